Background: an optimization exercise with open tools, aiming at small area, a short achievable clock period and few clock cycles per item. Do not read the settings as production practice.
The RTL was checked by simulation tests, not by an equivalence proof against the original design.
Order is by start time. A run may have started before the one above it ended, and the first run may already hold edits.
Some runs may be left out. An edit can pass the tests and still lose a function that they never use.

[flow/run.sh]
#!/bin/bash
# synth_recipe.tcl (not shown) runs the flow's synth.tcl, then flattens the netlist and writes it again
# the make line also repeats each setting of config.mk as NAME=value (left out here)
make -C /OpenROAD-flow-scripts/flow DESIGN_CONFIG=/design/flow/config.mk WORK_HOME=/design/flow/orfs CLKGATE_MAP_FILE= SYNTH_SCRIPT=/design/flow/synth_recipe.tcl finish
[flow/config.mk]
export PLATFORM = sky130hd
export DESIGN_NAME = cix32_imem_responder
export DESIGN_NICKNAME = cix32_imem_responder
export VERILOG_FILES = /design/flow/design.v
export SDC_FILE = /design/flow/constraint.sdc
export NUM_CORES = 4
export LEC_CHECK = 0
export CAP_MARGIN = 20
export CORE_MARGIN = 2
export CORE_UTILIZATION = 40
export SLEW_MARGIN = 20
[flow/constraint.sdc]
create_clock -name core_clock -period 5.0 [get_ports {clk}]
set_input_delay 1.0000 -clock core_clock [delete_from_list [all_inputs] [get_ports {clk}]]
set_output_delay 1.0000 -clock core_clock [all_outputs]
set_load 0.01 [all_outputs]
[flow/design.v]
`default_nettype none
module cix32_imem_responder #(
  parameter int ADDR_BITS   = 8,
  parameter int WAIT_STATES = 1
) (
  input  logic        clk,
  input  logic        rst_n,
  input  logic        req_valid,
  output logic        req_ready,
  input  logic [31:0] req_addr,
  input  logic        req_we,
  input  logic [7:0]  req_wdata,
  output logic        rsp_valid,
  input  logic        rsp_ready,
  output logic [7:0]  rsp_data,
  output logic        rsp_err
);
  localparam int         c_depth     = 2 ** ADDR_BITS;
  localparam logic [1:0] c_idle      = 2'd0;
  localparam logic [1:0] c_wait      = 2'd1;
  localparam logic [1:0] c_resp      = 2'd2;
  localparam logic [3:0] c_wait_init = (WAIT_STATES > 0) ? 4'(WAIT_STATES - 1) : 4'd0;
  logic [1:0]           state_q, state_d;
  logic [3:0]           cnt_q, cnt_d;
  logic                 req_ready_q, req_ready_d;
  logic                 rsp_valid_q, rsp_valid_d;
  logic [7:0]           rsp_data_q, rsp_data_d;
  logic                 rsp_err_q, rsp_err_d;
  logic [ADDR_BITS-1:0] addr_q;
  logic                 we_q;
  logic [7:0]           wdata_q;
  logic                 oor_q;
  logic w_accept;
  logic w_commit;
  logic w_oor;
  logic [7:0] mem_q [c_depth];
  assign w_oor    = (req_addr >> ADDR_BITS) != 32'd0;
  assign w_accept = (state_q == c_idle) && req_valid && req_ready_q;
  assign w_commit = (state_q == c_resp) && !rsp_valid_q;
  always_ff @(posedge clk or negedge rst_n) begin
    if (!rst_n) begin
      state_q     <= c_idle;
      cnt_q       <= 4'd0;
      req_ready_q <= 1'b1;
      rsp_valid_q <= 1'b0;
      rsp_data_q  <= 8'h00;
      rsp_err_q   <= 1'b0;
      addr_q      <= '0;
      we_q        <= 1'b0;
      wdata_q     <= 8'h00;
      oor_q       <= 1'b0;
    end else begin
      state_q     <= state_d;
      cnt_q       <= cnt_d;
      req_ready_q <= req_ready_d;
      rsp_valid_q <= rsp_valid_d;
      rsp_data_q  <= rsp_data_d;
      rsp_err_q   <= rsp_err_d;
      if (w_accept) begin
        addr_q  <= req_addr[ADDR_BITS-1:0];
        we_q    <= req_we;
        wdata_q <= req_wdata;
        oor_q   <= w_oor;
      end
    end
  end
  always_ff @(posedge clk) begin
    if (w_commit && we_q && !oor_q) begin
      mem_q[addr_q] <= wdata_q;
    end
  end
  always_comb begin
    state_d = state_q;
    cnt_d   = cnt_q;
    case (state_q)
      c_idle: begin
        if (w_accept) begin
          if (WAIT_STATES > 0) begin
            state_d = c_wait;
            cnt_d   = c_wait_init;
          end else begin
            state_d = c_resp;
          end
        end
      end
      c_wait: begin
        if (cnt_q == 4'd0) begin
          state_d = c_resp;
        end else begin
          cnt_d = cnt_q - 4'd1;
        end
      end
      c_resp: begin
        if (rsp_valid_q && rsp_ready) begin
          state_d = c_idle;
        end
      end
      default: state_d = c_idle;
    endcase
  end
  always_comb begin
    req_ready_d = (state_d == c_idle);
    rsp_valid_d = rsp_valid_q;
    rsp_data_d  = rsp_data_q;
    rsp_err_d   = rsp_err_q;
    if (w_commit) begin
      rsp_valid_d = 1'b1;
      if (oor_q) begin
        rsp_data_d = 8'h00;
        rsp_err_d  = 1'b1;
      end else begin
        rsp_data_d = we_q ? wdata_q : mem_q[addr_q];
        rsp_err_d  = 1'b0;
      end
    end else if (rsp_valid_q && rsp_ready) begin
      rsp_valid_d = 1'b0;
    end
  end
  assign req_ready = req_ready_q;
  assign rsp_valid = rsp_valid_q;
  assign rsp_data  = rsp_data_q;
  assign rsp_err   = rsp_err_q;
endmodule
`default_nettype wire
==> qor.yml, run 1 <==
outcome: "complete, no violations"
syn_to_final_growth_pct: 14.3
slowest_stage: "dfrtp_4"
crit_type: "reg2reg"
synth_edf_count: 2048
io_buffer_count: 55
fin_skew_ns: 0.0498
placed_cell_area_um2: 84600
synth.avg_cell_area_um2: 21.9
max_clock_freq_ghz: 0.242
cp_slowest_stage_delay_ns: 1.10
numCtsBuffers: 203
fill_cells: 16200
use_met3_pct: 3.47
crit_start: "addr_q[0]$_DFFE_PN0P_"
dr.pass1.iters: 5
synth_cell_types: 35
drv_cap: 0
ys_seq_elements: 2083
synth-seq-area-share_pct: 78.3
htreeDepth: 4
path_cells: "buf_4 > buf_4 > mux4_2 > a22oi_1 > a21oi_1 > o41ai_1 > buf_4 > and4_1 > o21ai_1"
final_max_slew_viol_count: 0
layout_min_cycle_time_ns: 4.12
hold_viol_final: 0
fp.dieW_um: 450
rsz0062_at_grt: "false"
cp.arrival_ns: 4.85
track_usage_pct: 19.4
grt_pass1_wl_um: 286000
yosysTopAreaCellShare_pct: 77.2
pre_cts_ws_ns: 0.767
postCtsSetupRepairBufs: 0
drt-initial-drc-count: 4324
grt_pass1_vias: 39000
vias: 38500
crit_fanout: 42
fp-row-count: 163
ctsResizeCount: 0
routed_wl_um: 198000
grt_max_degree: 176
finalSetupTns_ns: 0
nets: 3946
critPathLaunchType: "flip-flop"
tightestPinTransition_ns: 1.09
detail-route-antenna-nets: 0
start_util_pct: 40.3
place_congestion: 0.839
syn_nets: 3687
cp.required_ns: 5.72
numClockSinks: 2083
cts-root-buf: "clkbuf_16"
grt.overflow.total: 0
hold_buffers: 0
critPathCaptureType: "flip-flop"
clock_latency_ns: 0.85
cp_num_buf_inv: 3
netlist_top_cells_count: "edfxtp_1 (2,048), mux4_2 (512), nor2_1 (270), a22oi_1 (256), a21oi_1 (130)"
syn-instance-count: 3640
synth_flop_cell: "edfxtp_1"
drive_above_1_share_pct: 26.3
grt_use_met2_pct: 30.8
core_um2: 198000
synth_warnings: 1
worst_path_most_repeated_cell: "buf_4"
async_flop_share_pct: 1.68
fin_util_pct: 46.1
setup_ws_ns: 0.876
drcViolationCount: 0
yosysTopAreaCell: "edfxtp_1"
clock_path_buffers: 3
fin_area_um2: 91100
fp.dieH_um: 450
antenna_found_initial: 6
tritoncts: "built"
clk_pin_slew_worst_paths_ns: 0.06
hp-class: "in2async"
viasPerCell: 5.73
grt-busiest-layer: "met2"
pin_count: 56
timing.rr.start: "addr_q[0]$_DFFE_PN0P_"
synth.area.top_cells: "edfxtp_1 (77%), mux4_2 (14%), a22oi_1 (2.4%)"
post-synth-top-count-cell: "edfxtp_1"
setup_viol_count_final: 0
hpwl_um: 117000
relSlewSlack_pct: 27.0
fin_crit_sh_pct: 82.5
met1_usage_pct: 27.3
syn_area_um2: 79700
wl_per_cell_um: 29.4
die_area_um2: 203000
cp_top_family: "flip-flops"
-- layout by cell type, fill, tap and decap left out, drive strengths merged, types with 15 or more instances in the layout --
| cell | Yosys | routed |
|---|---|---|
| mux4 | 512 | 512 |
| nor2 | 271 | 271 |
| clkbuf | 129 | 254 |
| clkinv | 0 | 88 |
| a21oi | 130 | 130 |
| buf | 98 | 227 |
| nand2 | 39 | 39 |
| o41ai | 32 | 32 |
| dfrtp | 34 | 34 |
| edfxtp | 2048 | 2048 |
| a22oi | 256 | 256 |
| bufinv | 0 | 15 |
| clkdlybuf4s50 | 0 | 54 |
| mux2 | 17 | 17 |
-- flip-flops by register name, indices dropped and copies added (netlist names) --
| signal | cells |
|---|---|
| mem_q | 2048 |
| addr_q | 8 |
| rsp_data_q | 8 |
| wdata_q | 8 |
| cnt_q | 4 |
| state_q | 2 |
| oor_q | 1 |
| req_ready_q | 1 |
| rsp_err_q | 1 |
| rsp_valid_q | 1 |
| we_q | 1 |
-- metal layers --
layer / share of wire (%) / vias up
met5: 0.021 / -
met4: 3.2 / 6
met3: 6.9 / 313
met2: 48 / 1565
met1: 41 / 20700
li1: - / 15900
-- kinds of logic (layout without fill, tap and decap cells) --
kind of cell | after synthesis | in the layout | synth area share, %
AOI/OAI and AO/OA | 441 | 441 | 3.77
adders and majority gates | 2 | 2 | 0.0314
buffers and inverters | 232 | 661 | 1.42
DFF | 2083 | 2083 | 78.3
muxes | 530 | 530 | 14.7
other | 0 | 2 | 0
and+or+nand+nor | 352 | 352 | 1.81
-- area by class of cell --
class	instances	area [um2]	share of cell area, %
clock inverters	121	1160	1.27
clock buffers	254	5320	5.84
flip-flops and latches	2083	62400	68.5
inverters	5	18.8	0.0206
repair buffers	281	2610	2.86
diodes	2	5.00	0.00549
well taps	2640	3300	3.63
multi-input cells	1325	16300	17.9
-- through the flow --
step / hold WS, ns / std cells
2_1_floorplan: 0.519 / 3640
4_1_cts: 0.296 / 6709
3_5_place_dp: 0.503 / 6334
3_3_place_gp: 0.497 / 6334
6_report: 0.329 / 6711
5_1_grt: 0.348 / 6709
-- final timing paths --
check	endpoint	slack (ns)	cells past startpoint
max	rsp_data_q[4]$_DFFE_PN0P_	0.88	9
min	wdata_q[4]$_DFFE_PN0P_	0.33	1
max reg2reg	rsp_data_q[4]$_DFFE_PN0P_	0.88	9
min reg2reg	rsp_data_q[0]$_DFFE_PN0P_	0.52	2
max in group asynchronous	wdata_q[5]$_DFFE_PN0P_	3.95	1
min in group core_clock	rsp_data_q[0]$_DFFE_PN0P_	0.52	2
Testbench counts, summed over its fixed seeds: cycles 96,000, items 24,000.
Power of run 1 is not shown: the default activity estimate is doubtful for this run.
==> inputs of run 2 (changes only) <==
==> flow/design.v (replaced) <==
`default_nettype none
module cix32_imem_responder (
  input  logic        clk,
  input  logic        rst_n,
  input  logic        req_valid,
  output logic        req_ready,
  input  logic [31:0] req_addr,
  input  logic        req_we,
  input  logic [7:0]  req_wdata,
  output logic        rsp_valid,
  input  logic        rsp_ready,
  output logic [7:0]  rsp_data,
  output logic        rsp_err
);
  logic       s1_v;
  logic [7:0] s1_addr;
  logic       s1_we;
  logic [7:0] s1_wdata;
  logic       s1_oor;
  logic       rsp_v_q;
  logic [7:0] rsp_data_q;
  logic       rsp_err_q;
  logic [7:0] mem_q [256];
  logic adv;      
  logic accept;
  assign adv       = s1_v && (!rsp_v_q || rsp_ready);
  assign req_ready = !s1_v || !rsp_v_q || rsp_ready;
  assign accept    = req_valid && req_ready;
  always_ff @(posedge clk or negedge rst_n) begin
    if (!rst_n) begin
      s1_v    <= 1'b0;
      rsp_v_q <= 1'b0;
    end else begin
      if (req_ready) s1_v <= req_valid;
      if (adv) rsp_v_q <= 1'b1;
      else if (rsp_ready) rsp_v_q <= 1'b0;
    end
  end
  always_ff @(posedge clk) begin
    if (req_ready) begin
      s1_addr  <= req_addr[7:0];
      s1_we    <= req_we;
      s1_wdata <= req_wdata;
      s1_oor   <= |req_addr[31:8];
    end
  end
  always_ff @(posedge clk) begin
    if (adv && s1_we && !s1_oor) begin
      mem_q[s1_addr] <= s1_wdata;
    end
  end
  always_ff @(posedge clk) begin
    if (adv) begin
      rsp_err_q  <= s1_oor;
      rsp_data_q <= s1_oor ? 8'h00 : (s1_we ? s1_wdata : mem_q[s1_addr]);
    end
  end
  assign rsp_valid = rsp_v_q;
  assign rsp_data  = rsp_data_q;
  assign rsp_err   = rsp_err_q;
endmodule
`default_nettype wire
==> qor.yml, run 2 <==
fin_crit_sh_pct: 87.1
drive_above_1_share_pct: 27.7
synth.area.top_cells: "edfxtp_1 (77%), mux4_2 (13%), mux2i_1 (2.2%)"
hp-class: "in2async"
hold_viol_final: 0
start_util_pct: 40.4
hold_buffers: 0
pin_count: 56
layout_min_cycle_time_ns: 4.36
critPathCaptureType: "flip-flop"
synth_cell_types: 55
cp.required_ns: 5.56
syn_nets: 3871
fp-row-count: 164
pre_cts_ws_ns: 0.733
top_register: "mem_q"
timing.rr.start: "s1_addr[0]$_DFFE_PP_"
synth_warnings: 1
core_um2: 200000
async_flop_share_pct: 0.0963
outcome: "complete, no violations"
max_clock_freq_ghz: 0.230
postCtsSetupRepairBufs: 0
cts-root-buf: "clkbuf_16"
tritoncts: "built"
yosysTopAreaCell: "edfxtp_1"
crit_fanout: 43
wl_per_cell_um: 30.5
r2r-end: "rsp_data_q[7]$_SDFFCE_PP0P_"
grt.overflow.total: 0
ctsResizeCount: 0
maxUsedRoutingLayer: "met4"
final_common_cell: "edfxtp_1"
fp.dieH_um: 454
setup_viol_count_final: 0
rrSetupSlack_ns: 0.64
post-synth-top-count-cell: "edfxtp_1"
dr.pass1.iters: 5
syn-instance-count: 3826
io_buffer_count: 55
grt_pass1_vias: 40400
wl_met1_um: 89600
synth_edf_count: 2075
fill_cells: 16600
critPathLaunchType: "flip-flop"
drv_cap: 0
fin_util_pct: 46.6
crit_type: "reg2reg"
relSlewSlack_pct: 21.1
fp.dieW_um: 454
drcViolationCount: 0
grt_max_degree: 202
clock_path_buffers: 3
clock_latency_ns: 0.85
synth_flop_cell: "edfxtp_1"
cp.arrival_ns: 4.91
netlist_top_cells_count: "edfxtp_1 (2,075), mux4_2 (469), nor2_1 (308), mux2i_1 (177), nand2_1 (94)"
wl_met3_um: 19600
detail-route-antenna-nets: 0
place_congestion: 0.883
vias: 41100
wl_met2_um: 100000
viasPerCell: 5.82
antenna_found_initial: 3
yosysTopAreaCellShare_pct: 77.1
synth-seq-area-share_pct: 77.2
fin_skew_ns: 0.0488
numCtsBuffers: 202
hold-worst-slack_ns: 0.318
nets: 4286
final_cell_mix: "edfxtp_1 (2,075), mux4_2 (469), buf_4 (345), nor2_1 (307), clkbuf_16 (203)"
clk_pin_slew_worst_paths_ns: 0.06
drt-initial-drc-count: 5751
die_area_um2: 206000
finalSetupTns_ns: 0
track_usage_pct: 20.9
largest_reg_flops: 2048
setup_ws_ns: 0.644
tightestPinTransition_ns: 1.18
hpwl_um: 135000
syn_to_final_growth_pct: 15.5
routed_wl_um: 215000
rsz0062_at_grt: "false"
synth.avg_cell_area_um2: 21.1
reg2reg_depth: 10
numClockSinks: 2077
grt_pass1_wl_um: 307000
syn_area_um2: 80800
htreeDepth: 4
ys_seq_elements: 2077
final_max_slew_viol_count: 0
run 2: cell types whose count changed after synthesis, moves of 42 or more:
cell / previous run / this run
a22oi_1: 256 / 53
buf_2: 29 / 79
mux2i_1: 1 / 177
clkbuf_1: 129 / 81
nand2_1: 39 / 94
o22ai_1: 0 / 55
mux2_2: 17 / 71
a21oi_1: 130 / 41
nand3_1: 5 / 47
mux4_2: 512 / 469
run 2: how the worst max path moves through the flow:
stage	from	endpoint
after CTS	s1_addr[0]$_DFFE_PP_	rsp_data_q[7]$_SDFFCE_PP0P_
after floorplan	s1_wdata[4]$_DFFE_PP_	rsp_data_q[4]$_SDFFCE_PP0P_
after global routing	s1_addr[0]$_DFFE_PP_	rsp_data_q[7]$_SDFFCE_PP0P_
after global placement	s1_addr[0]$_DFFE_PP_	rsp_data_q[7]$_SDFFCE_PP0P_
final	s1_addr[0]$_DFFE_PP_	rsp_data_q[7]$_SDFFCE_PP0P_
after detailed placement	s1_addr[0]$_DFFE_PP_	rsp_data_q[7]$_SDFFCE_PP0P_
run 2: layout make-up:
| class | instances | area [um2] | share of cell area [%] |
|---|---|---|---|
| antenna | 3 | 7.51 | 0.00804 |
| clock inverter | 112 | 1250 | 1.33 |
| inverter | 10 | 40.0 | 0.0429 |
| sequential | 2077 | 62400 | 66.8 |
| timing repair buffer | 437 | 3880 | 4.15 |
| multi-input combinational | 1513 | 17300 | 18.5 |
| clock buffer | 251 | 5260 | 5.63 |
| tap | 2656 | 3320 | 3.56 |
run 2: worst max-delay path, cell delays in order (launching register included):
cell	delay, ns
edfxtp_1	0.81
buf_12	0.38
buf_4	0.37
buf_4	0.28
mux2_2	0.36
o21ai_0	0.16
a21oi_1	0.08
o21ai_0	0.36
a31oi_1	0.30
a311oi_1	0.62
o32ai_1	0.25
run 2: per-layer routing:
metal | track usage (%) | up-vias
met5 | 0 | -
met4 | 5.64 | 0
met3 | 4.06 | 337
met2 | 32.2 | 2115
met1 | 30.5 | 21900
li1 | - | 16700
run 2: logic make-up (layout without fill, tap and decap cells):
| family | Yosys count | count (layout) | share of synthesized area [%] |
|---|---|---|---|
| compound gates | 265 | 265 | 2.20 |
| buf+inv | 236 | 810 | 1.57 |
| flops | 2077 | 2077 | 77.2 |
| mux | 717 | 717 | 16.2 |
| other cells | 0 | 3 | 0 |
| simple gates | 531 | 531 | 2.83 |
run 2: metrics by stage:
stage	cells	instance area [um2]
after floorplan	3826	80800
after global routing	7058	93400
after CTS	7056	93400
final	7059	93400
after global placement	6690	86800
after detailed placement	6693	86900
Testbench counts for the RTL of run 2, summed over its fixed seeds: cycles 24,016, items 24,000.
Power of run 2 is not shown: the default activity estimate is doubtful for this run.
==> inputs of run 3 (changes only) <==
--- a/flow/design.v
+++ b/flow/design.v
@@ -17,15 +17,40 @@
   logic       s1_we;
   logic [7:0] s1_wdata;
   logic       s1_oor;
+  logic       s2_v;
+  logic [7:0] s2_addr;
+  logic [7:0] s2_val;
+  logic       par_q;
   logic       rsp_v_q;
   logic [7:0] rsp_data_q;
   logic       rsp_err_q;
-  logic [7:0] mem_q [256];
-  logic adv;      
-  logic accept;
-  assign adv       = s1_v && (!rsp_v_q || rsp_ready);
-  assign req_ready = !s1_v || !rsp_v_q || rsp_ready;
-  assign accept    = req_valid && req_ready;
+  logic        s1_wr, conflict, adv, clr_go, kill, set_go, fwd;
+  logic [255:0] row_sel;
+  logic [7:0]   bus [16];
+  logic [7:0]   mrd [256];
+  logic [7:0]   rdata;
+  assign s1_wr    = s1_v && s1_we && !s1_oor;
+  assign conflict = s1_wr && s2_v && (s1_addr[3:0] == s2_addr[3:0])
+                    && (s1_addr[7:4] != s2_addr[7:4]);
+  assign adv      = s1_v && (!rsp_v_q || rsp_ready) && !conflict;
+  assign req_ready = !s1_v || adv;
+  assign clr_go   = adv && s1_wr;
+  assign kill     = clr_go && (s1_addr == s2_addr);
+  assign set_go   = s2_v && !kill;
+  always_comb begin
+    for (int i = 0; i < 256; i++) begin
+      row_sel[i] = (clr_go && s1_addr == 8'(i)) || (set_go && s2_addr == 8'(i));
+    end
+    for (int b = 0; b < 16; b++) begin
+      bus[b] = (set_go && s2_addr[3:0] == 4'(b)) ? (s2_val ^ {8{par_q}}) : 8'hFF;
+    end
+  end
+  for (genvar i = 0; i < 256; i++) begin : g_row
+    logic [7:0] q;
+    always_ff @(posedge clk) q <= ~(({8{row_sel[i]}} & bus[i % 16]) | q);
+    assign mrd[i] = q;
+  end
+  always_ff @(posedge clk) par_q <= ~par_q;
   always_ff @(posedge clk or negedge rst_n) begin
     if (!rst_n) begin
       s1_v    <= 1'b0;
@@ -45,14 +70,16 @@
     end
   end
   always_ff @(posedge clk) begin
-    if (adv && s1_we && !s1_oor) begin
-      mem_q[s1_addr] <= s1_wdata;
-    end
+    s2_v    <= clr_go;
+    s2_addr <= s1_addr;
+    s2_val  <= s1_wdata;
   end
+  assign fwd   = s2_v && (s2_addr == s1_addr);
+  assign rdata = fwd ? s2_val : (mrd[s1_addr] ^ {8{par_q}});
   always_ff @(posedge clk) begin
     if (adv) begin
       rsp_err_q  <= s1_oor;
-      rsp_data_q <= s1_oor ? 8'h00 : (s1_we ? s1_wdata : mem_q[s1_addr]);
+      rsp_data_q <= s1_oor ? 8'h00 : (s1_we ? s1_wdata : rdata);
     end
   end
   assign rsp_valid = rsp_v_q;
==> qor.yml, run 3 <==
async_flop_share_pct: 0.0955
synth_warnings: 3
grt.overflow.total: 166
syn-instance-count: 7235
yosysTopAreaCellShare_pct: 58.2
pin_count: 56
yosysTopAreaCell: "dfxtp_1"
fp.dieH_um: 425
grt_max_degree: 41
synth_edf_count: 27
post-synth-top-count-cell: "a21oi_1"
track_usage_pct: 81.3
syn_nets: 7280
synth.avg_cell_area_um2: 9.81
grt_pass1_vias: 87300
fp-row-count: 154
clock_path_buffers: 3
syn_area_um2: 71000
stop_error: "[ERROR GRT-0116] Global routing finished with congestion. Check the congestion regions in the DRC Viewer."
start_util_pct: 40.3
fp.dieW_um: 425
grt_pass1_wl_um: 980000
hold_buffers: 0
pre_cts_ws_ns: -0.507
ys_seq_elements: 2095
stop_stage: "global routing"
outcome: "did not finish"
synth_flop_cell: "dfxtp_1"
cts-root-buf: "clkbuf_16"
hpwl_um: 509000
place_congestion: 1.44
numCtsBuffers: 213
io_buffer_count: 55
synth-seq-area-share_pct: 59.5
postCtsSetupRepairBufs: 0
netlist_top_cells_count: "a21oi_1 (2,130), dfxtp_1 (2,066), a22oi_1 (518), nand2_1 (375), clkbuf_1 (347)"
synth_cell_types: 64
synth.area.top_cells: "dfxtp_1 (58%), a21oi_1 (15%), a22oi_1 (5.5%)"
numClockSinks: 2095
htreeDepth: 4
==> run 3: changes by cell type after synthesis, moves of 233 or more <==
| cell | before | now |
|---|---|---|
| a21oi_1 | 41 | 2130 |
| a32oi_1 | 7 | 240 |
| mux4_2 | 469 | 0 |
| a22oi_1 | 53 | 518 |
| nand2_1 | 94 | 375 |
| clkbuf_1 | 81 | 347 |
| o22ai_1 | 55 | 344 |
| dfxtp_1 | 0 | 2066 |
| edfxtp_1 | 2075 | 27 |
==> run 3: worst max-delay path by stage <==
stage	start	endpoint	slack (ns)	depth (start not counted)
CTS	s1_addr[2]$_DFFE_PP_	rsp_data_q[6]$_SDFFCE_PP0P_	0.0007	15
detailed placement	s1_addr[6]$_DFFE_PP_	rsp_data_q[2]$_SDFFCE_PP0P_	-0.51	13
global placement	s1_addr[6]$_DFFE_PP_	rsp_data_q[2]$_SDFFCE_PP0P_	-0.96	13
floorplan	s1_addr[7]$_DFFE_PP_	req_ready	1.53	8
==> run 3: cells by family after synthesis <==
family                    Yosys count  synth area share [%]
AOI/OAI and AO/OA                3491                  29.5
xor gates and xnor gates           29                 0.358
DFF                              2095                  59.5
and+or+nand+nor                  1109                  7.77
buffers and inverters             511                  2.91
==> run 3: per-stage QoR <==
stage                     utilization, %  hold WS, ns  setup TNS (ns)  std cells  area (um2)
after floorplan                        -        0.339               0       7235       71000
after global placement              47.0        0.352           -2.18      10200       82900
after detailed placement            47.1        0.358          -0.813      10200       83000
after CTS                           51.3        0.258               0      10600       90400
==> run 3: timing repair <==
item                                    CTS
endpoints found under the setup margin    3
gates resized for setup                   7
hold endpoints to repair                  0
==> run 3: routing by layer <==
| metal | GRT overflow | track usage (%) |
|---|---|---|
| met5 | 0 | 57.2 |
| met2 | 85 | 88.4 |
| met1 | 9 | 84.0 |
| met3 | 13 | 75.3 |
| met4 | 59 | 74.2 |
Testbench counts for the RTL of run 3, summed over its fixed seeds: cycles 24,205, items 24,000.
==> inputs of run 4 (changes only) <==
==> flow/design.v (replaced) <==
`default_nettype none
module cix32_imem_responder (
  input  logic        clk,
  input  logic        rst_n,
  input  logic        req_valid,
  output logic        req_ready,
  input  logic [31:0] req_addr,
  input  logic        req_we,
  input  logic [7:0]  req_wdata,
  output logic        rsp_valid,
  input  logic        rsp_ready,
  output logic [7:0]  rsp_data,
  output logic        rsp_err
);
  logic        sk_v;
  logic [7:0]  sk_addr;
  logic        sk_we;
  logic [7:0]  sk_wdata;
  logic        sk_oor;
  logic        s1_v;
  logic [7:0]  s1_addr;
  logic [15:0] s1_hi, s1_lo;
  logic        s1_we;
  logic [7:0]  s1_wdata;
  logic        s1_oor;
  logic        s2_v;
  logic [7:0]  s2_addr;
  logic [7:0]  s2_val;
  logic        par_q;
  logic        rsp_v_q;
  logic [7:0]  rsp_data_q;
  logic        rsp_err_q;
  logic        in_oor, accept, s1_load, s1_wr, conflict, adv, clr_go, kill, set_go, fwd;
  logic [7:0]  n_addr;
  logic        n_we, n_oor;
  logic [7:0]  n_wdata;
  logic [255:0] row_sel;
  logic [7:0]   bus [16];
  logic [7:0]   mrd [256];
  logic [7:0]   grp [16];
  logic [7:0]   mraw, rdata;
  assign in_oor  = |req_addr[31:8];
  assign accept  = req_valid && !sk_v;
  assign s1_wr    = s1_v && s1_we && !s1_oor;
  assign conflict = s1_wr && s2_v && (s1_addr[7:4] == s2_addr[7:4])
                    && (s1_addr[3:0] != s2_addr[3:0]);
  assign adv      = s1_v && (!rsp_v_q || rsp_ready) && !conflict;
  assign s1_load  = !s1_v || adv;
  assign clr_go   = adv && s1_wr;
  assign kill     = clr_go && (s1_addr == s2_addr);
  assign set_go   = s2_v && !kill;
  assign n_addr  = sk_v ? sk_addr  : req_addr[7:0];
  assign n_we    = sk_v ? sk_we    : req_we;
  assign n_wdata = sk_v ? sk_wdata : req_wdata;
  assign n_oor   = sk_v ? sk_oor   : in_oor;
  always_ff @(posedge clk or negedge rst_n) begin
    if (!rst_n) begin
      sk_v    <= 1'b0;
      s1_v    <= 1'b0;
      rsp_v_q <= 1'b0;
    end else begin
      if (s1_load) begin
        s1_v <= sk_v || accept;
        sk_v <= 1'b0;
      end else if (accept) begin
        sk_v <= 1'b1;
      end
      if (adv) rsp_v_q <= 1'b1;
      else if (rsp_ready) rsp_v_q <= 1'b0;
    end
  end
  always_ff @(posedge clk) begin
    if (!sk_v) begin
      sk_addr  <= req_addr[7:0];
      sk_we    <= req_we;
      sk_wdata <= req_wdata;
      sk_oor   <= in_oor;
    end
    if (s1_load) begin
      s1_addr  <= n_addr;
      s1_we    <= n_we;
      s1_wdata <= n_wdata;
      s1_oor   <= n_oor;
      for (int k = 0; k < 16; k++) begin
        s1_hi[k] <= (n_addr[7:4] == 4'(k));
        s1_lo[k] <= (n_addr[3:0] == 4'(k));
      end
    end
  end
  always_ff @(posedge clk) begin
    s2_v    <= clr_go;
    s2_addr <= s1_addr;
    s2_val  <= s1_wdata;
  end
  always_ff @(posedge clk) par_q <= ~par_q;
  always_comb begin
    for (int i = 0; i < 256; i++) begin
      row_sel[i] = (clr_go && s1_hi[i / 16] && s1_lo[i % 16])
                || (set_go && s2_addr == 8'(i));
    end
    for (int g = 0; g < 16; g++) begin
      bus[g] = (set_go && s2_addr[7:4] == 4'(g)) ? (s2_val ^ {8{par_q}}) : 8'hFF;
    end
  end
  for (genvar i = 0; i < 256; i++) begin : g_row
    logic [7:0] q;
    always_ff @(posedge clk) q <= ~(({8{row_sel[i]}} & bus[i / 16]) | q);
    assign mrd[i] = q;
  end
  always_comb begin
    for (int g = 0; g < 16; g++) begin
      grp[g] = 8'h00;
      for (int k = 0; k < 16; k++) grp[g] = grp[g] | (mrd[16 * g + k] & {8{s1_lo[k]}});
    end
    mraw = 8'h00;
    for (int g = 0; g < 16; g++) mraw = mraw | (grp[g] & {8{s1_hi[g]}});
  end
  assign fwd   = s2_v && (s2_addr == s1_addr);
  assign rdata = fwd ? s2_val : (mraw ^ {8{par_q}});
  always_ff @(posedge clk) begin
    if (adv) begin
      rsp_err_q  <= s1_oor;
      rsp_data_q <= s1_oor ? 8'h00 : (s1_we ? s1_wdata : rdata);
    end
  end
  assign req_ready = !sk_v;
  assign rsp_valid = rsp_v_q;
  assign rsp_data  = rsp_data_q;
  assign rsp_err   = rsp_err_q;
endmodule
`default_nettype wire
==> qor.yml, run 4 <==
drcViolationCount: 0
synth_flop_cell: "dfxtp_1"
drv_cap: 0
relSlewSlack_pct: 19.8
numClockSinks: 2146
grt_pass1_wl_um: 402000
grt_pass1_vias: 57800
clock_path_buffers: 3
top_register: "g_row.q"
fin_crit_sh_pct: 89.5
ys_seq_elements: 2146
synth_warnings: 4
netlist_top_cells_count: "dfxtp_1 (2,084), a21oi_1 (2,048), nand2_1 (475), a22oi_1 (428), a22o_1 (319)"
clock_latency_ns: 0.86
slowest_stage: "edfxtp_1"
r2r-end: "rsp_data_q[5]$_SDFFCE_PP0P_"
die_area_um2: 182000
synth_edf_count: 59
core_um2: 178000
critPathCaptureType: "flip-flop"
syn_nets: 6991
wl_per_cell_um: 29.0
cp_slowest_stage_delay_ns: 0.82
ctsResizeCount: 0
setup_viol_count_final: 0
fp.dieH_um: 427
post-synth-top-count-cell: "dfxtp_1"
crit_fanout: 27
yosysTopAreaCell: "dfxtp_1"
cp_top_family: "compound AO/OA/AOI/OAI gates"
nets: 7128
synth-seq-area-share_pct: 60.9
tightestPinTransition_ns: 1.20
top_regs: "g_row.q: 2048 flops, s1_hi: 16 flops, s1_lo: 16 flops"
place_congestion: 0.939
tritoncts: "built"
htreeDepth: 4
fin_skew_ns: 0.0550
cp.required_ns: 5.58
cp_num_buf_inv: 2
viasPerCell: 6.34
final_common_cell: "dfxtp_1"
crit_end: "rsp_data_q[5]$_SDFFCE_PP0P_"
syn_to_final_growth_pct: 16.7
crit_start: "s1_lo[3]$_DFFE_PN_"
hpwl_um: 176000
synth.avg_cell_area_um2: 10.3
fp.dieW_um: 427
hold_buffers: 0
vias: 61000
dr.pass1.iters: 9
fill_cells: 16300
async_flop_share_pct: 0.140
grt_max_degree: 60
synth.area.top_cells: "dfxtp_1 (58%), a21oi_1 (14%), a22oi_1 (4.5%)"
crit_type: "reg2reg"
reg2reg_depth: 9
clk_pin_slew_worst_paths_ns: 0.06
critPathLaunchType: "flip-flop"
pin_count: 56
start_util_pct: 40.2
final_cell_mix: "dfxtp_1 (2,083), a21oi_1 (2,048), nand2_1 (466), a22oi_1 (428), a22o_1 (319)"
syn_area_um2: 71500
grt.overflow.total: 0
timing.rr.start: "s1_lo[3]$_DFFE_PN_"
outcome: "complete, no violations"
yosysTopAreaCellShare_pct: 58.3
postCtsSetupRepairBufs: 0
numCtsBuffers: 209
layout_min_cycle_time_ns: 4.47
detail-route-antenna-nets: 0
drt-initial-drc-count: 7933
fp-row-count: 155
crit_cells: 9
max_clock_freq_ghz: 0.223
rsz0062_at_grt: "false"
io_buffer_count: 55
finalSetupTns_ns: 0
syn-instance-count: 6946
final_max_slew_viol_count: 0
cts-root-buf: "clkbuf_16"
path_cells: "buf_12 > buf_12 > a22oi_1 > nand4_1 > o31ai_1 > nand4_1 > a2111oi_0 > a21bo_2 > nand3_1"
hp-class: "in2async"
drive_above_1_share_pct: 12.8
synth_cell_types: 53
hold_viol_final: 0
antenna_found_initial: 14
routed_wl_um: 279000
largest_reg_flops: 2048
rrSetupSlack_ns: 0.53
cp.arrival_ns: 5.06
track_usage_pct: 29.7
-- run 4: changes by cell type after synthesis, sizes merged, moves of 150 or more --
cell,change
o22ai,-344
a221oi,+286
nor2,-150
a32oi,-240
a22o,+250
o21ai,+220
-- run 4: metal layers --
metal	track usage [%]	part of all wire [%]	vias to the layer above
met5	0	0.036	-
met4	16.4	6.2	14
met3	8.01	12	890
met2	43.4	42	3720
met1	39.7	40	29800
li1	-	-	26500
-- run 4: logic make-up (layout without fill, tap and decap cells) --
group                  Yosys count  after routing  share of synthesized area, %
AO/OA/AOI/OAI                 3451           3451                          30.1
XOR/XNOR                        17             17                         0.208
buffers and inverters          499            812                          3.01
flip-flops                    2146           2146                          60.9
multiplexers                    17             17                         0.254
other                            0              4                             0
AND/OR/NAND/NOR                816            816                          5.52
-- run 4: worst register-to-register path, stage by stage, from the launching register on --
cell and delay [ns]:
edfxtp_1 0.82, buf_12 0.37, buf_12 0.21, a22oi_1 0.20, nand4_1 0.14, o31ai_1 0.78, nand4_1 0.56, a2111oi_0 0.77
a21bo_2 0.24, nand3_1 0.11
-- run 4: worst min-delay path by stage --
stage	slack [ns]	cells after the start	end	startpoint
after floorplan	0.35	0	s2_val[0]$_DFF_P_	s1_wdata[0]$_DFFE_PN_
after global placement	0.36	0	s2_val[7]$_DFF_P_	s1_wdata[7]$_DFFE_PN_
after detailed placement	0.36	0	s2_val[7]$_DFF_P_	s1_wdata[7]$_DFFE_PN_
after CTS	0.30	1	rsp_v_q$_DFFE_PN0P_	rst_n
after global routing	0.31	1	s1_v$_DFFE_PN0N_	rst_n
final	0.32	1	rsp_v_q$_DFFE_PN0P_	rst_n
-- run 4: through the flow --
stage | setup slack, ns | instance area (um2) | hold slack (ns) | utilization, % | cells
finish | 0.525 | 83400 | 0.325 | 46.9 | 9618
global route | 0.651 | 83400 | 0.312 | 46.9 | 9614
CTS | 0.879 | 83400 | 0.302 | 46.9 | 9614
floorplan | 0.900 | 71500 | 0.348 | - | 6946
global placement | 0.767 | 76100 | 0.358 | 42.8 | 9227
detailed placement | 0.748 | 76100 | 0.361 | 42.8 | 9227
-- run 4: final cells by class --
cell class	instances	area [um2]	share of cell area, %
flip-flops and latches	2146	43600	52.2
clock inverters	77	1030	1.23
inverters	26	97.6	0.117
clock buffers	310	6270	7.51
diodes	4	10.0	0.0120
repair buffers	399	3570	4.28
multi-input cells	4301	25900	31.1
well taps	2355	2950	3.53
Testbench counts for the RTL of run 4, summed over its fixed seeds: cycles 24,199, items 24,000.
Power of run 4 is not shown: the default activity estimate is doubtful for this run.
==> inputs of run 5 (changes only) <==
--- a/flow/config.mk
+++ b/flow/config.mk
@@ -5,7 +5,9 @@
 export SDC_FILE = /design/flow/constraint.sdc
 export NUM_CORES = 4
 export LEC_CHECK = 0
+export ABC_CLOCK_PERIOD_IN_PS = 2700
 export CAP_MARGIN = 20
 export CORE_MARGIN = 2
 export CORE_UTILIZATION = 40
+export SETUP_SLACK_MARGIN = 2.3
 export SLEW_MARGIN = 20
==> qor.yml, run 5 <==
outcome: "complete, no violations"
relSlewSlack_pct: 16.7
numClockSinks: 2146
final_max_slew_viol_count: 0
antenna_found_initial: 9
drv_cap: 0
netlist_top_cells_count: "dfxtp_1 (2,084), a21oi_1 (2,048), nand2_1 (475), a22oi_1 (428), a22o_1 (319)"
synth_cell_types: 53
ys_seq_elements: 2146
syn_to_final_growth_pct: 25.8
final_cell_mix: "dfxtp_1 (2,079), a21oi_1 (2,048), buf_4 (408), a22oi_1 (403), nand2_1 (379)"
syn-instance-count: 6946
cp.arrival_ns: 4.09
grt_pass1_vias: 59300
setup_viol_count_final: 0
routed_wl_um: 303000
max_clock_freq_ghz: 0.297
grt_pass1_wl_um: 423000
wl_met2_um: 126000
final_common_cell: "dfxtp_1"
io_buffer_count: 55
die_area_um2: 182000
hold_buffers: 0
synth_edf_count: 59
setup_ws_ns: 1.63
dr.pass1.iters: 8
htreeDepth: 4
maxUsedRoutingLayer: "met5"
yosysTopAreaCellShare_pct: 58.3
pin_count: 56
vias: 63700
detail-route-antenna-nets: 0
clk_pin_slew_worst_paths_ns: 0.06
cts-root-buf: "clkbuf_16"
top_register: "g_row.q"
wl_met1_um: 116000
rrSetupSlack_ns: 1.63
syn_nets: 6991
crit_fanout: 16
post-synth-top-count-cell: "dfxtp_1"
drive_above_1_share_pct: 19.8
async_flop_share_pct: 0.140
hp-class: "in2async"
nets: 7382
grt_max_degree: 59
tritoncts: "built"
core_um2: 178000
track_usage_pct: 31.6
largest_reg_flops: 2048
viasPerCell: 6.45
pre_cts_ws_ns: 0.635
grt.overflow.total: 0
critPathLaunchType: "flip-flop"
wl_met3_um: 40200
top_regs: "g_row.q: 2048 flops, s1_hi: 16 flops, s1_lo: 16 flops"
numCtsBuffers: 213
start_util_pct: 40.2
synth-seq-area-share_pct: 60.9
crit_type: "reg2reg"
tightestPinTransition_ns: 1.24
synth_warnings: 4
fp-row-count: 155
r2r-end: "rsp_data_q[6]$_SDFFCE_PP0P_"
rsz0062_at_grt: "true"
drt-initial-drc-count: 8954
cp.required_ns: 5.72
yosysTopAreaCell: "dfxtp_1"
placed_cell_area_um2: 76100
wl_per_cell_um: 30.7
reg2reg_depth: 10
fin_crit_sh_pct: 67.4
timing.rr.start: "s1_lo[5]$_DFFE_PN_"
fin_util_pct: 50.5
fin_area_um2: 90000
syn_area_um2: 71500
critPathCaptureType: "flip-flop"
synth.avg_cell_area_um2: 10.3
fin_skew_ns: 0.0582
hold_viol_final: 0
synth.area.top_cells: "dfxtp_1 (58%), a21oi_1 (14%), a22oi_1 (4.5%)"
synth_flop_cell: "dfxtp_1"
drcViolationCount: 0
hpwl_um: 172000
layout_min_cycle_time_ns: 3.37
finalSetupTns_ns: 0
fp.dieH_um: 427
fp.dieW_um: 427
clock_path_buffers: 3
clock_latency_ns: 0.87
place_congestion: 0.942
## run 5: cell counts after synthesis
Identical to the previous run, type by type.
## run 5: how the worst max path moves through the flow
stage                       start                     endpoint  slack [ns]  depth (start not counted)
2_1_floorplan           rsp_ready      g_row[167].q[0]$_DFF_P_        2.36                          9
3_3_place_gp            rsp_ready      g_row[145].q[2]$_DFF_P_        0.70                          8
3_5_place_dp            rsp_ready      g_row[146].q[4]$_DFF_P_        0.64                          8
4_1_cts        s1_lo[0]$_DFFE_PN_  rsp_data_q[3]$_SDFFCE_PP0P_        1.79                         10
5_1_grt        s1_lo[5]$_DFFE_PN_  rsp_data_q[6]$_SDFFCE_PP0P_        1.54                         10
6_report       s1_lo[5]$_DFFE_PN_  rsp_data_q[6]$_SDFFCE_PP0P_        1.63                         10
## run 5: what timing repair did
action	CTS	global route
pin swaps	100	96
setup buffers	163	68
setup endpoints to repair	2128	1774
resized for setup	407	241
gates cloned	24	9
## run 5: kinds of logic after synthesis
| kind of cell | share of synthesized area [%] |
|---|---|
| DFF | 60.9 |
| xor gates and xnor gates | 0.208 |
| and+or+nand+nor | 5.52 |
| muxes | 0.254 |
| AOI/OAI and AO/OA | 30.1 |
| buffers and inverters | 3.01 |
## run 5: final cells by class
class | instances | area, um2
Antenna cell | 4 | 10.0
Clock inverter | 62 | 802
Timing Repair Buffer | 649 | 7310
Clock buffer | 334 | 6420
Inverter | 26 | 97.6
Multi-Input combinational cell | 4301 | 28800
Sequential cell | 2146 | 43600
Fill cell | 15700 | 88100
Tap cell | 2355 | 2950
## run 5: critical path: stages (launching register included)
cell and delay, ns:
edfxtp_1 0.44, buf_12 0.20, buf_4 0.17, bufbuf_16 0.31, a22o_1 0.24, a221oi_1 0.29, nand4_1 0.28, a22oi_2 0.46
nand2_2 0.13, or4_4 0.57, nand3_4 0.13
## run 5: through the flow
step	hold slack, ns	cells
CTS	0.279	9796
detailed placement	0.362	9213
global placement	0.370	9213
floorplan	0.348	6946
finish	0.307	9877
global route	0.300	9873
## run 5: routing by layer
layer	vias up	GRT usage [%]
met5	-	0
met4	12	18.8
met3	1095	8.77
met2	4354	45.6
met1	31100	41.9
li1	27100	-
Power of run 5 is not shown: the default activity estimate is doubtful for this run.
==> inputs of run 6 (changes only) <==
==> flow/design.v (replaced) <==
`default_nettype none
module cix32_imem_responder (
  input  logic        clk,
  input  logic        rst_n,
  input  logic        req_valid,
  output logic        req_ready,
  input  logic [31:0] req_addr,
  input  logic        req_we,
  input  logic [7:0]  req_wdata,
  output logic        rsp_valid,
  input  logic        rsp_ready,
  output logic [7:0]  rsp_data,
  output logic        rsp_err
);
  logic        sk_v;
  logic        rdy_q;       
  logic [7:0]  sk_addr;
  logic        sk_we;
  logic [7:0]  sk_wdata;
  logic        sk_oor;
  logic        s1_v;
  logic [7:0]  s1_addr;
  logic [3:0]  s1_quad, s1_mid;
  logic [15:0] s1_hi, s1_lo;   
  logic        s1_we;
  logic [7:0]  s1_wdata;
  logic        s1_oor;
  logic        s1_wrq;      
  logic        s1_eqhi;     
  logic        s1_eqlo;     
  logic        adv_q;       
  logic        clr_q;       
  logic        r_v;
  logic [3:0][7:0] r_cand;
  logic [3:0]  r_quad;
  logic        r_mem;       
  logic        r_par;
  logic [7:0]  r_alt;       
  logic        r_err;
  logic        s2_v;
  logic [15:0] s2_hq;       
  logic [15:0] s2_lq;       
  logic [15:0] s2_gq;       
  logic [7:0]  s2_dv;       
  logic        par_q;
  logic        rsp_v_q;
  logic [7:0]  rsp_data_q;
  logic        rsp_err_q;
  logic        rk0_v, rk1_v;
  logic [7:0]  rk0_data, rk1_data;
  logic        rk0_err, rk1_err;
  logic        in_oor, accept, s1_load, clr_go, fwd, pop;
  logic        s1_v_n, s1_wrq_n, eqhi_n, eqlo_n, conflict_n, adv_n, clr_n, kill_n;
  logic        rsp_v_n, rk0_v_n, rk1_v_n, room_n;
  logic [7:0]  n_addr, h_addr;
  logic        n_we, n_oor;
  logic [7:0]  n_wdata;
  logic [7:0]  s2_val;
  logic [255:0] row_sel;
  logic [15:0]  c_hi, c_lo;
  logic [7:0]   bus [16];
  logic [7:0]   mrd [256];
  logic [3:0][7:0] gsel [4];
  logic [3:0][7:0] cand;
  logic [7:0]   rmem, n_data;
  assign in_oor  = |req_addr[31:8];
  assign accept  = req_valid && rdy_q;
  assign s1_load = !s1_v || adv_q;
  assign clr_go  = clr_q;
  assign pop     = rsp_v_q && rsp_ready;
  assign n_addr  = sk_v ? sk_addr  : req_addr[7:0];
  assign n_we    = sk_v ? sk_we    : req_we;
  assign n_wdata = sk_v ? sk_wdata : req_wdata;
  assign n_oor   = sk_v ? sk_oor   : in_oor;
  assign h_addr  = s1_load ? n_addr : s1_addr;
  assign rsp_v_n = (pop ? rk0_v : rsp_v_q) || r_v;
  assign rk0_v_n = (pop ? rk1_v : rk0_v) || ((pop ? rk0_v : rsp_v_q) && r_v);
  assign rk1_v_n = (!pop && rk1_v) || ((pop ? rk1_v : rk0_v) && r_v);
  assign s1_v_n     = s1_load ? (sk_v || accept) : s1_v;
  assign s1_wrq_n   = s1_load ? (n_we && !n_oor) : s1_wrq;
  assign eqhi_n     = s1_load ? (n_addr[7:4] == s1_addr[7:4]) : s1_eqhi;
  assign eqlo_n     = s1_load ? (n_addr[3:0] == s1_addr[3:0]) : s1_eqlo;
  assign conflict_n = s1_wrq_n && clr_go && eqhi_n && !eqlo_n;
  assign room_n     = adv_q ? !rk0_v_n : !rk1_v_n;
  assign adv_n      = s1_v_n && room_n && !conflict_n;
  assign clr_n      = adv_n && s1_wrq_n;
  assign kill_n     = clr_n && eqhi_n && eqlo_n;
  always_ff @(posedge clk or negedge rst_n) begin
    if (!rst_n) begin
      sk_v    <= 1'b0;
      rdy_q   <= 1'b0;
      s1_v    <= 1'b0;
      adv_q   <= 1'b0;
      clr_q   <= 1'b0;
      r_v     <= 1'b0;
      rsp_v_q <= 1'b0;
      rk0_v   <= 1'b0;
      rk1_v   <= 1'b0;
    end else begin
      if (s1_load) begin
        sk_v  <= 1'b0;
        rdy_q <= 1'b1;
      end else if (accept) begin
        sk_v  <= 1'b1;
        rdy_q <= 1'b0;
      end else begin
        rdy_q <= !sk_v;
      end
      s1_v    <= s1_v_n;
      adv_q   <= adv_n;
      clr_q   <= clr_n;
      r_v     <= adv_q;
      rsp_v_q <= rsp_v_n;
      rk0_v   <= rk0_v_n;
      rk1_v   <= rk1_v_n;
    end
  end
  always_ff @(posedge clk) begin
    if (!sk_v) begin
      sk_addr  <= req_addr[7:0];
      sk_we    <= req_we;
      sk_wdata <= req_wdata;
      sk_oor   <= in_oor;
    end
    if (s1_load) begin
      s1_addr  <= n_addr;
      s1_we    <= n_we;
      s1_wdata <= n_wdata;
      s1_oor   <= n_oor;
    end
    for (int k = 0; k < 4; k++) begin
      s1_quad[k] <= (h_addr[7:6] == 2'(k));
      s1_mid[k]  <= (h_addr[5:4] == 2'(k));
    end
    for (int k = 0; k < 16; k++) begin
      s1_hi[k] <= (h_addr[7:4] == 4'(k));
      s1_lo[k] <= (h_addr[3:0] == 4'(k));
    end
    s1_wrq  <= s1_wrq_n;
    s1_eqhi <= eqhi_n;
    s1_eqlo <= eqlo_n;
  end
  always_comb begin
    for (int k = 0; k < 16; k++) begin
      c_hi[k] = s1_hi[k];
      c_lo[k] = clr_go && s1_lo[k];
    end
  end
  always_ff @(posedge clk) begin
    s2_v  <= clr_go;
    s2_hq <= c_hi;
    s2_lq <= c_lo;
    s2_gq <= c_hi & {16{clr_go && !kill_n}};
    s2_dv <= s1_wdata ^ {8{par_q}};
  end
  assign s2_val = s2_dv ^ {8{~par_q}};
  always_ff @(posedge clk) par_q <= ~par_q;
  always_comb begin
    for (int i = 0; i < 256; i++) begin
      row_sel[i] = (c_hi[i / 16] && c_lo[i % 16]) || (s2_hq[i / 16] && s2_lq[i % 16]);
    end
    for (int g = 0; g < 16; g++) begin
      bus[g] = ~({8{s2_gq[g]}} & s2_dv);
    end
  end
  for (genvar i = 0; i < 256; i++) begin : g_row
    logic [7:0] q;
    always_ff @(posedge clk) q <= ~(({8{row_sel[i]}} & bus[i / 16]) | q);
    assign mrd[i] = q;
  end
  always_comb begin
    for (int c = 0; c < 4; c++) begin
      cand[c] = 8'h00;
      for (int m = 0; m < 4; m++) begin
        gsel[c][m] = 8'h00;
        for (int l = 0; l < 16; l++)
          gsel[c][m] = gsel[c][m] | (mrd[64 * c + 16 * m + l] & {8{s1_lo[l]}});
        cand[c] = cand[c] | (gsel[c][m] & {8{s1_mid[m]}});
      end
    end
  end
  assign fwd = s2_v && s1_eqhi && s1_eqlo;
  always_ff @(posedge clk) begin
    r_cand <= cand;
    r_quad <= s1_quad;
    r_par  <= par_q;
    r_mem  <= !s1_oor && !s1_we && !fwd;
    r_alt  <= s1_oor ? 8'h00 : (s1_we ? s1_wdata : s2_val);
    r_err  <= s1_oor;
  end
  always_comb begin
    rmem = 8'h00;
    for (int c = 0; c < 4; c++) rmem = rmem | (r_cand[c] & {8{r_quad[c]}});
  end
  assign n_data = r_mem ? (rmem ^ {8{r_par}}) : r_alt;
  always_ff @(posedge clk) begin
    if (pop || !rsp_v_q) begin
      rsp_data_q <= rk0_v ? rk0_data : n_data;
      rsp_err_q  <= rk0_v ? rk0_err  : r_err;
    end
    if (pop || !rk0_v) begin
      rk0_data <= (pop && rk1_v) ? rk1_data : n_data;
      rk0_err  <= (pop && rk1_v) ? rk1_err  : r_err;
    end
    if (pop || !rk1_v) begin
      rk1_data <= n_data;
      rk1_err  <= r_err;
    end
  end
  assign req_ready = rdy_q;
  assign rsp_valid = rsp_v_q;
  assign rsp_data  = rsp_data_q;
  assign rsp_err   = rsp_err_q;
endmodule
`default_nettype wire
==> flow/config.mk (replaced) <==
export PLATFORM = sky130hd
export DESIGN_NAME = cix32_imem_responder
export DESIGN_NICKNAME = cix32_imem_responder
export VERILOG_FILES = /design/flow/design.v
export SDC_FILE = /design/flow/constraint.sdc
export NUM_CORES = 4
export LEC_CHECK = 0
export CAP_MARGIN = 20
export CORE_MARGIN = 2
export CORE_UTILIZATION = 55
export CTS_CLUSTER_DIAMETER = 100
export CTS_CLUSTER_SIZE = 20
export SETUP_SLACK_MARGIN = 2.7
export SLEW_MARGIN = 20
==> qor.yml, run 6 <==
dr.pass1.iters: 8
io_buffer_count: 55
layout_min_cycle_time_ns: 2.41
critPathCaptureType: "flip-flop"
pin_count: 56
tritoncts: "built"
fin_skew_ns: 0.0303
synth_flop_cell: "dfxtp_1"
rsz0062_at_grt: "true"
slowest_stage: "dfrtp_4"
ys_seq_elements: 2268
die_area_um2: 136000
hold-worst-slack_ns: 0.337
critPathLaunchType: "flip-flop"
netlist_top_cells_count: "dfxtp_1 (2,222), a21oi_1 (2,066), a22o_1 (616), clkbuf_1 (434), a221oi_1 (360)"
pre_cts_ws_ns: 1.67
cp_top_family: "flip-flops"
grt_max_degree: 94
drt-initial-drc-count: 8738
outcome: "complete, no violations"
post-synth-top-count-cell: "dfxtp_1"
routed_wl_um: 287000
final_max_slew_viol_count: 0
cp_slowest_stage_delay_ns: 0.76
synth.area.top_cells: "dfxtp_1 (61%), a21oi_1 (14%), a22o_1 (7.4%)"
hp-class: "reg2reg"
detail-route-antenna-nets: 0
cts-root-buf: "clkbuf_16"
synth.avg_cell_area_um2: 10.6
tightestPinTransition_ns: 1.22
fp-row-count: 133
antenna_found_initial: 14
hold_viol_final: 0
clk_pin_slew_worst_paths_ns: 0.09
fill_cells: 10900
core_um2: 132000
fin_crit_sh_pct: 48.3
path_cells: "and2_4 > a22o_1 > a21oi_1"
max_clock_freq_ghz: 0.414
htreeDepth: 4
start_util_pct: 55.5
fp.dieH_um: 369
cp_num_buf_inv: 0
setup_ws_ns: 2.59
drv_cap: 0
final_common_cell: "dfxtp_1"
synth_warnings: 4
async_flop_share_pct: 0.397
syn_to_final_growth_pct: 10.1
synth_edf_count: 37
yosysTopAreaCell: "dfxtp_1"
crit_type: "reg2reg"
yosysTopAreaCellShare_pct: 60.9
crit_fanout: 35
drive_above_1_share_pct: 8.52
synth_cell_types: 37
top_regs: "g_row.q: 2048 flops, r_cand: 32 flops"
top_register: "g_row.q"
grt_pass1_vias: 56000
place_congestion: 0.864
relSlewSlack_pct: 18.7
numCtsBuffers: 131
largest_reg_flops: 2048
synth-seq-area-share_pct: 62.7
vias: 60300
viasPerCell: 7.10
fin_util_pct: 61.1
final_cell_mix: "dfxtp_1 (2,178), a21oi_1 (2,061), a22o_1 (531), a221oi_1 (344), a22oi_1 (331)"
hold_buffers: 0
track_usage_pct: 40.8
nets: 6743
clock_latency_ns: 0.80
clock_path_buffers: 3
fp.dieW_um: 369
syn_nets: 6930
cp.required_ns: 5.64
cp.arrival_ns: 3.06
wl_per_cell_um: 33.9
setup_viol_count_final: 0
syn-instance-count: 6885
numClockSinks: 2268
hpwl_um: 151000
finalSetupTns_ns: 0
grt.overflow.total: 0
grt_pass1_wl_um: 404000
drcViolationCount: 0
syn_area_um2: 73100
-- run 6: cell type report --
| class | count | area (um2) | share of cell area [%] |
|---|---|---|---|
| Sequential cell | 2268 | 45900 | 57.1 |
| Multi-Input combinational cell | 4046 | 25600 | 31.8 |
| Clock buffer | 148 | 3510 | 4.37 |
| Timing Repair Buffer | 224 | 3020 | 3.75 |
| Tap cell | 1755 | 2200 | 2.73 |
| Inverter | 27 | 101 | 0.126 |
| Antenna cell | 18 | 45.0 | 0.0560 |
| Clock inverter | 4 | 42.5 | 0.0529 |
-- run 6: logic make-up after synthesis --
logic type,synth area share (%)
simple gates,3.23
compound gates,30.0
mux,0.707
xor+xnor,0.383
flops,62.7
buf+inv,2.97
-- run 6: routing by layer --
metal  up-vias  GRT usage (%)  part of all wire, %
li1      25700              -                    -
met1     29600           55.9                   40
met2      4099           58.6                   42
met3       901           12.0                   13
met4         8           20.5                  5.7
met5         -          0.214                0.053
-- run 6: repair_timing --
action	4_1_cts	5_1_grt
setup buffers	38	54
endpoints found under the setup margin	2145	1104
resized for setup	151	99
gates cloned	7	3
pin swaps	12	27
-- run 6: worst register-to-register path: stages (launching register included) --
cell	delay, ns
dfrtp_4	0.76
and2_4	0.68
a22o_1	0.68
a21oi_1	0.15
-- run 6: worst paths after layout --
path,start,endpoint,slack (ns),depth (start not counted)
worst max-delay path,clr_q$_DFF_PN0_,g_row[176].q[3]$_DFF_P_,2.59,3
worst min-delay path,s1_quad[3]$_DFF_P_,r_quad[3]$_DFF_P_,0.34,0
worst max register to register,clr_q$_DFF_PN0_,g_row[176].q[3]$_DFF_P_,2.59,3
worst min register to register,s1_quad[3]$_DFF_P_,r_quad[3]$_DFF_P_,0.34,0
max in group asynchronous,rst_n,clr_q$_DFF_PN0_,4.13,1
min in group asynchronous,rst_n,rsp_v_q$_DFF_PN0_,0.53,1
-- run 6: metrics by stage --
step | instances | cell area (um2)
finish | 8490 | 80500
CTS | 8415 | 79300
detailed placement | 8218 | 74600
global placement | 8218 | 74600
floorplan | 6885 | 73100
global route | 8473 | 80400
Testbench counts for the RTL of run 6, summed over its fixed seeds: cycles 24,207, items 24,000.
Power of run 6 is not shown: the default activity estimate is doubtful for this run.
==> inputs of run 7 (changes only) <==
--- a/flow/design.v
+++ b/flow/design.v
@@ -46,6 +46,8 @@
   logic        rsp_v_q;
   logic [7:0]  rsp_data_q;
   logic        rsp_err_q;
+  logic [7:0]  hd_data;     
+  logic        hd_err;      
   logic        rk0_v, rk1_v;
   logic [7:0]  rk0_data, rk1_data;
   logic        rk0_err, rk1_err;
@@ -195,8 +197,8 @@
   assign n_data = r_mem ? (rmem ^ {8{r_par}}) : r_alt;
   always_ff @(posedge clk) begin
     if (pop || !rsp_v_q) begin
-      rsp_data_q <= rk0_v ? rk0_data : n_data;
-      rsp_err_q  <= rk0_v ? rk0_err  : r_err;
+      hd_data <= rk0_v ? rk0_data : n_data;
+      hd_err  <= rk0_v ? rk0_err  : r_err;
     end
     if (pop || !rk0_v) begin
       rk0_data <= (pop && rk1_v) ? rk1_data : n_data;
@@ -205,6 +207,15 @@
     if (pop || !rk1_v) begin
       rk1_data <= n_data;
       rk1_err  <= r_err;
+    end
+  end
+  always_ff @(posedge clk or negedge rst_n) begin
+    if (!rst_n) begin
+      rsp_data_q <= 8'h00;
+      rsp_err_q  <= 1'b0;
+    end else begin
+      rsp_data_q <= (pop || !rsp_v_q) ? (rk0_v ? rk0_data : n_data) : hd_data;
+      rsp_err_q  <= (pop || !rsp_v_q) ? (rk0_v ? rk0_err  : r_err)  : hd_err;
     end
   end
   assign req_ready = rdy_q;
--- a/flow/config.mk
+++ b/flow/config.mk
@@ -10,5 +10,5 @@
 export CORE_UTILIZATION = 55
 export CTS_CLUSTER_DIAMETER = 100
 export CTS_CLUSTER_SIZE = 20
-export SETUP_SLACK_MARGIN = 2.7
+export SETUP_SLACK_MARGIN = 2.8
 export SLEW_MARGIN = 20
==> qor.yml, run 7 <==
outcome: "complete, no violations"
tritoncts: "built"
drive_above_1_share_pct: 10.0
fill_cells: 10900
cp_top_family: "simple AND/OR/NAND/NOR gates"
numClockSinks: 2277
clock_latency_ns: 0.81
worst_path_most_repeated_cell: "buf_12"
fin_crit_sh_pct: 46.6
layout_min_cycle_time_ns: 2.33
io_buffer_count: 55
hold_path_depth: 0
crit_fanout: 8
syn_area_um2: 73400
tightestPinTransition_ns: 1.26
place_congestion: 0.862
drt-initial-drc-count: 8649
die_area_um2: 136000
antenna_found_initial: 11
fin_skew_ns: 0.0348
synth.avg_cell_area_um2: 10.6
hp-class: "reg2reg"
yosysTopAreaCell: "dfxtp_1"
syn-instance-count: 6919
hold_buffers: 0
async_flop_share_pct: 0.791
yosysTopAreaCellShare_pct: 60.9
crit_type: "reg2reg"
cp_num_buf_inv: 3
relSlewSlack_pct: 16.1
wl_per_cell_um: 33.8
grt_pass1_vias: 55800
path_cells: "buf_12 > mux2i_4 > xnor2_2 > nor4_2 > mux2_4 > nor4b_4 > buf_6 > buf_12 > nor2_2"
critPathCaptureType: "flip-flop"
final_max_slew_viol_count: 0
cts-root-buf: "clkbuf_16"
fp-row-count: 134
cp_slowest_stage_delay_ns: 0.52
top_regs: "g_row.q: 2048 flops, r_cand: 32 flops"
numCtsBuffers: 131
netlist_top_cells_count: "dfxtp_1 (2,231), a21oi_1 (2,075), a22o_1 (616), clkbuf_1 (440), a221oi_1 (360)"
rsz0062_at_grt: "true"
viasPerCell: 7.03
grt.overflow.total: 0
critPathLaunchType: "flip-flop"
final_cell_mix: "dfxtp_1 (2,188), a21oi_1 (2,071), a22o_1 (504), a221oi_1 (332), a22oi_1 (324)"
synth_warnings: 4
largest_reg_flops: 2048
hpwl_um: 157000
rrSetupSlack_ns: 2.67
finalSetupTns_ns: 0
syn_nets: 6964
vias: 60300
max_clock_freq_ghz: 0.429
cp.required_ns: 5.68
synth.area.top_cells: "dfxtp_1 (61%), a21oi_1 (14%), a22o_1 (7.4%)"
grt_pass1_wl_um: 406000
synth_flop_cell: "dfxtp_1"
grt_max_degree: 52
synth_cell_types: 38
synth_edf_count: 28
fp.dieW_um: 369
setup_viol_count_final: 0
track_usage_pct: 41.0
crit_cells: 9
slowest_stage: "dfrtp_4"
dr.pass1.iters: 6
clk_pin_slew_worst_paths_ns: 0.08
cp.arrival_ns: 3.01
start_util_pct: 55.2
detail-route-antenna-nets: 0
ys_seq_elements: 2277
syn_to_final_growth_pct: 11.1
drcViolationCount: 0
reg2reg_depth: 9
final_common_cell: "dfxtp_1"
post-synth-top-count-cell: "dfxtp_1"
pin_count: 56
htreeDepth: 4
fp.dieH_um: 369
routed_wl_um: 290000
nets: 6828
synth-seq-area-share_pct: 62.6
top_register: "g_row.q"
clock_path_buffers: 3
drv_cap: 0
core_um2: 133000
hold_viol_final: 0
-- run 7: cells by family (layout without fill, tap and decap cells) --
logic type / after synthesis / in the layout / synth area share (%)
xor gates and xnor gates: 32 / 32 / 0.382
muxes: 46 / 46 / 0.689
and+or+nand+nor: 509 / 509 / 3.35
AOI/OAI and AO/OA: 3481 / 3481 / 30.0
buffers and inverters: 574 / 457 / 2.96
DFF: 2277 / 2277 / 62.6
other: 0 / 9 / 0
-- run 7: layout make-up --
type / count / area, um2 / share of cell area (%)
Clock inverter: 4 / 31.3 / 0.0384
Inverter: 27 / 101 / 0.124
Timing Repair Buffer: 278 / 3580 / 4.39
Antenna cell: 9 / 22.5 / 0.0276
Sequential cell: 2277 / 46100 / 56.5
Clock buffer: 148 / 3510 / 4.31
Tap cell: 1768 / 2210 / 2.71
Multi-Input combinational cell: 4068 / 26000 / 31.9
-- run 7: per-stage QoR --
step	util [%]	hold slack, ns	std cells	instance area (um2)	setup slack, ns
6_report	61.3	0.332	8579	81500	2.67
3_5_place_dp	56.6	0.312	8290	75200	1.72
2_1_floorplan	-	0.310	6919	73400	2.61
3_3_place_gp	56.6	0.311	8290	75200	1.72
5_1_grt	61.3	0.339	8570	81500	2.60
4_1_cts	60.8	0.331	8550	80900	2.64
-- run 7: final timing paths --
check                              startpoint                      end
hold / removal             s1_quad[1]$_DFF_P_        r_quad[1]$_DFF_P_
setup reg to reg             sk_v$_DFFE_PN0P_         s2_gq[1]$_DFF_P_
max in group asynchronous               rst_n          clr_q$_DFF_PN0_
hold reg to reg            s1_quad[1]$_DFF_P_        r_quad[1]$_DFF_P_
min in group asynchronous               rst_n  rsp_data_q[4]$_DFF_PN0_
setup / recovery             sk_v$_DFFE_PN0P_         s2_gq[1]$_DFF_P_
-- run 7: layer usage --
| layer | vias to the layer above | part of all wire [%] | GRT usage [%] |
|---|---|---|---|
| li1 | 25900 | - | - |
| met1 | 29600 | 40 | 55.8 |
| met2 | 3943 | 42 | 60.1 |
| met3 | 893 | 12 | 10.5 |
| met4 | 8 | 5.8 | 21.5 |
| met5 | - | 0.017 | 0 |
-- run 7: repair_timing --
action	in CTS	in global routing
setup endpoints to repair	2182	356
pin swaps	44	41
setup buffers	98	17
gates cloned	10	3
resized for setup	222	117
-- run 7: worst reg2reg max path, stage by stage (launching register included) --
cell and delay (ns):
dfrtp_4 0.52, buf_12 0.16, mux2i_4 0.20, xnor2_2 0.15, nor4_2 0.32, mux2_4 0.22
nor4b_4 0.20, buf_6 0.20, buf_12 0.19, nor2_2 0.09
Testbench counts for the RTL of run 7, summed over its fixed seeds: cycles 24,207, items 24,000.
Power of run 7 is not shown: the default activity estimate is doubtful for this run.
==> inputs of run 8 (changes only) <==
--- a/flow/design.v
+++ b/flow/design.v
@@ -20,8 +20,10 @@
   logic        sk_oor;
   logic        s1_v;
   logic [7:0]  s1_addr;
-  logic [3:0]  s1_quad, s1_mid;
-  logic [15:0] s1_hi, s1_lo;   
+  logic [3:0]  s1_mid;
+  logic [15:0] s1_hi;         
+  logic [3:0][15:0] s1_lq;    
+  logic [15:0] c_lo;          
   logic        s1_we;
   logic [7:0]  s1_wdata;
   logic        s1_oor;
@@ -32,7 +34,6 @@
   logic        clr_q;       
   logic        r_v;
   logic [3:0][7:0] r_cand;
-  logic [3:0]  r_quad;
   logic        r_mem;       
   logic        r_par;
   logic [7:0]  r_alt;       
@@ -59,7 +60,7 @@
   logic [7:0]  n_wdata;
   logic [7:0]  s2_val;
   logic [255:0] row_sel;
-  logic [15:0]  c_hi, c_lo;
+  logic [15:0]  c_hi;
   logic [7:0]   bus [16];
   logic [7:0]   mrd [256];
   logic [3:0][7:0] gsel [4];
@@ -98,7 +99,9 @@
       rsp_v_q <= 1'b0;
       rk0_v   <= 1'b0;
       rk1_v   <= 1'b0;
+      c_lo    <= '0;
     end else begin
+      for (int k = 0; k < 16; k++) c_lo[k] <= clr_n && (h_addr[3:0] == 4'(k));
       if (s1_load) begin
         sk_v  <= 1'b0;
         rdy_q <= 1'b1;
@@ -131,12 +134,12 @@
       s1_oor   <= n_oor;
     end
     for (int k = 0; k < 4; k++) begin
-      s1_quad[k] <= (h_addr[7:6] == 2'(k));
       s1_mid[k]  <= (h_addr[5:4] == 2'(k));
     end
     for (int k = 0; k < 16; k++) begin
       s1_hi[k] <= (h_addr[7:4] == 4'(k));
-      s1_lo[k] <= (h_addr[3:0] == 4'(k));
+      for (int c = 0; c < 4; c++)
+        s1_lq[c][k] <= (h_addr[7:6] == 2'(c)) && (h_addr[3:0] == 4'(k));
     end
     s1_wrq  <= s1_wrq_n;
     s1_eqhi <= eqhi_n;
@@ -145,7 +148,6 @@
   always_comb begin
     for (int k = 0; k < 16; k++) begin
       c_hi[k] = s1_hi[k];
-      c_lo[k] = clr_go && s1_lo[k];
     end
   end
   always_ff @(posedge clk) begin
@@ -176,7 +178,7 @@
       for (int m = 0; m < 4; m++) begin
         gsel[c][m] = 8'h00;
         for (int l = 0; l < 16; l++)
-          gsel[c][m] = gsel[c][m] | (mrd[64 * c + 16 * m + l] & {8{s1_lo[l]}});
+          gsel[c][m] = gsel[c][m] | (mrd[64 * c + 16 * m + l] & {8{s1_lq[c][l]}});
         cand[c] = cand[c] | (gsel[c][m] & {8{s1_mid[m]}});
       end
     end
@@ -184,7 +186,6 @@
   assign fwd = s2_v && s1_eqhi && s1_eqlo;
   always_ff @(posedge clk) begin
     r_cand <= cand;
-    r_quad <= s1_quad;
     r_par  <= par_q;
     r_mem  <= !s1_oor && !s1_we && !fwd;
     r_alt  <= s1_oor ? 8'h00 : (s1_we ? s1_wdata : s2_val);
@@ -192,7 +193,7 @@
   end
   always_comb begin
     rmem = 8'h00;
-    for (int c = 0; c < 4; c++) rmem = rmem | (r_cand[c] & {8{r_quad[c]}});
+    for (int c = 0; c < 4; c++) rmem = rmem | r_cand[c];
   end
   assign n_data = r_mem ? (rmem ^ {8{r_par}}) : r_alt;
   always_ff @(posedge clk) begin
==> qor.yml, run 8 <==
outcome: "complete, no violations"
clock_path_buffers: 3
cp_num_buf_inv: 1
top_register: "g_row.q"
fp.dieW_um: 372
crit_end: "rsp_valid"
pin_count: 56
dr.pass1.iters: 6
clock_latency_ns: 0.81
numCtsBuffers: 134
fp.dieH_um: 372
critPathLaunchType: "flip-flop"
slowest_stage: "dfrtp_2"
synth-seq-area-share_pct: 63.2
hold_viol_final: 0
synth_edf_count: 28
grt_max_degree: 35
cp.arrival_ns: 1.39
grt_pass1_vias: 55300
drive_above_1_share_pct: 8.07
io_buffer_count: 55
fp-row-count: 135
grt_pass1_wl_um: 401000
netlist_top_cells_count: "dfxtp_1 (2,271), a21oi_1 (2,074), a22o_1 (608), clkbuf_1 (467), a22oi_1 (353)"
largest_reg_flops: 2048
syn_to_final_growth_pct: 8.88
viasPerCell: 6.97
synth.area.top_cells: "dfxtp_1 (61%), a21oi_1 (14%), a22o_1 (7.1%)"
synth_warnings: 4
cp_slowest_stage_delay_ns: 0.46
vias: 60100
syn_area_um2: 74600
routed_wl_um: 287000
track_usage_pct: 40.1
drcViolationCount: 0
yosysTopAreaCell: "dfxtp_1"
crit_cells: 1
tritoncts: "built"
nets: 6861
critPathCaptureType: "output pin"
synth_cell_types: 41
yosysTopAreaCellShare_pct: 60.9
wl_per_cell_um: 33.3
hold_buffers: 0
fin_crit_sh_pct: 47.9
hpwl_um: 162000
cts-root-buf: "clkbuf_16"
syn-instance-count: 7009
hp-class: "in2async"
synth_flop_cell: "dfxtp_1"
timing.rr.start: "s1_lq[48]$_DFF_P_"
rsz0062_at_grt: "true"
setup_viol_count_final: 0
fin_util_pct: 60.1
numClockSinks: 2333
reg2reg_depth: 6
final_common_cell: "dfxtp_1"
clk_pin_slew_worst_paths_ns: 0.09
final_cell_mix: "dfxtp_1 (2,179), a21oi_1 (2,071), a22o_1 (606), a221oi_1 (349), a22oi_1 (329)"
cp_top_family: "flip-flops"
tightestPinTransition_ns: 1.28
crit_type: "reg2out"
async_flop_share_pct: 1.46
post-synth-top-count-cell: "dfxtp_1"
grt.overflow.total: 0
core_um2: 135000
crit_start: "rsp_v_q$_DFF_PN0_"
antenna_found_initial: 11
max_clock_freq_ghz: 0.418
path_cells: "buf_6"
place_congestion: 0.891
syn_nets: 7054
layout_min_cycle_time_ns: 2.39
die_area_um2: 139000
synth.avg_cell_area_um2: 10.6
finalSetupTns_ns: 0
ys_seq_elements: 2333
cp.required_ns: 4.00
final_max_slew_viol_count: 0
top_regs: "g_row.q: 2048 flops, s1_lq: 64 flops, r_cand: 32 flops"
htreeDepth: 4
detail-route-antenna-nets: 0
relSlewSlack_pct: 14.5
drt-initial-drc-count: 8403
crit_fanout: 2
fin_skew_ns: 0.0259
rrSetupSlack_ns: 2.71
r2r-end: "r_cand[24]$_DFF_P_"
start_util_pct: 55.2
drv_cap: 0
-- run 8: worst reg2reg max path, stage by stage, from the launching register on --
cell and delay (ns):
dfxtp_4 0.50, buf_4 0.30, a22o_1 0.26, a221oi_1 0.23
nand3_1 0.09, o21ai_0 0.58, nand3_1 0.18
-- run 8: kinds of logic (layout without fill, tap and decap cells) --
logic type	count (synthesis)	count (layout)	synth area share, %
AO/OA/AOI/OAI	3466	3466	29.3
XOR/XNOR	32	32	0.376
buffers and inverters	547	376	2.81
flip-flops	2333	2333	63.2
multiplexers	43	43	0.625
other	0	4	0
AND/OR/NAND/NOR	588	588	3.70
-- run 8: how the worst min path moves through the flow --
stage	from	to	slack, ns	cells after the start
floorplan	par_q$_DFF_P_	r_par$_DFF_P_	0.33	0
global placement	g_row[241].q[0]$_DFF_P_	g_row[241].q[0]$_DFF_P_	0.40	1
detailed placement	g_row[130].q[6]$_DFF_P_	g_row[130].q[6]$_DFF_P_	0.40	1
CTS	rst_n	rsp_data_q[1]$_DFF_PN0_	0.30	1
global route	rst_n	rsp_data_q[1]$_DFF_PN0_	0.35	1
finish	rst_n	rsp_data_q[1]$_DFF_PN0_	0.30	1
-- run 8: per-stage QoR --
step,hold WS [ns],cells,worst slack [ns],cell area (um2)
after global placement,0.396,8419,1.19,76400
after floorplan,0.329,7009,2.69,74800
after CTS,0.302,8597,2.56,80500
final,0.302,8623,2.61,81300
after global routing,0.346,8619,2.58,81200
after detailed placement,0.399,8419,1.12,76400
-- run 8: area by class of cell --
class	count	area, um2
timing repair inverter	2	15.0
tap	1781	2230
multi-input combinational	4129	26000
clock buffer	156	3630
antenna	4	10.0
clock inverter	2	17.5
sequential	2333	47400
inverter	26	101
fill	11300	53900
timing repair buffer	190	1870
-- run 8: routing by layer --
layer,global-route usage (%),routed length (um),up-vias
met2,57.5,120000,3817
li1,-,-,26000
met4,20.9,16900,12
met1,54.7,114000,29400
met3,11.7,35800,873
met5,0,75,-
-- run 8: repair_timing --
action / CTS / global route
gates cloned: 2 / 2
gates resized for setup: 164 / 143
pin swaps: 26 / 55
endpoints found under the setup margin: 520 / 160
setup buffers: 18 / 20
Testbench counts for the RTL of run 8, summed over its fixed seeds: cycles 24,207, items 24,000.
Power of run 8 is not shown: the default activity estimate is doubtful for this run.
==> inputs of run 9 (changes only) <==
--- a/flow/design.v
+++ b/flow/design.v
@@ -53,8 +53,8 @@
   logic [7:0]  rk0_data, rk1_data;
   logic        rk0_err, rk1_err;
   logic        in_oor, accept, s1_load, clr_go, fwd, pop;
-  logic        s1_v_n, s1_wrq_n, eqhi_n, eqlo_n, conflict_n, adv_n, clr_n, kill_n;
-  logic        rsp_v_n, rk0_v_n, rk1_v_n, room_n;
+  logic        s1_v_n, s1_wrq_n, eqhi_n, eqlo_n, conflict_n, adv_n, clr_n, kill;
+  logic        rsp_v_n, rk0_v_n, rk1_v_n, room_pop, room_hold;
   logic [7:0]  n_addr, h_addr;
   logic        n_we, n_oor;
   logic [7:0]  n_wdata;
@@ -84,10 +84,10 @@
   assign eqhi_n     = s1_load ? (n_addr[7:4] == s1_addr[7:4]) : s1_eqhi;
   assign eqlo_n     = s1_load ? (n_addr[3:0] == s1_addr[3:0]) : s1_eqlo;
   assign conflict_n = s1_wrq_n && clr_go && eqhi_n && !eqlo_n;
-  assign room_n     = adv_q ? !rk0_v_n : !rk1_v_n;
-  assign adv_n      = s1_v_n && room_n && !conflict_n;
+  assign room_pop   = adv_q ? !(rk1_v || (rk0_v && r_v)) : !(rk1_v && r_v);
+  assign room_hold  = adv_q ? !(rk0_v || (rsp_v_q && r_v)) : !(rk1_v || (rk0_v && r_v));
+  assign adv_n      = s1_v_n && !conflict_n && (pop ? room_pop : room_hold);
   assign clr_n      = adv_n && s1_wrq_n;
-  assign kill_n     = clr_n && eqhi_n && eqlo_n;
   always_ff @(posedge clk or negedge rst_n) begin
     if (!rst_n) begin
       sk_v    <= 1'b0;
@@ -154,9 +154,10 @@
     s2_v  <= clr_go;
     s2_hq <= c_hi;
     s2_lq <= c_lo;
-    s2_gq <= c_hi & {16{clr_go && !kill_n}};
+    s2_gq <= c_hi & {16{clr_go}};
     s2_dv <= s1_wdata ^ {8{par_q}};
   end
+  assign kill = clr_go && s1_eqhi && s1_eqlo;
   assign s2_val = s2_dv ^ {8{~par_q}};
   always_ff @(posedge clk) par_q <= ~par_q;
   always_comb begin
@@ -164,7 +165,7 @@
       row_sel[i] = (c_hi[i / 16] && c_lo[i % 16]) || (s2_hq[i / 16] && s2_lq[i % 16]);
     end
     for (int g = 0; g < 16; g++) begin
-      bus[g] = ~({8{s2_gq[g]}} & s2_dv);
+      bus[g] = ~({8{s2_gq[g] && !kill}} & s2_dv);
     end
   end
   for (genvar i = 0; i < 256; i++) begin : g_row
==> qor.yml, run 9 <==
cts-root-buf: "clkbuf_16"
drv_cap: 0
drt-initial-drc-count: 8151
place_congestion: 0.864
rrSetupSlack_ns: 2.67
fp.dieW_um: 372
hpwl_um: 166000
synth_flop_cell: "dfxtp_1"
netlist_top_cells_count: "dfxtp_1 (2,271), a21oi_1 (2,074), a22o_1 (608), clkbuf_1 (478), a22oi_1 (353)"
cp_num_buf_inv: 1
wl_per_cell_um: 33.0
numClockSinks: 2333
syn_area_um2: 74600
cp.arrival_ns: 1.40
reg2reg_depth: 3
post-synth-top-count-cell: "dfxtp_1"
fp.dieH_um: 372
finalSetupTns_ns: 0
synth_cell_types: 41
slowest_stage: "dfrtp_2"
critPathLaunchType: "flip-flop"
clock_latency_ns: 0.80
drcViolationCount: 0
numCtsBuffers: 134
routed_wl_um: 285000
io_buffer_count: 55
die_area_um2: 139000
layout_min_cycle_time_ns: 2.40
clk_pin_slew_worst_paths_ns: 0.08
cp_top_family: "flip-flops"
synth.area.top_cells: "dfxtp_1 (61%), a21oi_1 (14%), a22o_1 (7.1%)"
largest_reg_flops: 2048
syn_to_final_growth_pct: 8.84
clock_path_buffers: 3
timing.rr.start: "c_lo[2]$_DFF_PN0_"
viasPerCell: 7.01
vias: 60400
cp_slowest_stage_delay_ns: 0.46
crit_fanout: 2
yosysTopAreaCell: "dfxtp_1"
final_common_cell: "dfxtp_1"
relSlewSlack_pct: 18.4
grt_max_degree: 35
setup_viol_count_final: 0
dr.pass1.iters: 6
rsz0062_at_grt: "true"
synth_edf_count: 28
grt.overflow.total: 0
final_max_slew_viol_count: 0
final_cell_mix: "dfxtp_1 (2,179), a21oi_1 (2,069), a22o_1 (604), a221oi_1 (345), a22oi_1 (324)"
nets: 6850
track_usage_pct: 39.8
path_cells: "buf_6"
dp.cells: 8418
fin_skew_ns: 0.0219
drive_above_1_share_pct: 9.20
hold_viol_final: 0
fin_crit_sh_pct: 48.0
crit_type: "reg2out"
synth_warnings: 4
fp-row-count: 135
synth-seq-area-share_pct: 63.2
syn_nets: 7045
yosysTopAreaCellShare_pct: 60.9
stdcell_count: 8618
outcome: "complete, no violations"
syn-instance-count: 7000
hold_buffers: 0
hp-class: "in2async"
tritoncts: "built"
r2r-end: "g_row[18].q[3]$_DFF_P_"
cp.required_ns: 4.00
grt_pass1_wl_um: 401000
top_register: "g_row.q"
detail-route-antenna-nets: 0
ys_seq_elements: 2333
grt_pass1_vias: 55400
core_um2: 135000
top_regs: "g_row.q: 2048 flops, s1_lq: 64 flops, r_cand: 32 flops"
async_flop_share_pct: 1.46
max_clock_freq_ghz: 0.417
critPathCaptureType: "output pin"
htreeDepth: 4
synth.avg_cell_area_um2: 10.7
fin_util_pct: 60.1
antenna_found_initial: 12
tightestPinTransition_ns: 1.22
start_util_pct: 55.2
pin_count: 56
run 9: per-layer routing:
layer | up-vias | part of all wire, % | routed length [um] | track usage (%)
li1 | 26000 | - | - | -
met1 | 29800 | 41 | 116000 | 55.3
met2 | 3768 | 42 | 120000 | 58.0
met3 | 850 | 12 | 33700 | 10.6
met4 | 8 | 5.2 | 14800 | 18.3
met5 | - | 0.018 | 50 | 0
run 9: kinds of logic (layout without fill, tap and decap cells):
| group | count (synthesis) | after routing | synth area share [%] |
|---|---|---|---|
| buffers and inverters | 541 | 375 | 2.75 |
| AO/OA/AOI/OAI | 3463 | 3463 | 29.3 |
| XOR/XNOR | 32 | 32 | 0.375 |
| other | 0 | 3 | 0 |
| multiplexers | 45 | 45 | 0.662 |
| AND/OR/NAND/NOR | 585 | 585 | 3.74 |
| flip-flops | 2333 | 2333 | 63.2 |
| adder cells (fa/ha/maj) | 1 | 1 | 0.0134 |
run 9: layout make-up:
type                    instances  area [um2]
fillers                     11200       53900
clock inverters                12         113
repair buffers                188        1770
flip-flops and latches       2333       47400
diodes                          3        7.51
clock buffers                 153        3510
inverters                      22        82.6
well taps                    1781        2230
multi-input cells            4126       26100
run 9: how the worst max path moves through the flow:
stage	depth (start not counted)	start	slack (ns)	endpoint
final	1	rdy_q$_DFF_PN0_	2.60	req_ready
after floorplan	7	req_addr[4]	2.74	c_lo[4]$_DFF_PN0_
after detailed placement	7	req_addr[5]	1.62	c_lo[13]$_DFF_PN0_
after global placement	7	req_addr[5]	1.60	c_lo[12]$_DFF_PN0_
after global routing	1	rdy_q$_DFF_PN0_	2.57	req_ready
after CTS	1	rsp_v_q$_DFF_PN0_	2.57	rsp_valid
run 9: stage by stage:
stage	hold WS [ns]	worst slack (ns)	area (um2)
finish	0.316	2.60	81200
global route	0.353	2.57	81200
CTS	0.312	2.57	80600
detailed placement	0.399	1.62	76400
global placement	0.396	1.60	76400
floorplan	0.329	2.74	74700
run 9: timing repair:
| action | in CTS | in global routing |
|---|---|---|
| endpoints found under the setup margin | 1430 | 712 |
| pin swaps | 20 | 24 |
| resized for setup | 244 | 113 |
| setup buffers | 11 | 21 |
| cloned | 0 | 0 |
Testbench counts for the RTL of run 9, summed over its fixed seeds: cycles 24,207, items 24,000.
Power of run 9 is not shown: the default activity estimate is doubtful for this run.
==> inputs of run 10 (changes only) <==
--- a/flow/design.v
+++ b/flow/design.v
@@ -12,12 +12,7 @@
   output logic [7:0]  rsp_data,
   output logic        rsp_err
 );
-  logic        sk_v;
   logic        rdy_q;       
-  logic [7:0]  sk_addr;
-  logic        sk_we;
-  logic [7:0]  sk_wdata;
-  logic        sk_oor;
   logic        s1_v;
   logic [7:0]  s1_addr;
   logic [3:0]  s1_mid;
@@ -44,7 +39,9 @@
   logic [15:0] s2_gq;       
   logic [7:0]  s2_dv;       
   logic        par_q;
-  logic        rsp_v_q;
+  logic        rsp_v_q;     
+  logic        rsp_nv;      
+  logic        rsp_vi;
   logic [7:0]  rsp_data_q;
   logic        rsp_err_q;
   logic [7:0]  hd_data;     
@@ -70,63 +67,50 @@
   assign accept  = req_valid && rdy_q;
   assign s1_load = !s1_v || adv_q;
   assign clr_go  = clr_q;
-  assign pop     = rsp_v_q && rsp_ready;
-  assign n_addr  = sk_v ? sk_addr  : req_addr[7:0];
-  assign n_we    = sk_v ? sk_we    : req_we;
-  assign n_wdata = sk_v ? sk_wdata : req_wdata;
-  assign n_oor   = sk_v ? sk_oor   : in_oor;
+  assign rsp_vi  = !rsp_nv;
+  assign pop     = rsp_vi && rsp_ready;
+  assign n_addr  = req_addr[7:0];
+  assign n_we    = req_we;
+  assign n_wdata = req_wdata;
+  assign n_oor   = in_oor;
   assign h_addr  = s1_load ? n_addr : s1_addr;
-  assign rsp_v_n = (pop ? rk0_v : rsp_v_q) || r_v;
-  assign rk0_v_n = (pop ? rk1_v : rk0_v) || ((pop ? rk0_v : rsp_v_q) && r_v);
+  assign rsp_v_n = (pop ? rk0_v : rsp_vi) || r_v;
+  assign rk0_v_n = (pop ? rk1_v : rk0_v) || ((pop ? rk0_v : rsp_vi) && r_v);
   assign rk1_v_n = (!pop && rk1_v) || ((pop ? rk1_v : rk0_v) && r_v);
-  assign s1_v_n     = s1_load ? (sk_v || accept) : s1_v;
+  assign s1_v_n     = s1_load ? accept : s1_v;
   assign s1_wrq_n   = s1_load ? (n_we && !n_oor) : s1_wrq;
   assign eqhi_n     = s1_load ? (n_addr[7:4] == s1_addr[7:4]) : s1_eqhi;
   assign eqlo_n     = s1_load ? (n_addr[3:0] == s1_addr[3:0]) : s1_eqlo;
   assign conflict_n = s1_wrq_n && clr_go && eqhi_n && !eqlo_n;
   assign room_pop   = adv_q ? !(rk1_v || (rk0_v && r_v)) : !(rk1_v && r_v);
-  assign room_hold  = adv_q ? !(rk0_v || (rsp_v_q && r_v)) : !(rk1_v || (rk0_v && r_v));
+  assign room_hold  = adv_q ? !(rk0_v || (rsp_vi && r_v)) : !(rk1_v || (rk0_v && r_v));
   assign adv_n      = s1_v_n && !conflict_n && (pop ? room_pop : room_hold);
   assign clr_n      = adv_n && s1_wrq_n;
   always_ff @(posedge clk or negedge rst_n) begin
     if (!rst_n) begin
-      sk_v    <= 1'b0;
-      rdy_q   <= 1'b0;
       s1_v    <= 1'b0;
       adv_q   <= 1'b0;
       clr_q   <= 1'b0;
       r_v     <= 1'b0;
       rsp_v_q <= 1'b0;
+      rsp_nv  <= 1'b1;
       rk0_v   <= 1'b0;
       rk1_v   <= 1'b0;
       c_lo    <= '0;
     end else begin
       for (int k = 0; k < 16; k++) c_lo[k] <= clr_n && (h_addr[3:0] == 4'(k));
-      if (s1_load) begin
-        sk_v  <= 1'b0;
-        rdy_q <= 1'b1;
-      end else if (accept) begin
-        sk_v  <= 1'b1;
-        rdy_q <= 1'b0;
-      end else begin
-        rdy_q <= !sk_v;
-      end
       s1_v    <= s1_v_n;
       adv_q   <= adv_n;
       clr_q   <= clr_n;
       r_v     <= adv_q;
       rsp_v_q <= rsp_v_n;
+      rsp_nv  <= !rsp_v_n;
       rk0_v   <= rk0_v_n;
       rk1_v   <= rk1_v_n;
     end
   end
-  always_ff @(posedge clk) begin
-    if (!sk_v) begin
-      sk_addr  <= req_addr[7:0];
-      sk_we    <= req_we;
-      sk_wdata <= req_wdata;
-      sk_oor   <= in_oor;
-    end
+  always_ff @(posedge clk) rdy_q <= !s1_v_n || adv_n;
+  always_ff @(posedge clk) begin
     if (s1_load) begin
       s1_addr  <= n_addr;
       s1_we    <= n_we;
@@ -198,7 +182,7 @@
   end
   assign n_data = r_mem ? (rmem ^ {8{r_par}}) : r_alt;
   always_ff @(posedge clk) begin
-    if (pop || !rsp_v_q) begin
+    if (pop || !rsp_vi) begin
       hd_data <= rk0_v ? rk0_data : n_data;
       hd_err  <= rk0_v ? rk0_err  : r_err;
     end
@@ -216,8 +200,8 @@
       rsp_data_q <= 8'h00;
       rsp_err_q  <= 1'b0;
     end else begin
-      rsp_data_q <= (pop || !rsp_v_q) ? (rk0_v ? rk0_data : n_data) : hd_data;
-      rsp_err_q  <= (pop || !rsp_v_q) ? (rk0_v ? rk0_err  : r_err)  : hd_err;
+      rsp_data_q <= (pop || !rsp_vi) ? (rk0_v ? rk0_data : n_data) : hd_data;
+      rsp_err_q  <= (pop || !rsp_vi) ? (rk0_v ? rk0_err  : r_err)  : hd_err;
     end
   end
   assign req_ready = rdy_q;
==> qor.yml, run 10 <==
outcome: "complete, no violations"
post-synth-top-count-cell: "dfxtp_1"
synth-xor-area-share_pct: 0.389
vias: 60000
grt_pass1_vias: 55400
detail-route-antenna-nets: 0
fp.dieH_um: 372
hp-class: "in2async"
fin_skew_ns: 0.0237
numCtsBuffers: 133
slowest_stage: "dfrtp_1"
place_congestion: 0.885
largest_reg_flops: 2048
drive_above_1_share_pct: 8.16
netlist_top_cells_count: "dfxtp_1 (2,254), a21oi_1 (2,065), a22o_1 (608), a22oi_1 (353), a221oi_1 (352)"
hpwl_um: 160000
track_usage_pct: 39.5
fp.dieW_um: 372
fin_crit_sh_pct: 46.2
fp-row-count: 134
crit_type: "reg2out"
synth_cell_types: 43
use_met3_pct: 11.0
max_clock_freq_ghz: 0.433
htreeDepth: 4
finalSetupTns_ns: 0
fill_cells: 11200
grt_max_degree: 34
async_flop_share_pct: 1.43
clock_latency_ns: 0.80
synthAdderAreaFrac_pct: 0
final_common_cell: "dfxtp_1"
core_um2: 134000
layout_min_cycle_time_ns: 2.31
drv_cap: 0
critPathCaptureType: "output pin"
final_cell_mix: "dfxtp_1 (2,161), a21oi_1 (2,065), a22o_1 (606), a221oi_1 (345), a22oi_1 (324)"
yosysTopAreaCell: "dfxtp_1"
cts-root-buf: "clkbuf_16"
cp.required_ns: 4.00
hold_buffers: 0
cp_top_family: "flip-flops"
top_regs: "g_row.q: 2048 flops, s1_lq: 64 flops, r_cand: 32 flops"
cp_slowest_stage_delay_ns: 0.38
top_register: "g_row.q"
syn_nets: 7041
path_cells: "buf_2"
synth_flop_cell: "dfxtp_1"
seqCellArea_um2: 47000
clk_pin_slew_worst_paths_ns: 0.09
routed_wl_um: 280000
synth.area.top_cells: "dfxtp_1 (61%), a21oi_1 (14%), a22o_1 (7.2%)"
rsz0062_at_grt: "true"
drcViolationCount: 0
synth_edf_count: 28
final_max_slew_viol_count: 0
synth_mux_area_share_pct: 0.190
wl_per_cell_um: 32.6
met1_usage_pct: 53.3
die_area_um2: 138000
dr.pass1.iters: 6
tightestPinTransition_ns: 1.23
start_util_pct: 55.5
clock_path_buffers: 3
synth-seq-area-share_pct: 63.0
synth_comb_area_leader: "compound AO/OA/AOI/OAI gates"
cp.arrival_ns: 1.31
synth.avg_cell_area_um2: 10.6
grt-busiest-layer: "met2"
yosysTopAreaCellShare_pct: 60.7
pin_count: 56
critPathLaunchType: "flip-flop"
dp.cells: 8394
numClockSinks: 2315
grt_pass1_wl_um: 397000
antenna_found_initial: 12
ys_seq_elements: 2315
relSlewSlack_pct: 18.0
drt-initial-drc-count: 7923
tritoncts: "built"
hold_viol_final: 0
stdcell_count: 8599
syn-instance-count: 6996
io_buffer_count: 55
grt.overflow.total: 0
syn_to_final_growth_pct: 8.47
synth_warnings: 4
syn_area_um2: 74300
nets: 6849
setup_viol_count_final: 0
synth_compound_area_share_pct: 29.6
viasPerCell: 6.98
crit_fanout: 1
cp_num_buf_inv: 1
multi_input_area_um2: 25800
grt_use_met2_pct: 58.1
synth_simple_gate_area_share_pct: 3.84
-- run 10: area by class of cell --
type,count,share of cell area [%]
antenna,6,0.0186
clock buffer,154,4.49
clock inverter,2,0.0202
inverter,24,0.121
multi-input combinational,4137,32.0
sequential,2315,58.3
tap,1768,2.74
timing repair buffer,193,2.24
-- run 10: worst paths after layout --
kind / startpoint / to / slack [ns] / cells past startpoint
max reg2reg: s1_lq[2]$_DFF_P_ / r_cand[3]$_DFF_P_ / 2.74 / 6
min in group core_clock: g_row[192].q[5]$_DFF_P_ / g_row[192].q[5]$_DFF_P_ / 0.41 / 1
max in group asynchronous: rst_n / c_lo[10]$_DFF_PN0_ / 4.14 / 1
min: rst_n / rsp_data_q[1]$_DFF_PN0_ / 0.28 / 1
min reg2reg: g_row[192].q[5]$_DFF_P_ / g_row[192].q[5]$_DFF_P_ / 0.41 / 1
max: rsp_data_q[2]$_DFF_PN0_ / rsp_data[2] / 2.69 / 1
-- run 10: stage by stage --
| step | setup WS [ns] | area (um2) | hold slack [ns] | utilization (%) |
|---|---|---|---|---|
| after CTS | 2.64 | 79900 | 0.274 | 59.7 |
| final | 2.69 | 80600 | 0.277 | 60.2 |
| after floorplan | 2.69 | 74300 | 0.329 | - |
| after global routing | 2.65 | 80600 | 0.323 | 60.2 |
| after global placement | 1.51 | 75800 | 0.396 | 56.6 |
| after detailed placement | 1.52 | 75800 | 0.399 | 56.6 |
-- run 10: routing by layer --
metal	share of wire [%]	wire (um)
met1	40	111000
met2	43	119000
met3	12	34600
met4	5.5	15500
met5	0.021	60
-- run 10: logic make-up after synthesis --
| family | after synthesis |
|---|---|
| and+or+nand+nor | 606 |
| xor gates and xnor gates | 33 |
| DFF | 2315 |
| AOI/OAI and AO/OA | 3482 |
| buffers and inverters | 546 |
| muxes | 14 |
-- run 10: repair_timing --
item | in CTS | in global routing
pin swaps | 25 | 42
setup buffers | 2 | 38
setup endpoints to repair | 2174 | 506
resized for setup | 229 | 105
cloned | 2 | 1
Testbench counts for the RTL of run 10, summed over its fixed seeds: cycles 24,207, items 24,000.
Power of run 10 is not shown: the default activity estimate is doubtful for this run.

port drivers added, routing unchanged:
The flow's constraints put no driver on any port. The routed layouts listed below were extracted and timed again, unchanged, in two steps.
Step 1 sets driving cells, clkbuf_16 on the clock port and buf_2 on the other inputs (assumed; they add their load-dependent delay and slew).
Step 2 times the ports against the registers' clock, not the clock port: input delays grow and output delays shrink by t, the midpoint of the rising clock arrivals with the driver on.
Slacks: ideal ports / drivers / drivers and shift; pairs: ideal ports / drivers.
run	t (ns)	slack for setup (ns)	worst data-port slew with drivers (ns)	cell pins on the clock port's net
run 1	0.916	0.876 / 0.876 / 0.876	0.05	1
run 2	0.923	0.644 / 0.644 / 0.644	0.05	1
run 4	0.931	0.525 / 0.525 / 0.525	0.06	1
run 5	0.926	1.630 / 1.630 / 1.413	0.05	1
run 6	0.871	2.585 / 2.585 / 2.007	0.04	1
run 7	0.875	2.669 / 2.605 / 1.871	0.05	1
run 8	0.889	2.606 / 2.517 / 1.879	0.09	1
run 9	0.872	2.600 / 2.518 / 1.926	0.06	1
run 10	0.875	2.688 / 2.603 / 1.921	0.17	1
After both steps every run listed still meets setup and hold. The setup slack of run 7, which loses most, moves by -0.064 ns with the drivers and by -0.798 ns with both steps.
